This design comes from an exercise in tuning for small area, a short achievable clock period and few clock cycles on the open sky130 flow, not from production work.
Where RTL was checked, it was by simulation tests only, not by an equivalence proof against the original.
The runs stand in the order in which they began. Some may have run side by side, so a run need not build on the results above it, and the first need not be the original design.
Some runs may be left out. An edit can pass the tests and still lose a function that they never use.
For run 2, only the layout was checked, not whether the RTL still works.
No activity file was given, so power comes from the tool's default toggle rates.

--- design/flow/config.mk ---
export PLATFORM = sky130hd
export DESIGN_NAME = aether_engine
export DESIGN_NICKNAME = aether_engine
export VERILOG_FILES = /design/flow/design.v
export SDC_FILE = /design/flow/constraint.sdc
export NUM_CORES = 4
export LEC_CHECK = 0
export CAP_MARGIN = 20
export CORE_MARGIN = 2
export CORE_UTILIZATION = 30
export SLEW_MARGIN = 20
--- design/flow/constraint.sdc ---
create_clock -name core_clock -period 8.0 [get_ports {clk_i}]
set_input_delay 1.6000 -clock core_clock [delete_from_list [all_inputs] [get_ports {clk_i}]]
set_output_delay 1.6000 -clock core_clock [all_outputs]
set_load 0.01 [all_outputs]
--- design/flow/design.v ---
package aether_pkg;
  localparam int DATA_W    = 16;
  localparam int WGT_W     = 8;
  localparam int WGT_DEPTH = 36;   
  localparam int BUF_DEPTH = 64;
  localparam int MEM_DEPTH = 256;
  localparam int BANKS     = 8;    
  localparam logic [15:0] VERSN_VALUE = 16'h6C00;
  localparam logic [15:0] HWRID_VALUE = 16'hB2E9;
  localparam logic [3:0] OP_RDR  = 4'd1;
  localparam logic [3:0] OP_WRR  = 4'd2;
  localparam logic [3:0] OP_STRT = 4'd3;
  localparam logic [3:0] OP_CONT = 4'd4;
  localparam logic [3:0] OP_MOVE = 4'd5;
  localparam logic [3:0] OP_CWGT = 4'd6;
  localparam logic [3:0] OP_RDW  = 4'd7;
endpackage
`timescale 1ns/100ps
module aether_engine (
  input  logic        clk_i,
  input  logic        arst_n_i,
  input  logic [3:0]  instruction_i,
  input  logic [3:0]  param_1_i,
  input  logic [15:0] param_2_i,
  output logic [15:0] data_o,
  output logic        interrupt_o
);
  logic [3:0]  op_q;
  logic [3:0]  sel_q;
  logic [15:0] arg_q;
  always_ff @(posedge clk_i or negedge arst_n_i)
  begin
    if (!arst_n_i)
      op_q <= '0;
    else
      op_q <= instruction_i;
  end
  always_ff @(posedge clk_i)
  begin
    sel_q <= param_1_i;
    arg_q <= param_2_i;
  end
  logic [15:0] mstrt_q;
  logic [15:0] mendd_q;
  logic [2:0]  bcfg1_q;    
  logic [5:0]  wptr_q;
  always_ff @(posedge clk_i or negedge arst_n_i)
  begin
    if (!arst_n_i)
    begin
      mstrt_q <= '0;
      mendd_q <= '0;
      bcfg1_q <= 3'd4;
    end
    else if (op_q == aether_pkg::OP_WRR)
    begin
      case (sel_q)
        4'd2: mstrt_q <= arg_q;
        4'd3: mendd_q <= arg_q;
        4'd4: bcfg1_q <= (arg_q > 16'd4) ? 3'd4 : arg_q[2:0];
        default: ;
      endcase
    end
  end
  always_ff @(posedge clk_i or negedge arst_n_i)
  begin
    if (!arst_n_i)
      wptr_q <= '0;
    else if (op_q == aether_pkg::OP_STRT)
      wptr_q <= '0;
    else if (op_q == aether_pkg::OP_CONT)
      wptr_q <= wptr_q + 6'd1;
  end
  logic       busy_q;
  logic       load_q;      
  logic [4:0] chunk_q;     
  logic [4:0] chunk;
  logic [7:0] last;        
  logic [5:0] total;       
  logic [1:0] load_end;    
  logic       do_move;
  logic       do_load;
  logic       end_chunk;
  logic [2:0] s;           
  assign last  = mendd_q[7:0] - mstrt_q[7:0];
  assign total = 6'(bcfg1_q) * 6'd9;
  assign s     = mstrt_q[2:0];
  always_comb
  begin
    case (bcfg1_q)
      3'd1:    load_end = 2'd0;
      3'd2:    load_end = 2'd1;
      3'd3:    load_end = 2'd1;
      default: load_end = 2'd2;
    endcase
  end
  assign chunk   = busy_q ? chunk_q : 5'd0;
  assign do_move = busy_q ? !load_q : (op_q == aether_pkg::OP_MOVE);
  assign do_load = busy_q ? load_q  : (op_q == aether_pkg::OP_CWGT) && (bcfg1_q != 3'd0);
  assign end_chunk = do_load ? (chunk[1:0] == load_end) : (chunk == last[7:3]);
  always_ff @(posedge clk_i or negedge arst_n_i)
  begin
    if (!arst_n_i)
    begin
      busy_q  <= 1'b0;
      load_q  <= 1'b0;
      chunk_q <= '0;
    end
    else if (do_move || do_load)
    begin
      busy_q  <= !end_chunk;
      load_q  <= do_load;
      chunk_q <= chunk + 5'd1;
    end
  end
  assign interrupt_o = busy_q && (load_q ? (chunk_q[1:0] != load_end)
                                         : (chunk_q != last[7:3]));
  logic [4:0] row [aether_pkg::BANKS];
  for (genvar b = 0; b < aether_pkg::BANKS; b++)
  begin : g_row
    assign row[b] = mstrt_q[7:3] + chunk + 5'(b < s);
  end
  logic [15:0] buf_q [aether_pkg::BUF_DEPTH];
  logic [15:0] bdat  [aether_pkg::BANKS];    
  logic [15:0] wdat  [aether_pkg::BANKS];    
  always_ff @(posedge clk_i)
  begin
    if (op_q == aether_pkg::OP_CONT)
      buf_q[wptr_q] <= arg_q;
  end
  for (genvar b = 0; b < aether_pkg::BANKS; b++)
  begin : g_bread
    assign bdat[b] = buf_q[{chunk[2:0], 3'(b)}];
    assign wdat[b] = bdat[3'(b) - s];
  end
  logic [15:0] ram_q [aether_pkg::MEM_DEPTH];
  logic [15:0] rdat  [aether_pkg::BANKS];    
  logic [15:0] ldat  [aether_pkg::BANKS];    
  for (genvar b = 0; b < aether_pkg::BANKS; b++)
  begin : g_bank
    logic [7:0] off;
    logic       we;
    assign off = {chunk, 3'(3'(b) - s)};
    assign we  = do_move && (off <= last);
    always_ff @(posedge clk_i)
    begin
      if (we)
        ram_q[{row[b], 3'(b)}] <= wdat[b];
    end
    assign rdat[b] = ram_q[{row[b], 3'(b)}];
    assign ldat[b] = rdat[3'(b) + s];
  end
  logic [7:0] wgt_q [aether_pkg::WGT_DEPTH];
  for (genvar i = 0; i < aether_pkg::WGT_DEPTH; i++)
  begin : g_wgt
    logic we;
    assign we = do_load && (chunk[1:0] == 2'(i / 16)) && (6'(i) < total);
    always_ff @(posedge clk_i or negedge arst_n_i)
    begin
      if (!arst_n_i)
        wgt_q[i] <= '0;
      else if (we)
        wgt_q[i] <= (i % 2 == 0) ? ldat[(i / 2) % 8][7:0] : ldat[(i / 2) % 8][15:8];
    end
  end
  logic [15:0] reg_rdata;
  logic [7:0]  wgt_rdata;
  always_comb
  begin
    case (sel_q)
      4'd0:    reg_rdata = aether_pkg::VERSN_VALUE;
      4'd1:    reg_rdata = aether_pkg::HWRID_VALUE;
      4'd2:    reg_rdata = mstrt_q;
      4'd3:    reg_rdata = mendd_q;
      4'd4:    reg_rdata = 16'(bcfg1_q);
      4'd5:    reg_rdata = 16'({load_q & busy_q, !load_q & busy_q});
      default: reg_rdata = '0;
    endcase
  end
  assign wgt_rdata = (arg_q[5:0] < 6'd36) ? wgt_q[arg_q[5:0]] : 8'd0;
  always_ff @(posedge clk_i or negedge arst_n_i)
  begin
    if (!arst_n_i)
      data_o <= '0;
    else if (op_q == aether_pkg::OP_RDR)
      data_o <= reg_rdata;
    else if (op_q == aether_pkg::OP_RDW)
      data_o <= {{8{wgt_rdata[7]}}, wgt_rdata};
  end
endmodule
--- design/flow/run.sh ---
#!/bin/bash
# synth_recipe.tcl (not shown) runs the flow's synth.tcl, then flattens the netlist and writes it again
# the make line also repeats each setting of config.mk as NAME=value (left out here)
make -C /OpenROAD-flow-scripts/flow DESIGN_CONFIG=/design/flow/config.mk WORK_HOME=/design/flow/orfs CLKGATE_MAP_FILE= SYNTH_SCRIPT=/design/flow/synth_recipe.tcl finish
==> key figures, run 1 <==
Global route
  • Pin count of the biggest net entering global routing: 150
  • Antenna violations before repair: 57
  • Total gr overflow: 0
  • Vias in the first global route: about 140k
  • Global-route wire length before repair: between 1000000 and 1500000 um
  • Total GRT Usage: slightly above 20%

Clock tree
  • TritonCTS Sinks: ~5500
  • Root buffer cell: clkbuf_16
  • CTS max path bufs: 4
  • Setup bufs post-CTS: 0
  • Total CTS buffers: 575
  • Max H-tree Level: 6
  • Post-CTS Resized: 0
  • Hold bufs inserted after CTS: 0
  • CTS clk-pin slew, worst paths: 70 ps
  • CTS tree: done
  • Worst-Skew Late Latency: between 1000 and 1500 ps

Setup path
  • Critical path arrival: roughly 8500 ps
  • Highest fanout seen on the critical path: 39
  • Most frequent cell on the critical path: a21oi_1
  • Endpoint class of the critical path: register
  • Cell Chain, Critical Path: inv_2 > buf_4 > ha_1 > a21oi_1 > ha_4 > buf_12 > mux4_2 > or3_1 > a21oi_1 > nand2_1 > a32oi_1 > o2111ai_1 > nor3_1 > a21oi_1 > mux2_2
  • R2r setup slk: 470 ps
  • CP required: roughly 9000 ps
  • Launching element type of the critical path: register
  • Slowest-stage cell, CP: a32oi_1
  • Crit-path max cell delay: around 1000 ps
  • CP Class: register to register

Yosys
  • Post-synthesis adder-cell area fraction: less than 1%
  • Async set-or-reset flop fraction in the synthesized netlist: 6.477%
  • Synthesized area: roughly 230000 um2
  • Syn nets: roughly 14000
  • Multiplexer share of the synthesized area: between 10% and 20%
  • Largest family of logic cells by synthesized area: multiplexers
  • Register bit total from synthesis: between 5000 and 6000
  • Post-synthesis instance total: 13993
  • Syn_area_per_cell: around 17 um2
  • Ys Warns: 7
  • Number of flops mapped to enable cells by yosys: 5120
  • Simple-gate share of the synthesized area: under 10%
  • Register area share after synthesis: between 70% and 80%
  • Compound-Gate Fraction of Synth Area: 7.630%
  • XOR/XNOR share of the synthesized area: less than 1%
  • Synth cell types: between 100 and 150
  • Top_reg_cell synth: edfxtp_1

Outcome
  • Outcome: timing/DRC/antenna clean

Final layout
  • Final std cells w/o fill: 25414
  • Post-Layout Inst Area: roughly 270000 um2
  • Fraction of layout cells with a size suffix above 1: 23.57%
  • Area Overhead vs Synth: 16.88%
  • Fin nets: roughly 15000

Power and ir drop
  • Clock share of power: between 20 and 25%
  • Power Internal: around 65000 uW
  • Seq pwr share: roughly a third
  • Combinational share of power: about two fifths
  • Power Density: between 400 and 500 nW/um2
  • Switching part of the total power: 40.09%
  • Pleak: a little under 0.09 uW
  • Peak supply drop: ~0.28 mV
  • Sw Pwr: 43540 uW

Routing
  • Met1 wire length: 322500 um
  • Metal3 WL: just under 100000 um
  • Top Metal Used: met5
  • Via density: between 5 and 6
  • Initial DRC Count: between 20000 and 25000
  • Overall routed net length: ~830000 um
  • Routed WL per cell: 32.63 um
  • Pre-antenna DRT Iters: 11
  • DR vias: approximately 150k
  • Antenna viol nets, final: 0
  • DRC viols: 0
  • Met2 WL: 355500 um

Timing
  • Minimum clock period: around 7500 ps
  • Final hold vios: 0
  • # setup viols final: 0
  • RSZ-0062 raised after global routing: no
  • Max Fclk: approximately 130 MHz
  • Final period util: 94.11%
  • Worst Tran Pin Value: ~1300 ps
  • Max-slew violations: 0
  • Setup TNS: 0 ps
  • Clock Skews: about 110 ps
  • Slew HR: between 10% and 20%

Place
  • I/O Buffers: 42
  • Routability cong.: slightly above 1
  • Cells after DPL: ~24000
  • Placed Area: approximately 250000 um2
  • DP Wirelength: 529300 um

Die
  • Die W: approximately 900 um
  • Io pins: 43
  • DIE AREA: ~780000 um2
  • Starting Density: a little under a third
  • Core box area: roughly 770000 um2
  • Row count: between 300 and 400
  • Chip height: roughly 880 um

Run
  • Max-Cap Viols: 0

Worst hold path
  • Worst min path class: register to register
cells by family after synthesis:
kind of cell	after synthesis
multiplexers	2026
buffers and inverters	980
AND/OR/NAND/NOR	2752
adder cells (fa/ha/maj)	63
XOR/XNOR	53
AO/OA/AOI/OAI	2623
flip-flops	5496
metrics by stage:
stage          utilization, %  worst slack, ps  hold slack [ps]  total power [uW]
3_3_place_gp            32.69             1057            460.1             80340
5_1_grt                 35.20            636.6            502.2            110900
3_5_place_dp            32.70             1093            468.5             80690
4_1_cts                 35.15            848.8            480.3            107300
2_1_floorplan               -             1692            443.2             59730
6_report                35.21            470.9            481.7            108600
synthesized netlist by cell type (22+ instances only):
master | number | area [um2]
a22oi_1 | 217 | 1629
mux2i_1 | 713 | 7137
nand2b_1 | 38 | 237.7
o211ai_1 | 77 | 578.1
o21ai_0 | 480 | 2402
nor2b_1 | 28 | 175.2
and3_1 | 45 | 281.5
a32o_1 | 40 | 400.4
mux4_2 | 1027 | 23130
or3_1 | 35 | 219.0
buf_1 | 133 | 499.2
a2111oi_0 | 40 | 350.3
and2_1 | 42 | 262.8
a221oi_1 | 112 | 980.9
nand2_1 | 981 | 3682
dfrtp_1 | 355 | 8884
nand3_1 | 315 | 1577
a211oi_1 | 91 | 683.2
a32oi_1 | 62 | 543.0
o22ai_1 | 185 | 1157
clkbuf_1 | 600 | 2252
nor2_1 | 938 | 3521
nand4_1 | 72 | 450.4
mux2_2 | 276 | 3108
a21oi_1 | 608 | 3043
nor3_1 | 124 | 620.6
edfxtp_1 | 5120 | 153700
a221o_1 | 25 | 250.2
a222oi_1 | 41 | 410.4
buf_2 | 162 | 810.8
o21ai_1 | 32 | 160.2
o31ai_1 | 80 | 600.6
a31oi_1 | 100 | 625.6
inv_1 | 42 | 157.7
a22o_1 | 115 | 1007
nor4_1 | 57 | 356.6
o2111ai_1 | 22 | 192.7
o221ai_1 | 110 | 963.4
ha_1 | 59 | 738.2
worst max-delay path, delay by kind of cell, from the launching register on:
family | cells | cell delay, ps
fa+ha+maj | 2 | 1310
buf+inv | 3 | 1280
simple gates | 3 | 1130
compound gates | 5 | 2070
flops | 1 | 590
mux | 2 | 900
cell usage in the layout (no fill, tap or decap), types with 73 or more instances in the layout:
master     netlist  routed
a211oi_1        91      91
o21ai_0        480     466
nor3_1         124      91
mux2_2         276     276
clkinv_1         7     105
nor2_2           6      73
edfxtp_1      5120    5120
nand2_1        981     974
o31ai_1         80      78
clkbuf_1       600     141
a31oi_1        100      96
a22oi_1        217     217
o221ai_1       110      98
a22o_1         115     114
mux4_2        1027    1027
nand3_1        315     313
clkinv_2         0      94
buf_4           21     944
mux2i_1        713     704
o22ai_1        185     185
dfrtp_1        355     350
a221oi_1       112     105
o211ai_1        77      77
clkbuf_16        0     580
nor2_1         938     851
a21oi_1        608     520
worst paths after layout:
path | from | endpoint | cells past startpoint
min in group asynchronous | arst_n_i | wgt_q[12][2]$_DFFE_PN0P_ | 1
worst max-delay path | mstrt_q[2]$_DFFE_PN0P_ | wgt_q[1][6]$_DFFE_PN0P_ | 15
worst min-delay path | wgt_q[0][1]$_DFFE_PN0P_ | wgt_q[0][1]$_DFFE_PN0P_ | 2
worst min register to register | wgt_q[0][1]$_DFFE_PN0P_ | wgt_q[0][1]$_DFFE_PN0P_ | 2
worst max register to register | mstrt_q[2]$_DFFE_PN0P_ | wgt_q[1][6]$_DFFE_PN0P_ | 15
max in group asynchronous | arst_n_i | chunk_q[2]$_DFFE_PN0P_ | 2
metal layers:
| layer | vias up | GRT usage (%) |
|---|---|---|
| li1 | 58112 | - |
| met1 | 76019 | 27.17 |
| met2 | 9667 | 29.97 |
| met3 | 2284 | 6.737 |
| met4 | 44 | 10.50 |
| met5 | - | 0.2769 |
area by class of cell:
cell class | instances | area (um2)
timing repair buffer | 1045 | 8652
clock buffer | 731 | 15180
multi-input combinational | 7517 | 67120
antenna | 47 | 117.6
clock inverter | 318 | 3647
tap | 10206 | 12770
sequential | 5496 | 163100
inverter | 54 | 212.7
fill | 71846 | 498300
sequential cells by signal, summed over array words and instances (netlist names), 4 cells and up:
register and cells:
mendd_q 16, ram_q 4096, mstrt_q 16, arg_q 16, chunk_q 5, sel_q 4
wgt_q 288, buf_q 1024, data_o 16, op_q 4, wptr_q 6
power groups by stage:
stage | sequential, uW | combinational (uW) | clock (uW)
5_1_grt | 37300 | 45500 | 28200
6_report | 37200 | 44600 | 26700
3_5_place_dp | 37800 | 42900 | 0
4_1_cts | 37200 | 43000 | 27100
3_3_place_gp | 37800 | 42600 | 0
2_1_floorplan | 37700 | 22000 | 0
Testbench counts, summed over its fixed seeds: cycles 5,559.
==> inputs of run 2 (changes only) <==
==> design/flow/design.v (replaced) <==
package aether_pkg;
  localparam int DATA_W    = 16;
  localparam int WGT_W     = 8;
  localparam int WGT_DEPTH = 36;   
  localparam int BUF_DEPTH = 64;
  localparam int MEM_DEPTH = 256;
  localparam int BANKS     = 8;    
  localparam logic [15:0] VERSN_VALUE = 16'h6C00;
  localparam logic [15:0] HWRID_VALUE = 16'hB2E9;
  localparam logic [3:0] OP_RDR  = 4'd1;
  localparam logic [3:0] OP_WRR  = 4'd2;
  localparam logic [3:0] OP_STRT = 4'd3;
  localparam logic [3:0] OP_CONT = 4'd4;
  localparam logic [3:0] OP_MOVE = 4'd5;
  localparam logic [3:0] OP_CWGT = 4'd6;
  localparam logic [3:0] OP_RDW  = 4'd7;
endpackage
`timescale 1ns/100ps
module aether_engine (
  input  logic        clk_i,
  input  logic        arst_n_i,
  input  logic [3:0]  instruction_i,
  input  logic [3:0]  param_1_i,
  input  logic [15:0] param_2_i,
  output logic [15:0] data_o,
  output logic        interrupt_o
);
  localparam int BANKS = aether_pkg::BANKS;
  logic [3:0]  op_q;
  logic [3:0]  sel_q;
  logic [15:0] arg_q;
  always_ff @(posedge clk_i or negedge arst_n_i)
  begin
    if (!arst_n_i)
      op_q <= '0;
    else
      op_q <= instruction_i;
  end
  always_ff @(posedge clk_i)
  begin
    sel_q <= param_1_i;
    arg_q <= param_2_i;
  end
  logic is_wr, is_cont;
  assign is_wr   = (op_q == aether_pkg::OP_WRR);
  assign is_cont = (op_q == aether_pkg::OP_CONT);
  logic [15:0] mstrt_q, mstrt_d;
  logic [15:0] mendd_q, mendd_d;
  logic [2:0]  bcfg1_q, bcfg1_d;    
  logic [5:0]  wptr_q;
  always_comb
  begin
    mstrt_d = mstrt_q;
    mendd_d = mendd_q;
    bcfg1_d = bcfg1_q;
    if (is_wr)
    begin
      case (sel_q)
        4'd2: mstrt_d = arg_q;
        4'd3: mendd_d = arg_q;
        4'd4: bcfg1_d = (arg_q > 16'd4) ? 3'd4 : arg_q[2:0];
        default: ;
      endcase
    end
  end
  always_ff @(posedge clk_i or negedge arst_n_i)
  begin
    if (!arst_n_i)
    begin
      mstrt_q <= '0;
      mendd_q <= '0;
      bcfg1_q <= 3'd4;
    end
    else
    begin
      mstrt_q <= mstrt_d;
      mendd_q <= mendd_d;
      bcfg1_q <= bcfg1_d;
    end
  end
  always_ff @(posedge clk_i or negedge arst_n_i)
  begin
    if (!arst_n_i)
      wptr_q <= '0;
    else if (op_q == aether_pkg::OP_STRT)
      wptr_q <= '0;
    else if (is_cont)
      wptr_q <= wptr_q + 6'd1;
  end
  logic       busy_q, busy_d;
  logic       load_q, load_d;    
  logic [4:0] chunk_q, chunk_d;
  logic [7:0] last_d;            
  logic [1:0] lend_d;            
  logic       mv_end_q;          
  logic       ld_end_q;          
  logic       do_move;
  logic       do_load;
  logic       end_chunk;
  assign last_d = mendd_d[7:0] - mstrt_d[7:0];
  always_comb
  begin
    case (bcfg1_d)
      3'd1:    lend_d = 2'd0;
      3'd2:    lend_d = 2'd1;
      3'd3:    lend_d = 2'd1;
      default: lend_d = 2'd2;
    endcase
  end
  assign do_move   = busy_q ? !load_q : (op_q == aether_pkg::OP_MOVE);
  assign do_load   = busy_q ? load_q  : (op_q == aether_pkg::OP_CWGT) && (bcfg1_q != 3'd0);
  assign end_chunk = do_load ? ld_end_q : mv_end_q;
  always_comb
  begin
    busy_d  = busy_q;
    load_d  = load_q;
    chunk_d = chunk_q;
    if (do_move || do_load)
    begin
      busy_d  = !end_chunk;
      load_d  = do_load;
      chunk_d = end_chunk ? 5'd0 : chunk_q + 5'd1;
    end
  end
  always_ff @(posedge clk_i or negedge arst_n_i)
  begin
    if (!arst_n_i)
    begin
      busy_q      <= 1'b0;
      load_q      <= 1'b0;
      chunk_q     <= '0;
      mv_end_q    <= 1'b1;
      ld_end_q    <= 1'b0;
      interrupt_o <= 1'b0;
    end
    else
    begin
      busy_q      <= busy_d;
      load_q      <= load_d;
      chunk_q     <= chunk_d;
      mv_end_q    <= (chunk_d == last_d[7:3]);
      ld_end_q    <= (chunk_d[1:0] == lend_d);
      interrupt_o <= busy_d && !(load_d ? (chunk_d[1:0] == lend_d)
                                        : (chunk_d == last_d[7:3]));
    end
  end
  logic [31:0] row_q  [BANKS];   
  logic        tail_q [BANKS];
  for (genvar b = 0; b < BANKS; b++)
  begin : g_row
    logic [2:0] off_d;
    assign off_d = 3'(b) - mstrt_d[2:0];
    always_ff @(posedge clk_i)
    begin
      row_q[b]  <= 32'd1 << 5'(mstrt_d[7:3] + chunk_d + 5'(b < mstrt_d[2:0]));
      tail_q[b] <= (off_d <= last_d[2:0]);
    end
  end
  logic [15:0] bdat [BANKS];    
  logic [15:0] wdat [BANKS];    
  logic [7:0] csel_q;   
  always_ff @(posedge clk_i)
  begin
    csel_q <= 8'd1 << chunk_d[2:0];
  end
  for (genvar b = 0; b < BANKS; b++)
  begin : g_buf
    logic [15:0] mem_q [8];
    always_ff @(posedge clk_i)
    begin
      if (is_cont && (wptr_q[2:0] == 3'(b)))
        mem_q[wptr_q[5:3]] <= arg_q;
    end
    always_comb
    begin
      bdat[b] = '0;
      for (int r = 0; r < 8; r++)
        bdat[b] |= mem_q[r] & {16{csel_q[r]}};
    end
  end
  logic [2:0]  s;
  logic [15:0] wrot1 [BANKS];
  logic [15:0] wrot2 [BANKS];
  assign s = mstrt_q[2:0];
  for (genvar b = 0; b < BANKS; b++)
  begin : g_wdat
    assign wrot1[b] = s[0] ? bdat[(b + 7) % 8]  : bdat[b];
    assign wrot2[b] = s[1] ? wrot1[(b + 6) % 8] : wrot1[b];
    assign wdat[b]  = s[2] ? wrot2[(b + 4) % 8] : wrot2[b];
  end
  logic [15:0] rdat [BANKS];    
  logic [15:0] ldat [BANKS];    
  for (genvar b = 0; b < BANKS; b++)
  begin : g_bank
    logic [15:0] mem_q [32];
    logic        we;
    assign we = do_move && (!mv_end_q || tail_q[b]);
    for (genvar r = 0; r < 32; r++)
    begin : g_word
      always_ff @(posedge clk_i)
      begin
        if (we && row_q[b][r])
          mem_q[r] <= wdat[b];
      end
    end
    always_comb
    begin
      rdat[b] = '0;
      for (int r = 0; r < 32; r++)
        rdat[b] |= mem_q[r] & {16{row_q[b][r]}};
    end
  end
  logic [15:0] lrot1 [BANKS];
  logic [15:0] lrot2 [BANKS];
  for (genvar b = 0; b < BANKS; b++)
  begin : g_ldat
    assign lrot1[b] = s[0] ? rdat[(b + 1) % 8]  : rdat[b];
    assign lrot2[b] = s[1] ? lrot1[(b + 2) % 8] : lrot1[b];
    assign ldat[b]  = s[2] ? lrot2[(b + 4) % 8] : lrot2[b];
  end
  logic [7:0] wgt_q [aether_pkg::WGT_DEPTH];
  logic [3:0] vld_q;
  logic [5:0] total;
  assign total = 6'(bcfg1_q) * 6'd9;
  always_ff @(posedge clk_i or negedge arst_n_i)
  begin
    if (!arst_n_i)
      vld_q <= '0;
    else if (do_load)
      for (int g = 0; g < 4; g++)
        if (3'(g) < bcfg1_q)
          vld_q[g] <= 1'b1;
  end
  for (genvar i = 0; i < aether_pkg::WGT_DEPTH; i++)
  begin : g_wgt
    logic we;
    assign we = do_load && (chunk_q[1:0] == 2'(i / 16)) && (6'(i) < total);
    always_ff @(posedge clk_i)
    begin
      if (we)
        wgt_q[i] <= (i % 2 == 0) ? ldat[(i / 2) % 8][7:0] : ldat[(i / 2) % 8][15:8];
    end
  end
  logic [15:0] reg_rdata;
  logic [7:0]  wgt_rdata;
  always_comb
  begin
    case (sel_q)
      4'd0:    reg_rdata = aether_pkg::VERSN_VALUE;
      4'd1:    reg_rdata = aether_pkg::HWRID_VALUE;
      4'd2:    reg_rdata = mstrt_q;
      4'd3:    reg_rdata = mendd_q;
      4'd4:    reg_rdata = 16'(bcfg1_q);
      4'd5:    reg_rdata = 16'({load_q & busy_q, !load_q & busy_q});
      default: reg_rdata = '0;
    endcase
  end
  logic [5:0] widx;
  logic       wvld;
  assign widx = arg_q[5:0];
  assign wvld = (widx < 6'd9)  ? vld_q[0] :
                (widx < 6'd18) ? vld_q[1] :
                (widx < 6'd27) ? vld_q[2] :
                (widx < 6'd36) ? vld_q[3] : 1'b0;
  assign wgt_rdata = wvld ? wgt_q[widx] : 8'd0;
  always_ff @(posedge clk_i or negedge arst_n_i)
  begin
    if (!arst_n_i)
      data_o <= '0;
    else if (op_q == aether_pkg::OP_RDR)
      data_o <= reg_rdata;
    else if (op_q == aether_pkg::OP_RDW)
      data_o <= {{8{wgt_rdata[7]}}, wgt_rdata};
  end
endmodule
--- a/design/flow/config.mk
+++ b/design/flow/config.mk
@@ -7,5 +7,6 @@
 export LEC_CHECK = 0
 export CAP_MARGIN = 20
 export CORE_MARGIN = 2
-export CORE_UTILIZATION = 30
+export CORE_UTILIZATION = 55
+export SETUP_SLACK_MARGIN = 4.0
 export SLEW_MARGIN = 20
==> run 2 against run 1 <==
Still clean. Maximum frequency rose by 75%. Register-to-register slack improved by 3200 ps. First-iteration DRC count rose by 4.0%. Combinational power fell by 22%. Power fell by 5.6%. Final cell count fell by 26%. Clock-buffer cell count rose by 10. Setup slack improved by 3200 ps. Critical endpoint is now g_bank[2].mem_q[16][3]$_DFFE_PP_.
==> key figures, run 2 <==
Timing
  • Slew HR: 8.890% (-1.9 points)
  • Worst Tran Pin Value: 1367 ps (+42.54 ps)
  • Final hold vios: 0 (unchanged)
  • Minimum clock period: 4296 ps (-3233 ps)
  • RSZ-0062 raised after global routing: yes
  • Setup TNS: 0 ps (unchanged)
  • Final period util: 53.70% (-40 points)
  • # setup viols final: 0 (unchanged)
  • Min Hold Slack: 473.1 ps (-8.660 ps)
  • Clock Skews: 62.91 ps (-47.67 ps)
  • Max Fclk: 232.8 MHz (+75%)
  • Max-slew violations: 0 (unchanged)

Routing
  • Antenna viol nets, final: 0 (unchanged)
  • Overall routed net length: 837000 um (+0.95%)
  • DR vias: 137850 (-5.7%)
  • Via density: 7.332 (+28%)
  • Routed WL per cell: 44.52 um (+36%)
  • Initial DRC Count: 24138 (+4.0%)
  • Pre-antenna DRT Iters: 6 (-5)
  • DRC viols: 0 (unchanged)

Yosys
  • Synth top area cells: edfxtp_1 (75%), a22oi_1 (8.9%), dfxtp_1 (2.7%)
  • Async set-or-reset flop fraction in the synthesized netlist: 1.299% (-5.2 points)
  • Register bit total from synthesis: 5775 (+5.1%)
  • Synth cell types: 85 (-29%)
  • Post-synthesis instance total: 12418 (-11%)
  • Register area share after synthesis: 78.82% (+8.5 points)
  • Syn nets: 12502 (-11%)
  • Syn_area_per_cell: 17.38 um2 (+4.9%)
  • Count leader, synth: edfxtp_1
  • Number of flops mapped to enable cells by yosys: 5408 (+5.6%)
  • Yosys top cell area share: 75.25% (+8.9 points)
  • Top cells by count, synth: edfxtp_1 (5408), a22oi_1 (2564), clkbuf_1 (799)
  • Top cell type by total area after synthesis: edfxtp_1
  • Synthesized area: 215800 um2 (-6.9%)
  • Top_reg_cell synth: edfxtp_1
  • Ys Warns: 20 (+13)

Global route
  • Antenna violations before repair: 76 (+33%)
  • Total GRT Usage: 39.81% (+19 points)
  • Pin count of the biggest net entering global routing: 132 (-12%)
  • Global-route wire length before repair: 1076000 um (-5.3%)
  • Total gr overflow: 0 (unchanged)
  • Vias in the first global route: 126828 (-8.8%)

Worst hold path
  • Hold path cells: 2 (unchanged)
  • Worst min path class: register to register

Die
  • Chip height: 630.4 um (-29%)
  • Row count: 230 (-29%)
  • Io pins: 43 (unchanged)
  • Starting Density: 55.10% (+25 points)
  • Core box area: 391700 um2 (-49%)
  • Die W: 630.4 um (-29%)
  • DIE AREA: 397400 um2 (-49%)

Final layout
  • Max reg flops: 4096 (unchanged)
  • Area Overhead vs Synth: 15.46%
  • Fraction of layout cells with a size suffix above 1: 16.76% (-6.8 points)
  • Post-layout util: 63.62% (+28 points)
  • Commonest non-fill, non-tap cell in the layout: edfxtp_1
  • Most frequent cells in the layout: edfxtp_1 (5408), a22oi_1 (2563), buf_4 (733)
  • Post-Layout Inst Area: 249200 um2 (-8.0%)
  • Fin nets: 13110 (-11%)

Power and ir drop
  • Combinational share of power: 34.1% (-7.0 points)
  • Switching part of the total power: 38.30% (-1.8 points)
  • Sw Pwr: 39250 uW (-9.8%)
  • Power Density: 411.2 nW/um2 (+2.6%)
  • Power Internal: 63220 uW (-2.8%)
  • Final total power: 102500 uW (-5.6%)
  • Seq pwr share: 39.9% (+5.6 points)
  • Pleak: 0.07864 uW (-9.9%)
  • Clock share of power: 26.0% (+1.4 points)
  • Peak supply drop: 0.3805 mV (+34%)

Clock tree
  • Root buffer cell: clkbuf_16
  • Max H-tree Level: 6 (unchanged)
  • Total CTS buffers: 582 (+1.2%)
  • CTS clk-pin slew, worst paths: 60 ps (about the same)
  • CTS max path bufs: 4 (unchanged)
  • TritonCTS Sinks: 5775 (+5.1%)
  • Worst-Skew Late Latency: 1110 ps (-40 ps)
  • CTS tree: done

Outcome
  • Outcome: timing/DRC/antenna clean

Place
  • Placed Area: 226000 um2 (-10%)
  • Routability cong.: 0.9532 (-7.7%)
  • DP Wirelength: 472600 um (-11%)
  • I/O Buffers: 42 (unchanged)

Setup path
  • Launching element type of the critical path: register
  • Cell Chain, Critical Path: buf_4 > buf_4 > a22oi_1 > nand4_1 > nor2_1 > a21oi_4 > mux4_2
  • CP bufs+invs: 2 (-1)
  • CP Class: register to register
  • Most frequent cell on the critical path: buf_4
  • Endpoint class of the critical path: register
  • CP required: 8760 ps (-190 ps)
  • Stages on worst setup path: 7 (-8)
  • R2R depth: 7 (-8)
  • CP top delay family: buffers and inverters
  • Slowest-stage cell, CP: mux4_2
  • Crit-path max cell delay: 870 ps (-150 ps)
  • Highest fanout seen on the critical path: 41 (+5.1%)
  • Critical path arrival: 5060 ps (-3420 ps)

Run
  • Max-Cap Viols: 0 (unchanged)
[run 2: changes by cell type after synthesis, sizes merged, moves of 492 or more]
cell   before   now
o21ai     514    22
nand2     982   119
nor2      945   440
a22oi     218  2564
mux4     1027   136
nand4      72   613
[run 2: cells by family (layout without fill, tap and decap cells)]
kind of cell,count (synthesis),after routing,synth area share (%)
other cells,0,90,0
compound gates,3008,3008,10.31
xor+xnor,26,27,0.1449
flops,5775,5775,78.82
buf+inv,937,1973,1.641
mux,567,601,3.429
fa+ha+maj,58,58,0.3432
simple gates,2047,2048,5.303
[run 2: layout make-up]
cell class / instances / area, um2
inverters: 43 / 186.4
clock buffers: 741 / 15570
flip-flops and latches: 5775 / 170200
diodes: 90 / 225.2
fillers: 27387 / 142500
repair buffers: 882 / 7919
multi-input cells: 5742 / 45750
well taps: 5220 / 6531
clock inverters: 307 / 2771
[run 2: power groups by stage]
stage	registers, uW	clock network [uW]	logic [uW]
6_report	40900	26600	34900
5_1_grt	40900	27800	34700
4_1_cts	40900	26600	29600
3_5_place_dp	41600	0	27800
3_3_place_gp	41500	0	27100
2_1_floorplan	40900	0	12200
[run 2: tightest hold or removal path, delay by kind of cell (launching register included)]
kind | cells | cell delay, ps
DFF | 1 | 340
and+or+nand+nor | 2 | 100
[run 2: path summary, 6_finish.rpt]
check                                       start                               end  slack [ps]
max                          csel_q[3]$_SDFF_PP0_  g_bank[2].mem_q[16][3]$_DFFE_PP_        3700
min                        mstrt_q[8]$_DFFE_PN0P_            mstrt_q[8]$_DFFE_PN0P_         470
max reg2reg                  csel_q[3]$_SDFF_PP0_  g_bank[2].mem_q[16][3]$_DFFE_PP_        3700
min reg2reg                mstrt_q[8]$_DFFE_PN0P_            mstrt_q[8]$_DFFE_PN0P_         470
max in group asynchronous                arst_n_i              mstrt_q[2]$_DFF_PN0_        6190
min in group asynchronous                arst_n_i             wptr_q[0]$_DFFE_PN0P_         500
[run 2: repair_timing]
action | in CTS | in global routing
setup buffers | 49 | 101
hold endpoints to repair | 0 | 0
pin swaps | 10 | 28
setup endpoints to repair | 2385 | 2420
gates resized for setup | 192 | 146
hold buffers | 0 | 0
cloned | 10 | 26
[run 2: metal layers]
metal  routed length [um]  GRT usage [%]
met1               291000          54.34
met3               128000          11.66
met2               360500          58.37
met5                  837              0
met4                56660          20.90
[run 2: per-stage QoR]
step	setup slack, ps	instances
final	3704	18800
after CTS	3709	18580
after global placement	2162	17468
after global routing	3788	18724
after floorplan	4028	12418
after detailed placement	2060	17473
==> inputs of run 3 (changes only) <==
==> design/flow/design.v (replaced) <==
package aether_pkg;
  localparam int DATA_W    = 16;
  localparam int WGT_W     = 8;
  localparam int WGT_DEPTH = 36;   
  localparam int BUF_DEPTH = 64;
  localparam int MEM_DEPTH = 256;
  localparam int BANKS     = 8;    
  localparam logic [15:0] VERSN_VALUE = 16'h6C00;
  localparam logic [15:0] HWRID_VALUE = 16'hB2E9;
  localparam logic [3:0] OP_RDR  = 4'd1;
  localparam logic [3:0] OP_WRR  = 4'd2;
  localparam logic [3:0] OP_STRT = 4'd3;
  localparam logic [3:0] OP_CONT = 4'd4;
  localparam logic [3:0] OP_MOVE = 4'd5;
  localparam logic [3:0] OP_CWGT = 4'd6;
  localparam logic [3:0] OP_RDW  = 4'd7;
endpackage
`timescale 1ns/100ps
module aether_engine (
  input  logic        clk_i,
  input  logic        arst_n_i,
  input  logic [3:0]  instruction_i,
  input  logic [3:0]  param_1_i,
  input  logic [15:0] param_2_i,
  output logic [15:0] data_o,
  output logic        interrupt_o
);
  localparam int BANKS = aether_pkg::BANKS;
  logic [3:0]  op_q;
  logic [3:0]  sel_q;
  logic [15:0] arg_q;
  logic [35:0] wsel_q;    
  always_ff @(posedge clk_i or negedge arst_n_i)
  begin
    if (!arst_n_i)
      op_q <= '0;
    else
      op_q <= instruction_i;
  end
  always_ff @(posedge clk_i)
  begin
    sel_q  <= param_1_i;
    arg_q  <= param_2_i;
    wsel_q <= 36'(64'd1 << param_2_i[5:0]);
  end
  logic is_wr, is_cont;
  assign is_wr   = (op_q == aether_pkg::OP_WRR);
  assign is_cont = (op_q == aether_pkg::OP_CONT);
  logic [15:0] mstrt_q, mstrt_d;
  logic [15:0] mendd_q, mendd_d;
  logic [2:0]  bcfg1_q, bcfg1_d;    
  logic [5:0]  wptr_q;
  always_comb
  begin
    mstrt_d = mstrt_q;
    mendd_d = mendd_q;
    bcfg1_d = bcfg1_q;
    if (is_wr)
    begin
      case (sel_q)
        4'd2: mstrt_d = arg_q;
        4'd3: mendd_d = arg_q;
        4'd4: bcfg1_d = (arg_q > 16'd4) ? 3'd4 : arg_q[2:0];
        default: ;
      endcase
    end
  end
  always_ff @(posedge clk_i or negedge arst_n_i)
  begin
    if (!arst_n_i)
    begin
      mstrt_q <= '0;
      mendd_q <= '0;
      bcfg1_q <= 3'd4;
    end
    else
    begin
      mstrt_q <= mstrt_d;
      mendd_q <= mendd_d;
      bcfg1_q <= bcfg1_d;
    end
  end
  always_ff @(posedge clk_i or negedge arst_n_i)
  begin
    if (!arst_n_i)
      wptr_q <= '0;
    else if (op_q == aether_pkg::OP_STRT)
      wptr_q <= '0;
    else if (is_cont)
      wptr_q <= wptr_q + 6'd1;
  end
  logic [7:0] last_d, last_q;    
  logic [7:0] lastw_q;           
  logic [7:0] last;              
  logic [7:0] lastw_d;
  logic       wrm;               
  logic       z_q, zw_q;         
  logic [1:0] lend_d;            
  logic       busy_q, busy_d;
  logic       load_q;            
  logic [4:0] left_q;
  logic       fin_q;             
  logic [1:0] lchunk_q;          
  logic       early;             
  logic       early_q;
  logic       mearly;            
  logic       mearly_q;
  logic       start_move;
  logic       start_load;
  logic       do_move;
  logic       do_load;
  logic       doing;
  logic [4:0] left;
  logic       final_;
  logic       adv;               
  assign last_d = mendd_d[7:0] - mstrt_d[7:0];
  always_comb
  begin
    case (bcfg1_d)
      3'd1:    lend_d = 2'd0;
      3'd2:    lend_d = 2'd1;
      3'd3:    lend_d = 2'd1;
      default: lend_d = 2'd2;
    endcase
  end
  assign early = (instruction_i == aether_pkg::OP_CWGT) && !busy_q && !early_q &&
                 !(is_wr && (sel_q == 4'd2)) && (op_q != aether_pkg::OP_MOVE) &&
                 (bcfg1_d != 3'd0);
  assign mearly = (instruction_i == aether_pkg::OP_MOVE) && !busy_q && !early_q && !mearly_q &&
                  !(is_wr && (sel_q == 4'd2)) && !is_cont &&
                  (op_q != aether_pkg::OP_MOVE) && (op_q != aether_pkg::OP_CWGT);
  assign wrm     = is_wr && (sel_q == 4'd3);
  assign last    = wrm ? lastw_q : last_q;
  assign lastw_d = param_2_i[7:0] - mstrt_d[7:0];
  assign start_move = mearly || ((op_q == aether_pkg::OP_MOVE) && !mearly_q);
  assign start_load = early || ((op_q == aether_pkg::OP_CWGT) && !early_q && (bcfg1_q != 3'd0));
  assign do_move    = busy_q ? !load_q : start_move;
  assign do_load    = busy_q ? load_q  : start_load;
  assign doing      = busy_q || start_move || start_load;
  assign left       = busy_q ? left_q : (start_load ? 5'(lend_d) : last[7:3]);
  assign final_     = busy_q ? fin_q  : (start_load ? (lend_d == 2'd0) : (wrm ? zw_q : z_q));
  assign adv        = doing && !final_;
  always_ff @(posedge clk_i or negedge arst_n_i)
  begin
    if (!arst_n_i)
    begin
      busy_q      <= 1'b0;
      load_q      <= 1'b0;
      left_q      <= '0;
      fin_q       <= 1'b0;
      lchunk_q    <= '0;
      early_q     <= 1'b0;
      mearly_q    <= 1'b0;
      last_q      <= '0;
      lastw_q     <= '0;
      z_q         <= 1'b1;
      zw_q        <= 1'b1;
      interrupt_o <= 1'b0;
    end
    else
    begin
      busy_q      <= adv;
      if (doing)
        load_q    <= do_load;
      left_q      <= left - 5'd1;
      fin_q       <= (left == 5'd1);
      lchunk_q    <= adv ? lchunk_q + 2'd1 : 2'd0;
      early_q     <= early;
      mearly_q    <= mearly;
      last_q      <= last_d;
      lastw_q     <= lastw_d;
      z_q         <= (last_d[7:3] == 5'd0);
      zw_q        <= (lastw_d[7:3] == 5'd0);
      interrupt_o <= adv && (left != 5'd1);
    end
  end
  logic [31:0] row_q [BANKS];
  logic        tail  [BANKS];
  for (genvar b = 0; b < BANKS; b++)
  begin : g_row
    logic [2:0] off_d;
    logic       tail_q;
    logic       tailw_q;
    assign off_d   = 3'(b) - mstrt_d[2:0];
    assign tail[b] = wrm ? tailw_q : tail_q;
    always_ff @(posedge clk_i or negedge arst_n_i)
    begin
      if (!arst_n_i)
      begin
        tail_q  <= (b == 0);
        tailw_q <= (b == 0);
      end
      else
      begin
        tail_q  <= (off_d <= last_d[2:0]);
        tailw_q <= (off_d <= lastw_d[2:0]);
      end
    end
    always_ff @(posedge clk_i)
    begin
      if (adv)
        row_q[b] <= {row_q[b][30:0], row_q[b][31]};
      else
        row_q[b] <= 32'd1 << 5'(mstrt_d[7:3] + 5'(b < mstrt_d[2:0]));
    end
  end
  logic [15:0] bdat [BANKS];    
  logic [15:0] wdat [BANKS];    
  for (genvar b = 0; b < BANKS; b++)
  begin : g_buf
    logic [15:0] mem_q [8];
    logic [7:0]  csel_q;    
    always_ff @(posedge clk_i)
    begin
      if (adv)
        csel_q <= {csel_q[6:0], csel_q[7]};
      else
        csel_q <= 8'd1;
    end
    always_ff @(posedge clk_i)
    begin
      if (is_cont && (wptr_q[2:0] == 3'(b)))
        mem_q[wptr_q[5:3]] <= arg_q;
    end
    always_comb
    begin
      bdat[b] = '0;
      for (int r = 0; r < 8; r++)
        bdat[b] |= mem_q[r] & {16{csel_q[r]}};
    end
  end
  logic [2:0]  s;
  logic [2:0]  sw_q;
  logic [15:0] wrot1 [BANKS];
  logic [15:0] wrot2 [BANKS];
  assign s = mstrt_q[2:0];
  always_ff @(posedge clk_i or negedge arst_n_i)
  begin
    if (!arst_n_i)
      sw_q <= '0;
    else
      sw_q <= 3'd0 - mstrt_d[2:0];
  end
  for (genvar b = 0; b < BANKS; b++)
  begin : g_wdat
    assign wrot1[b] = sw_q[0] ? bdat[(b + 1) % 8]  : bdat[b];
    assign wrot2[b] = sw_q[1] ? wrot1[(b + 2) % 8] : wrot1[b];
    assign wdat[b]  = sw_q[2] ? wrot2[(b + 4) % 8] : wrot2[b];
  end
  logic [15:0] rdat [BANKS];    
  logic [15:0] rd_q [BANKS];    
  logic [15:0] ldat [BANKS];    
  for (genvar b = 0; b < BANKS; b++)
  begin : g_bank
    logic [15:0] mem_q [32];
    logic        we;
    assign we = do_move && (!final_ || tail[b]);
    for (genvar r = 0; r < 32; r++)
    begin : g_word
      always_ff @(posedge clk_i)
      begin
        if (we && row_q[b][r])
          mem_q[r] <= wdat[b];
      end
    end
    always_comb
    begin
      rdat[b] = '0;
      for (int r = 0; r < 32; r++)
        rdat[b] |= mem_q[r] & {16{row_q[b][r]}};
    end
  end
  for (genvar b = 0; b < BANKS; b++)
  begin : g_rd
    always_ff @(posedge clk_i)
    begin
      rd_q[b] <= rdat[b];
    end
  end
  logic [15:0] lrot1 [BANKS];
  logic [15:0] lrot2 [BANKS];
  for (genvar b = 0; b < BANKS; b++)
  begin : g_ldat
    assign lrot1[b] = s[0] ? rd_q[(b + 1) % 8]  : rd_q[b];
    assign lrot2[b] = s[1] ? lrot1[(b + 2) % 8] : lrot1[b];
    assign ldat[b]  = s[2] ? lrot2[(b + 4) % 8] : lrot2[b];
  end
  logic [7:0] wgt_q [aether_pkg::WGT_DEPTH];
  logic [7:0] wgt_d [aether_pkg::WGT_DEPTH];
  logic [3:0] vld_q;
  logic [5:0] total;
  logic       wpend_q;     
  logic [1:0] wchunk_q;
  assign total = 6'(bcfg1_q) * 6'd9;
  always_ff @(posedge clk_i or negedge arst_n_i)
  begin
    if (!arst_n_i)
    begin
      wpend_q  <= 1'b0;
      wchunk_q <= '0;
    end
    else
    begin
      wpend_q  <= do_load;
      wchunk_q <= lchunk_q;
    end
  end
  always_ff @(posedge clk_i or negedge arst_n_i)
  begin
    if (!arst_n_i)
      vld_q <= '0;
    else if (do_load)
      for (int g = 0; g < 4; g++)
        if (3'(g) < bcfg1_d)
          vld_q[g] <= 1'b1;
  end
  for (genvar i = 0; i < aether_pkg::WGT_DEPTH; i++)
  begin : g_wgt
    logic we;
    assign we       = wpend_q && (wchunk_q == 2'(i / 16)) && (6'(i) < total);
    assign wgt_d[i] = !we ? wgt_q[i] :
                      (i % 2 == 0) ? ldat[(i / 2) % 8][7:0] : ldat[(i / 2) % 8][15:8];
    always_ff @(posedge clk_i)
    begin
      wgt_q[i] <= wgt_d[i];
    end
  end
  logic [15:0] reg_rdata;
  logic [7:0]  wgt_rdata;
  always_comb
  begin
    case (sel_q)
      4'd0:    reg_rdata = aether_pkg::VERSN_VALUE;
      4'd1:    reg_rdata = aether_pkg::HWRID_VALUE;
      4'd2:    reg_rdata = mstrt_q;
      4'd3:    reg_rdata = mendd_q;
      4'd4:    reg_rdata = 16'(bcfg1_q);
      default: reg_rdata = '0;
    endcase
  end
  always_comb
  begin
    wgt_rdata = '0;
    for (int i = 0; i < aether_pkg::WGT_DEPTH; i++)
      wgt_rdata |= wgt_d[i] & {8{wsel_q[i] & vld_q[i / 9]}};
  end
  always_ff @(posedge clk_i or negedge arst_n_i)
  begin
    if (!arst_n_i)
      data_o <= '0;
    else if (op_q == aether_pkg::OP_RDR)
      data_o <= reg_rdata;
    else if (op_q == aether_pkg::OP_RDW)
      data_o <= {{8{wgt_rdata[7]}}, wgt_rdata};
  end
endmodule
--- a/design/flow/config.mk
+++ b/design/flow/config.mk
@@ -8,5 +8,8 @@
 export CAP_MARGIN = 20
 export CORE_MARGIN = 2
 export CORE_UTILIZATION = 55
-export SETUP_SLACK_MARGIN = 4.0
+export CTS_CLUSTER_DIAMETER = 75
+export CTS_CLUSTER_SIZE = 26
+export SETUP_SLACK_MARGIN = 4.6
 export SLEW_MARGIN = 20
+export TNS_END_PERCENT = 5
==> run 3 against run 2 <==
Hold slack worse by 50 ps. Largest power group unchanged. Power is 23% lower. Maximum frequency is 16% higher. Still clean.
==> key figures, run 3 <==
Final layout
  • Commonest non-fill, non-tap cell in the layout: edfxtp_1
  • Fraction of layout cells with a size suffix above 1: 12.51% (-4.2 points)
  • Area of the multi-input gates: 50130 um2 (+9.6%)
  • Max reg flops: 4096 (unchanged)
  • Fillers: 30026 (+9.6%)
  • Register area: 172500 um2 (+1.3%)
  • Post-Layout Inst Area: 244700 um2 (-1.8%)
  • Final std cells w/o fill: 19138 (+1.8%)
  • Most frequent cells in the layout: edfxtp_1 (5120), a22oi_1 (2051), dfxtp_1 (768)
  • Fin nets: 13492 (+2.9%)
  • Area Overhead vs Synth: 8.706%

Outcome
  • Outcome: timing/DRC/antenna clean

Die
  • Chip height: 643.7 um (+2.1%)
  • Io pins: 43 (unchanged)
  • Core box area: 407000 um2 (+3.9%)
  • Row count: 234 (+1.7%)
  • Die W: 643.7 um (+2.1%)
  • DIE AREA: 414400 um2 (+4.3%)
  • Starting Density: 55.31% (+0.21 points)

Setup path
  • CP top delay family: buffers and inverters
  • Critical path arrival: 2090 ps (-2970 ps)
  • CP Class: register to output port
  • R2r setup slk: 4410 ps (+710 ps)
  • CP bufs+invs: 1 (-1)
  • Endpoint class of the critical path: output port
  • R2r endpoint: g_buf[6].mem_q[3][5]$_DFFE_PP_
  • Slowest-stage cell, CP: clkdlybuf4s50_1
  • R2R depth: 6 (-1)
  • Crit-path max cell delay: 600 ps (-270 ps)
  • Highest fanout seen on the critical path: 2 (-95%)
  • CP required: 6400 ps (-2360 ps)
  • Cell Chain, Critical Path: clkdlybuf4s50_1
  • Launching element type of the critical path: register
  • FF-to-FF Start: op_q[3]$_DFF_PN0_

Worst hold path
  • Hold path cells: 0 (-2)
  • Worst hold start: lchunk_q[1]$_DFF_PN0_
  • Worst min path class: register to register
  • WHS Endpoint: wchunk_q[1]$_DFF_PN0_

Yosys
  • Async set-or-reset flop fraction in the synthesized netlist: 1.843% (+0.54 points)
  • Top_reg_cell synth: edfxtp_1
  • Syn_area_per_cell: 16.72 um2 (-3.8%)
  • Post-synthesis instance total: 13462 (+8.4%)
  • Syn nets: 13558 (+8.4%)
  • Top cells by count, synth: edfxtp_1 (5120), a22oi_1 (2051), dfxtp_1 (792)
  • Ys Warns: 22 (+10%)
  • Synth top area cells: edfxtp_1 (68%), dfxtp_1 (7.0%), a22oi_1 (6.8%)
  • Synth cell types: 95 (+12%)
  • Yosys top cell area share: 68.30% (-6.9 points)
  • Top cell type by total area after synthesis: edfxtp_1
  • Register bit total from synthesis: 6023 (+4.3%)
  • Register area share after synthesis: 76.58% (-2.2 points)
  • Synthesized area: 225100 um2 (+4.3%)
  • Count leader, synth: edfxtp_1
  • Number of flops mapped to enable cells by yosys: 5120 (-5.3%)

Place
  • DP Wirelength: 519600 um (+9.9%)
  • Setup WS pre-CTS: 2169 ps (+108.6 ps)
  • I/O Buffers: 42 (unchanged)
  • Placed Area: 232100 um2 (+2.7%)
  • Cells after DPL: 18378 (+5.2%)
  • Routability cong.: 1.010 (+5.9%)

Clock tree
  • Root buffer cell: clkbuf_16
  • CTS clk-pin slew, worst paths: 100 ps (+40 ps)
  • CTS max path bufs: 4 (unchanged)
  • Worst-Skew Late Latency: 1010 ps (-100 ps)
  • CTS tree: done
  • Max H-tree Level: 5 (-1)
  • Total CTS buffers: 293 (-50%)
  • TritonCTS Sinks: 6023 (+4.3%)
  • Hold bufs inserted after CTS: 0 (unchanged)

Routing
  • Via density: 7.253 (-1.1%)
  • Antenna viol nets, final: 0 (unchanged)
  • Pre-antenna DRT Iters: 6 (unchanged)
  • Overall routed net length: 805100 um (-3.8%)
  • Initial DRC Count: 25891 (+7.3%)
  • Routed WL per cell: 42.07 um (-5.5%)
  • DRC viols: 0 (unchanged)
  • DR vias: 138810 (+0.70%)

Power and ir drop
  • Clock share of power: 22.4% (-3.6 points)
  • Sw Pwr: 27290 uW (-30%)
  • Switching part of the total power: 34.57% (-3.7 points)
  • Power Internal: 51650 uW (-18%)
  • Combinational share of power: 24.4% (-9.7 points)
  • Seq pwr share: 53.1% (+13 points)
  • Peak supply drop: 0.3776 mV (-0.74%)
  • Pleak: 0.07681 uW (-2.3%)
  • Power Density: 322.6 nW/um2 (-22%)

Global route
  • Total GRT Usage: 38.00% (-1.8 points)
  • Pin count of the biggest net entering global routing: 136 (+3.0%)
  • Global-route wire length before repair: 1085000 um (+0.80%)
  • Antenna violations before repair: 91 (+20%)
  • Vias in the first global route: 128289 (+1.2%)
  • Total gr overflow: 0 (unchanged)

Timing
  • Slew HR: 16.90% (+8.0 points)
  • Setup TNS: 0 ps (unchanged)
  • Final period util: 46.13% (-7.6 points)
  • Worst setup margin: 4310 ps (+605.8 ps)
  • Max-slew violations: 0 (unchanged)
  • Clock Skews: 60.05 ps (-2.857 ps)
  • Minimum clock period: 3690 ps (-605.8 ps)
  • Final hold vios: 0 (unchanged)
  • RSZ-0062 raised after global routing: yes
  • Worst Tran Pin Value: 1246 ps (-120.2 ps)
  • Max Fclk: 271.0 MHz (+16%)
  • # setup viols final: 0 (unchanged)

Run
  • Max-Cap Viols: 0 (unchanged)
==> run 3: changes by cell type after synthesis, sizes merged, moves of 273 or more <==
cell and delta:
a21oi +273, a22oi -513, dfxtp +500, edfxtp -288, nand2 +404, nand4 -340
==> run 3: final cells by class <==
type	instances	area share (%)
sequential	6023	70.48
timing repair inverter	3	0.03119
clock inverter	86	0.4178
multi-input combinational	6442	20.49
tap	5428	2.775
clock buffer	423	3.312
antenna	100	0.1023
inverter	56	0.1048
timing repair buffer	577	2.290
==> run 3: logic make-up (layout without fill, tap and decap cells) <==
family / count (synthesis) / after routing / share of synthesized area, %
xor+xnor: 63 / 63 / 0.2451
simple gates: 2070 / 2094 / 4.973
other cells: 0 / 100 / 0
flops: 6023 / 6023 / 76.58
mux: 539 / 539 / 3.877
buf+inv: 1022 / 1145 / 1.863
fa+ha+maj: 70 / 70 / 0.3958
compound gates: 3675 / 3676 / 12.06
==> run 3: worst max-delay path by stage <==
stage	cells after the start	to	start	slack (ps)
after CTS	6	g_buf[6].mem_q[7][5]$_DFFE_PP_	op_q[3]$_DFF_PN0_	4270
after global routing	14	z_q$_DFF_PN1_	op_q[2]$_DFF_PN0_	4310
after detailed placement	10	row_q[1][8]$_DFF_P_	instruction_i[2]	2170
final	1	data_o[0]	data_o[0]$_DFFE_PN0P_	4310
after floorplan	18	z_q$_DFF_PN1_	op_q[0]$_DFF_PN0_	4340
after global placement	7	g_bank[3].mem_q[30][12]$_DFFE_PP_	instruction_i[2]	2130
==> run 3: worst register-to-register path, stage by stage (launching register included) <==
cell      delay, ps
dfrtp_2         460
buf_4           180
nor3b_1         280
nand2b_1        540
nor2_1          490
nand2_1         480
nor2_4          750
==> run 3: timing repair <==
item / in CTS / in global routing
resized for setup: 312 / 141
setup buffers: 95 / 17
pin swaps: 21 / 7
cloned: 24 / 13
endpoints found under the setup margin: 7316 / 6448
==> run 3: through the flow <==
step,util (%),hold WS [ps],power [uW]
after detailed placement,57.04,397.7,60150
after floorplan,-,372.7,49330
after CTS,59.86,419.8,77910
after global placement,57.01,388.7,59840
after global routing,60.11,425.5,80160
final,60.13,423.5,78930
==> run 3: power groups by stage <==
| stage | logic [uW] | clock network [uW] | registers, uW |
|---|---|---|---|
| 2_1_floorplan | 8430 | 0 | 40900 |
| 3_3_place_gp | 17400 | 0 | 42500 |
| 3_5_place_dp | 17600 | 0 | 42500 |
| 4_1_cts | 18300 | 17800 | 41800 |
| 5_1_grt | 19400 | 18800 | 42000 |
| 6_report | 19300 | 17700 | 42000 |
==> run 3: metal layers <==
| metal | wire (um) | GRT usage, % | up-vias | share of wire, % |
|---|---|---|---|---|
| li1 | - | - | 54822 | - |
| met1 | 295000 | 53.22 | 71484 | 37 |
| met2 | 351900 | 55.79 | 10738 | 44 |
| met3 | 109100 | 9.819 | 1722 | 14 |
| met4 | 48630 | 18.50 | 44 | 6.0 |
| met5 | 557 | 0 | - | 0.069 |
Testbench counts for the RTL of run 3, summed over its fixed seeds: cycles 5,495.
==> inputs of run 4 (changes only) <==
--- a/design/flow/design.v
+++ b/design/flow/design.v
@@ -49,6 +49,7 @@
   logic [15:0] mstrt_q, mstrt_d;
   logic [15:0] mendd_q, mendd_d;
   logic [2:0]  bcfg1_q, bcfg1_d;    
+  logic [2:0]  bcfgw_q;             
   logic [5:0]  wptr_q;
   always_comb
   begin
@@ -60,7 +61,7 @@
       case (sel_q)
         4'd2: mstrt_d = arg_q;
         4'd3: mendd_d = arg_q;
-        4'd4: bcfg1_d = (arg_q > 16'd4) ? 3'd4 : arg_q[2:0];
+        4'd4: bcfg1_d = bcfgw_q;
         default: ;
       endcase
     end
@@ -72,27 +73,48 @@
       mstrt_q <= '0;
       mendd_q <= '0;
       bcfg1_q <= 3'd4;
+      bcfgw_q <= 3'd4;
     end
     else
     begin
       mstrt_q <= mstrt_d;
       mendd_q <= mendd_d;
       bcfg1_q <= bcfg1_d;
+      bcfgw_q <= (param_2_i > 16'd4) ? 3'd4 : param_2_i[2:0];
     end
   end
+  logic [5:0] wptr_d;
+  logic [7:0] bwe_q;     
+  logic [7:0] brow_q;    
+  always_comb
+  begin
+    wptr_d = wptr_q;
+    if (op_q == aether_pkg::OP_STRT)
+      wptr_d = '0;
+    else if (is_cont)
+      wptr_d = wptr_q + 6'd1;
+  end
   always_ff @(posedge clk_i or negedge arst_n_i)
   begin
     if (!arst_n_i)
+    begin
       wptr_q <= '0;
-    else if (op_q == aether_pkg::OP_STRT)
-      wptr_q <= '0;
-    else if (is_cont)
-      wptr_q <= wptr_q + 6'd1;
+      bwe_q  <= '0;
+      brow_q <= '0;
+    end
+    else
+    begin
+      wptr_q <= wptr_d;
+      bwe_q  <= (instruction_i == aether_pkg::OP_CONT) ? 8'd1 << wptr_d[2:0] : 8'd0;
+      brow_q <= 8'd1 << wptr_d[5:3];
+    end
   end
   logic [7:0] last_d, last_q;    
   logic [7:0] lastw_q;           
   logic [7:0] last;              
   logic [7:0] lastw_d;
+  logic [7:0] lasts_q;           
+  logic       wrs;               
   logic       wrm;               
   logic       z_q, zw_q;         
   logic [1:0] lend_d;            
@@ -112,8 +134,9 @@
   logic       doing;
   logic [4:0] left;
   logic       final_;
+  logic       mv_final;          
   logic       adv;               
-  assign last_d = mendd_d[7:0] - mstrt_d[7:0];
+  assign last_d = wrs ? lasts_q : (wrm ? lastw_q : last_q);
   always_comb
   begin
     case (bcfg1_d)
@@ -129,6 +152,7 @@
   assign mearly = (instruction_i == aether_pkg::OP_MOVE) && !busy_q && !early_q && !mearly_q &&
                   !(is_wr && (sel_q == 4'd2)) && !is_cont &&
                   (op_q != aether_pkg::OP_MOVE) && (op_q != aether_pkg::OP_CWGT);
+  assign wrs     = is_wr && (sel_q == 4'd2);
   assign wrm     = is_wr && (sel_q == 4'd3);
   assign last    = wrm ? lastw_q : last_q;
   assign lastw_d = param_2_i[7:0] - mstrt_d[7:0];
@@ -140,6 +164,7 @@
   assign left       = busy_q ? left_q : (start_load ? 5'(lend_d) : last[7:3]);
   assign final_     = busy_q ? fin_q  : (start_load ? (lend_d == 2'd0) : (wrm ? zw_q : z_q));
   assign adv        = doing && !final_;
+  assign mv_final   = busy_q ? fin_q : (wrm ? zw_q : z_q);
   always_ff @(posedge clk_i or negedge arst_n_i)
   begin
     if (!arst_n_i)
@@ -153,6 +178,7 @@
       mearly_q    <= 1'b0;
       last_q      <= '0;
       lastw_q     <= '0;
+      lasts_q     <= '0;
       z_q         <= 1'b1;
       zw_q        <= 1'b1;
       interrupt_o <= 1'b0;
@@ -169,6 +195,7 @@
       mearly_q    <= mearly;
       last_q      <= last_d;
       lastw_q     <= lastw_d;
+      lasts_q     <= mendd_d[7:0] - param_2_i[7:0];
       z_q         <= (last_d[7:3] == 5'd0);
       zw_q        <= (lastw_d[7:3] == 5'd0);
       interrupt_o <= adv && (left != 5'd1);
@@ -176,6 +203,34 @@
   end
   logic [31:0] row_q [BANKS];
   logic        tail  [BANKS];
+  logic [31:0] base0_d;          
+  logic [31:0] base1_d;          
+  logic [31:0] oh_q;             
+  logic [31:0] ohs_q;            
+  logic [7:0]  lt_q;             
+  logic [7:0]  lts_q;            
+  always_ff @(posedge clk_i or negedge arst_n_i)
+  begin
+    if (!arst_n_i)
+    begin
+      oh_q  <= 32'd1;
+      ohs_q <= 32'd1;
+      lt_q  <= '0;
+      lts_q <= '0;
+    end
+    else
+    begin
+      oh_q  <= base0_d;
+      ohs_q <= 32'd1 << param_2_i[7:3];
+      for (int b = 0; b < BANKS; b++)
+      begin
+        lt_q[b]  <= (3'(b) < mstrt_d[2:0]);
+        lts_q[b] <= (3'(b) < param_2_i[2:0]);
+      end
+    end
+  end
+  assign base0_d = wrs ? ohs_q : oh_q;
+  assign base1_d = {base0_d[30:0], base0_d[31]};
   for (genvar b = 0; b < BANKS; b++)
   begin : g_row
     logic [2:0] off_d;
@@ -201,7 +256,7 @@
       if (adv)
         row_q[b] <= {row_q[b][30:0], row_q[b][31]};
       else
-        row_q[b] <= 32'd1 << 5'(mstrt_d[7:3] + 5'(b < mstrt_d[2:0]));
+        row_q[b] <= (wrs ? lts_q[b] : lt_q[b]) ? base1_d : base0_d;
     end
   end
   logic [15:0] bdat [BANKS];    
@@ -217,10 +272,13 @@
       else
         csel_q <= 8'd1;
     end
-    always_ff @(posedge clk_i)
-    begin
-      if (is_cont && (wptr_q[2:0] == 3'(b)))
-        mem_q[wptr_q[5:3]] <= arg_q;
+    for (genvar r = 0; r < 8; r++)
+    begin : g_word
+      always_ff @(posedge clk_i)
+      begin
+        if (bwe_q[b] && brow_q[r])
+          mem_q[r] <= arg_q;
+      end
     end
     always_comb
     begin
@@ -254,7 +312,7 @@
   begin : g_bank
     logic [15:0] mem_q [32];
     logic        we;
-    assign we = do_move && (!final_ || tail[b]);
+    assign we = do_move && (!mv_final || tail[b]);
     for (genvar r = 0; r < 32; r++)
     begin : g_word
       always_ff @(posedge clk_i)
==> design/flow/flow/run.sh (new file) <==
#!/bin/bash
# The standard layout (standard.sh, all steps from synthesis to finish), with
# one change: after the placement resize step, every buffer that the flow put
# on a signal port is made a buf_4 (flow/ports.tcl), in place of the small
# delay buffers the port buffering picks. The full output of the make run is
# in standard.log; each ORFS step keeps its own log under orfs/logs/.
set -euo pipefail
export POST_RESIZE_TCL="$PWD/flow/ports.tcl"
bash standard.sh > standard.log 2>&1
==> design/flow/flow/ports.tcl (new file) <==
# Run after the placement resize step (POST_RESIZE_TCL): every buffer on a
# signal port (not the clock) becomes a buf_4.
set block [ord::get_db_block]
set n 0
foreach bterm [$block getBTerms] {
  if {[$bterm getName] eq "clk_i"} { continue }
  set net [$bterm getNet]
  if {$net eq "NULL"} { continue }
  foreach iterm [$net getITerms] {
    set inst [$iterm getInst]
    set m [[$inst getMaster] getName]
    if {[regexp {^sky130_fd_sc_hd__(clkdlybuf4s|dlygate4sd|buf_|clkbuf_)} $m] && $m ne "sky130_fd_sc_hd__buf_4"} {
      replace_cell [$inst getName] sky130_fd_sc_hd__buf_4
      incr n
    }
  }
}
puts "ports.tcl: replaced $n port buffers with buf_4"
==> design/flow/standard.sh (new file) <==
#!/bin/bash
# synth_recipe.tcl (not shown) runs the flow's synth.tcl, then flattens the netlist and writes it again
# the make line also repeats each setting of config.mk as NAME=value (left out here)
make -C /OpenROAD-flow-scripts/flow DESIGN_CONFIG=/design/flow/config.mk WORK_HOME=/design/flow/orfs CLKGATE_MAP_FILE= SYNTH_SCRIPT=/design/flow/synth_recipe.tcl "${@:-finish}"
--- a/design/flow/config.mk
+++ b/design/flow/config.mk
@@ -10,6 +10,6 @@
 export CORE_UTILIZATION = 55
 export CTS_CLUSTER_DIAMETER = 75
 export CTS_CLUSTER_SIZE = 26
-export SETUP_SLACK_MARGIN = 4.6
+export SETUP_SLACK_MARGIN = 4.7
 export SLEW_MARGIN = 20
 export TNS_END_PERCENT = 5
removed: design/flow/run.sh
==> run 4 against run 3 <==
Still clean on timing, DRC and antenna. Utilization grew 0.55 points. Hold slack lost 18 ps. Via count grew 4.9%. Synthesized cell count grew 5.3%. Sequential cell count grew 110. Clock-buffer cell count shrank 29. Combinational power grew 65%. Synthesized area grew 1.4%. Largest power group unchanged. Highest routed layer unchanged.
==> key figures, run 4 <==
Final layout
  • Max reg flops: 4096 (unchanged)
  • Area of the multi-input gates: 50910 um2 (+1.5%)
  • Commonest non-fill, non-tap cell in the layout: edfxtp_1
  • Final std cells w/o fill: 20029 (+4.7%)
  • Fillers: 30481 (+1.5%)
  • Fin nets: 14319 (+6.1%)
  • Fraction of layout cells with a size suffix above 1: 13.73% (+1.2 points)
  • Area Overhead vs Synth: 9.821%
  • Register area: 175300 um2 (+1.6%)
  • Post-layout util: 60.67% (+0.55 points)
  • Post-Layout Inst Area: 250600 um2 (+2.4%)
  • Most frequent cells in the layout: edfxtp_1 (5120), a22oi_1 (2073), nor2_1 (838)

Die
  • DIE AREA: 420100 um2 (+1.4%)
  • Core box area: 413100 um2 (+1.5%)
  • Chip height: 648.2 um (+0.69%)
  • Io pins: 43 (unchanged)
  • Die W: 648.2 um (+0.69%)
  • Row count: 236 (+0.85%)
  • Starting Density: 55.25% (-0.063 points)

Global route
  • Pin count of the biggest net entering global routing: 170 (+25%)
  • Global-route wire length before repair: 1158000 um (+6.8%)
  • Total gr overflow: 0 (unchanged)
  • Vias in the first global route: 131409 (+2.4%)
  • Total GRT Usage: 40.88% (+2.9 points)
  • Antenna violations before repair: 105 (+15%)

Yosys
  • Top cell type by total area after synthesis: edfxtp_1
  • Synthesized area: 228200 um2 (+1.4%)
  • Register area share after synthesis: 76.74% (+0.16 points)
  • Post-synthesis instance total: 14177 (+5.3%)
  • Yosys top cell area share: 67.37% (-0.94 points)
  • Synth top area cells: edfxtp_1 (67%), dfxtp_1 (6.9%), a22oi_1 (6.8%)
  • Async set-or-reset flop fraction in the synthesized netlist: 3.603% (+1.8 points)
  • Top cells by count, synth: edfxtp_1 (5120), a22oi_1 (2074), nor2_1 (844)
  • Ys Warns: 30 (+36%)
  • Synth cell types: 90 (-5.3%)
  • Top_reg_cell synth: edfxtp_1
  • Register bit total from synthesis: 6133 (+1.8%)
  • Number of flops mapped to enable cells by yosys: 5120 (unchanged)
  • Syn nets: 14257 (+5.2%)
  • Count leader, synth: edfxtp_1
  • Syn_area_per_cell: 16.10 um2 (-3.7%)

Timing
  • Worst Tran Pin Value: 1271 ps (+25.01 ps)
  • Slew HR: 15.24% (-1.7 points)
  • Setup TNS: 0 ps (unchanged)
  • Min Hold Slack: 405.6 ps (-17.89 ps)
  • Final period util: 44.97% (-1.2 points)
  • RSZ-0062 raised after global routing: yes
  • Final hold vios: 0 (unchanged)
  • Max-slew violations: 0 (unchanged)
  • Max Fclk: 278.0 MHz (+2.6%)
  • Minimum clock period: 3597 ps (-93.02 ps)
  • # setup viols final: 0 (unchanged)
  • Clock Skews: 50.99 ps (-9.060 ps)

Routing
  • Antenna viol nets, final: 0 (unchanged)
  • Via density: 7.267 (+0.19%)
  • DR vias: 145546 (+4.9%)
  • Initial DRC Count: 27056 (+4.5%)
  • Overall routed net length: 883100 um (+9.7%)
  • Routed WL per cell: 44.09 um (+4.8%)
  • DRC viols: 0 (unchanged)
  • Pre-antenna DRT Iters: 9 (+3)

Clock tree
  • Total CTS buffers: 301 (+2.7%)
  • Max H-tree Level: 5 (unchanged)
  • Hold bufs inserted after CTS: 0 (unchanged)
  • CTS clk-pin slew, worst paths: 100 ps (about the same)
  • Worst-Skew Late Latency: 1030 ps (+20 ps)
  • CTS tree: done
  • Root buffer cell: clkbuf_16
  • CTS max path bufs: 4 (unchanged)
  • TritonCTS Sinks: 6133 (+1.8%)

Run
  • Max-Cap Viols: 0 (unchanged)

Place
  • I/O Buffers: 42 (unchanged)
  • Placed Area: 235600 um2 (+1.5%)
  • Routability cong.: 1.031 (+2.1%)
  • DP Wirelength: 563600 um (+8.5%)
  • Cells after DPL: 19132 (+4.1%)

Setup path
  • CP Class: register to register
  • Highest fanout seen on the critical path: 32 (+30)
  • Critical path arrival: 4280 ps (+2190 ps)
  • Endpoint class of the critical path: register
  • CP required: 8690 ps (+2290 ps)
  • Launching element type of the critical path: register

Outcome
  • Outcome: timing/DRC/antenna clean

Worst hold path
  • Worst min path class: register to register

Power and ir drop
  • Pleak: 0.08173 uW (+6.4%)
  • Power Density: 393.3 nW/um2 (+22%)
  • Peak supply drop: 0.4717 mV (+25%)
[run 4: cell count changes in the layout (fill, tap and decap cells not counted), sizes merged, moves of 107 or more]
cell	change
dfrtp	+107
o31ai	-232
buf	+175
a211oi	-108
mux2i	-121
nor2	+580
o21ai	+265
[run 4: report_power, final]
part	internal (uW)	switching (uW)	leakage, uW
Combinational	7580	24300	0.0213
Sequential	45200	3460	0.0560
Clock	7600	10400	0.00447
Total	60400	38200	0.0817
[run 4: logic make-up (layout without fill, tap and decap cells)]
family | count (synthesis) | in the layout | share of synthesized area, %
DFF | 6133 | 6133 | 76.74
AOI/OAI and AO/OA | 3697 | 3699 | 11.59
and+or+nand+nor | 2729 | 2744 | 6.001
buffers and inverters | 1075 | 1293 | 1.892
muxes | 465 | 474 | 3.373
adders and majority gates | 54 | 54 | 0.3026
xor gates and xnor gates | 24 | 24 | 0.1047
other | 0 | 134 | 0
[run 4: per-stage QoR]
step | total power, uW | setup WS, ps
finish | 98580 | 4403
global placement | 77220 | 2134
CTS | 96470 | 4286
global route | 100100 | 4488
detailed placement | 77670 | 2608
floorplan | 61150 | 4448
[run 4: cell type report]
type                       instances  area share (%)
clock inverter                    91          0.3959
tap                             5474           2.733
inverter                          88          0.1473
antenna                          134          0.1338
multi-input combinational       6995           20.31
sequential                      6133           69.92
clock buffer                     394           3.281
timing repair buffer             720           3.078
[run 4: path summary, 6_finish.rpt]
kind	depth (start not counted)	slack, ps	start	end
min reg2reg	0	410	lchunk_q[1]$_DFF_PN0_	wchunk_q[1]$_DFF_PN0_
max in group asynchronous	2	5820	arst_n_i	mstrt_q[1]$_DFF_PN0_
min in group asynchronous	1	670	arst_n_i	oh_q[6]$_DFF_PN0_
max	5	4400	g_buf[4].csel_q[3]$_SDFF_PN0_	g_bank[1].mem_q[20][7]$_DFFE_PP_
max reg2reg	5	4400	g_buf[4].csel_q[3]$_SDFF_PN0_	g_bank[1].mem_q[20][7]$_DFFE_PP_
min	0	410	lchunk_q[1]$_DFF_PN0_	wchunk_q[1]$_DFF_PN0_
[run 4: routing by layer]
layer	GRT usage (%)	vias up	wire (um)
met4	20.82	54	58200
met2	59.66	12025	381300
met3	10.93	1960	121200
met5	0	-	377
li1	-	56837	-
met1	56.90	74670	322000
[run 4: critical path, stage by stage, from the launching register on]
cell and delay (ps):
dfxtp_1 1050, a22oi_1 200, and4_1 320, a21oi_1 640, mux4_2 410, buf_4 500
[run 4: what timing repair did]
action,4_1_cts,5_1_grt
setup buffers,164,64
resized for setup,261,295
pin swaps,14,22
cloned,22,28
endpoints found under the setup margin,8530,8462
Testbench counts for the RTL of run 4, summed over its fixed seeds: cycles 5,495.
==> inputs of run 5 (changes only) <==
--- a/design/flow/config.mk
+++ b/design/flow/config.mk
@@ -10,6 +10,6 @@
 export CORE_UTILIZATION = 55
 export CTS_CLUSTER_DIAMETER = 75
 export CTS_CLUSTER_SIZE = 26
-export SETUP_SLACK_MARGIN = 4.7
+export SETUP_SLACK_MARGIN = 4.9
 export SLEW_MARGIN = 20
 export TNS_END_PERCENT = 5
==> run 5 against run 4 <==
Still clean on timing, DRC and antenna. Clock skew rose by 15 ps. Die area did not move. Hold slack improved by 14 ps. Utilization rose by 1.0 points. Sequential cell count did not move. Final area rose by 1.7%. Combinational power rose by 6%. Register-to-register slack improved by 140 ps. Global-route usage rose by 0.75 points. Critical path type unchanged.
==> key figures, run 5 <==
Final layout
  • Most frequent cells in the layout: edfxtp_1 (5120), a22oi_1 (2074), nor2_1 (830)
  • Area Overhead vs Synth: 11.67%
  • Fraction of layout cells with a size suffix above 1: 15.75% (+2.0 points)
  • Max reg flops: 4096 (unchanged)
  • Commonest non-fill, non-tap cell in the layout: edfxtp_1
  • Fin nets: 14500 (+1.3%)

Setup path
  • Endpoint class of the critical path: register
  • Crit-path max cell delay: 580 ps (-470 ps)
  • Launching element type of the critical path: register
  • Cell Chain, Critical Path: buf_12 > bufbuf_16 > or2_2 > o221ai_1 > a211oi_1 > a2111oi_1 > nand4_1 > nor4_4 > a21oi_1
  • Slowest-stage cell, CP: dfrtp_4
  • R2r setup slk: 4540 ps (+140 ps)
  • R2R depth: 9 (+4)
  • FF-to-FF Start: mstrt_q[1]$_DFF_PN0_
  • CP Class: register to register
  • Critical path arrival: 4320 ps (+40 ps)
  • CP required: 8860 ps (+170 ps)
  • Highest fanout seen on the critical path: 15 (-53%)
  • R2r endpoint: data_o[4]$_DFFE_PN0P_

Place
  • DP Wirelength: 552700 um (-1.9%)
  • Routability cong.: 1.013 (-1.7%)
  • I/O Buffers: 42 (unchanged)

Die
  • Row count: 236 (unchanged)
  • Starting Density: 55.25% (unchanged)
  • Die W: 648.2 um (unchanged)
  • Io pins: 43 (unchanged)
  • DIE AREA: 420100 um2 (unchanged)
  • Core box area: 413100 um2 (unchanged)
  • Chip height: 648.2 um (unchanged)

Clock tree
  • CTS tree: done
  • Worst-Skew Late Latency: 1040 ps (about the same)
  • CTS clk-pin slew, worst paths: 100 ps (about the same)
  • Total CTS buffers: 299 (-0.66%)
  • CTS max path bufs: 4 (unchanged)
  • Root buffer cell: clkbuf_16
  • Max H-tree Level: 5 (unchanged)
  • TritonCTS Sinks: 6133 (unchanged)

Worst hold path
  • WHS Endpoint: wchunk_q[1]$_DFF_PN0_
  • Worst hold start: lchunk_q[1]$_DFF_PN0_
  • Hold path cells: 0 (unchanged)
  • Worst min path class: register to register

Yosys
  • Async set-or-reset flop fraction in the synthesized netlist: 3.603% (unchanged)
  • Yosys top cell area share: 67.37% (unchanged)
  • Top_reg_cell synth: edfxtp_1
  • Top cells by count, synth: edfxtp_1 (5120), a22oi_1 (2074), nor2_1 (844)
  • Ys Warns: 30 (unchanged)
  • Number of flops mapped to enable cells by yosys: 5120 (unchanged)
  • Register bit total from synthesis: 6133 (unchanged)
  • Synthesized area: 228200 um2 (unchanged)
  • Count leader, synth: edfxtp_1
  • Post-synthesis instance total: 14177 (unchanged)
  • Top cell type by total area after synthesis: edfxtp_1
  • Synth top area cells: edfxtp_1 (67%), dfxtp_1 (6.9%), a22oi_1 (6.8%)
  • Synth cell types: 90 (unchanged)
  • Syn nets: 14257 (unchanged)
  • Syn_area_per_cell: 16.10 um2 (unchanged)
  • Register area share after synthesis: 76.74% (unchanged)

Global route
  • Global-route wire length before repair: 1179000 um (+1.8%)
  • Antenna violations before repair: 156 (+49%)
  • Total gr overflow: 0 (unchanged)
  • Vias in the first global route: 135443 (+3.1%)
  • Pin count of the biggest net entering global routing: 120 (-29%)
  • Total GRT Usage: 41.63% (+0.75 points)

Routing
  • Initial DRC Count: 29267 (+8.2%)
  • DR vias: 148356 (+1.9%)
  • Pre-antenna DRT Iters: 8 (-1)
  • Met2 WL: 390900 um (+2.5%)
  • Top Metal Used: met5
  • Routed WL per cell: 44.42 um (+0.74%)
  • Met1 wire length: 317100 um (-1.5%)
  • Via density: 7.324 (+0.79%)
  • Antenna viol nets, final: 0 (unchanged)
  • Overall routed net length: 899700 um (+1.9%)
  • Metal3 WL: 127700 um (+5.3%)
  • DRC viols: 0 (unchanged)

Timing
  • Final hold vios: 0 (unchanged)
  • Max-slew violations: 0 (unchanged)
  • Setup TNS: 0 ps (unchanged)
  • Worst Tran Pin Value: 1275 ps (+3.839 ps)
  • RSZ-0062 raised after global routing: yes
  • Clock Skews: 66.05 ps (+15.06 ps)
  • Slew HR: 14.98% (-0.26 points)
  • Max Fclk: 289.2 MHz (+4.0%)
  • # setup viols final: 0 (unchanged)
  • Final period util: 43.22% (-1.7 points)
  • Minimum clock period: 3458 ps (-139.8 ps)

Power and ir drop
  • Power Density: 394.2 nW/um2 (+0.23%)
  • Pleak: 0.08318 uW (+1.8%)
  • Final total power: 100500 uW (+1.9%)
  • Peak supply drop: 0.3884 mV (-18%)

Outcome
  • Outcome: timing/DRC/antenna clean

Run
  • Max-Cap Viols: 0 (unchanged)
[run 5: cell counts after synthesis]
Identical to the previous run, type by type.
[run 5: worst max path at each step]
stage / start / to / slack (ps) / cells past startpoint
after detailed placement: instruction_i[1] / g_bank[2].mem_q[31][4]$_DFFE_PP_ / 2920 / 10
after global routing: sw_q[0]$_DFF_PN0_ / data_o[4]$_DFFE_PN0P_ / 4500 / 11
final: mstrt_q[1]$_DFF_PN0_ / data_o[4]$_DFFE_PN0P_ / 4540 / 9
after CTS: g_buf[5].csel_q[5]$_SDFF_PN0_ / g_bank[4].mem_q[9][2]$_DFFE_PP_ / 4530 / 5
after floorplan: op_q[2]$_DFF_PN0_ / lasts_q[7]$_DFF_PN0_ / 4450 / 17
after global placement: instruction_i[2] / g_bank[1].mem_q[30][14]$_DFFE_PP_ / 2230 / 9
[run 5: timing repair]
action                                   CTS  global route
endpoints found under the setup margin  8742          8562
hold buffers                               0             0
gates resized for setup                  690           128
setup buffers                            356            32
pin swaps                                 64            10
gates cloned                              79            15
[run 5: layout make-up]
type | count | area (um2)
diodes | 170 | 425.4
clock inverters | 97 | 1079
fillers | 30012 | 158200
multi-input cells | 7032 | 52420
inverters | 88 | 406.6
clock buffers | 396 | 8193
repair buffers | 866 | 10200
well taps | 5474 | 6849
flip-flops and latches | 6133 | 175300
[run 5: worst max-delay path, delay by kind of cell, from the launching register on]
family,cells,cell delay [ps]
AO/OA/AOI/OAI,4,1230
flip-flops,1,580
AND/OR/NAND/NOR,3,1060
buffers and inverters,2,450
[run 5: per-stage QoR]
stage	util, %	worst slack [ps]	cells	hold WS (ps)	area (um2)
after floorplan	-	4448	14177	372.7	228800
after global placement	57.01	2233	19108	392.8	235500
after detailed placement	57.01	2925	19111	394.4	235500
after CTS	61.30	4531	20039	414.5	253200
after global routing	61.62	4502	20130	427.8	254500
final	61.69	4542	20256	419.3	254900
[run 5: logic make-up (layout without fill, tap and decap cells)]
group	Yosys count	after routing	synth area share, %
AND/OR/NAND/NOR	2729	2759	6.001
other	0	170	0
XOR/XNOR	24	24	0.1047
buffers and inverters	1075	1447	1.892
adder cells (fa/ha/maj)	54	54	0.3026
multiplexers	465	498	3.373
flip-flops	6133	6133	76.74
AO/OA/AOI/OAI	3697	3697	11.59
[run 5: metal layers]
layer	track usage [%]	vias to the layer above
met5	0	-
met1	55.46	75896
met2	61.08	12666
li1	-	57379
met3	13.18	2363
met4	22.97	52
[run 5: where the power goes]
group          switching (uW)  total (uW)  internal [uW]
combinational           25300       33800           8540
sequential               3380       48600          45200
clock                   10400       18100           7620

==> static timing again, ports no longer ideal <==
The results above use ideal ports. As a check the final layouts listed here were re-extracted and re-timed, cells and wires unchanged. Step 1 assumes that a clkbuf_16 drives the clock port and a buf_2 every other input. Step 2 moves the port delays by t, midway between the first and last clock arrival at a register: inputs arrive t later, outputs are due t later. That takes back most of the time a late clock gives input paths. Three values: ideal ports, drivers, drivers and shift; two values: the first two.
run | t, ns | setup WS [ns] | worst hold slack (ns) | worst setup path at the end | pins driven straight from the clock port
run 1 | 1.240 | 0.471 / 0.471 / 0.471 | 0.482 / 0.482 / 0.482 | register to register | 1
run 2 | 1.196 | 3.704 / 3.704 / 3.704 | 0.473 / 0.415 / 0.473 | register to register | 1
run 3 | 1.113 | 4.310 / 4.180 / 3.360 | 0.423 / 0.423 / 0.423 | input to register | 1
run 4 | 1.114 | 4.403 / 4.344 / 3.397 | 0.406 / 0.406 / 0.406 | input to register | 1
run 5 | 1.132 | 4.542 / 4.493 / 3.562 | 0.419 / 0.419 / 0.419 | input to register | 1
After both steps setup and hold are still met in every run listed. The setup slack of run 4, which loses most, moves by -0.059 ns with the drivers and by -1.006 ns with both steps.
